This is an optimization exercise on Yosys and OpenROAD, whose aim is small area, a short achievable clock period and few clock cycles per item, not a production implementation.
The RTL was checked by simulation tests, not by an equivalence proof against the original design.
The runs stand in the order in which they began. Some may have run side by side, so a run need not build on the results above it, and the first need not be the original design.
Some runs may be left out. An edit can pass the tests and still lose a function that they never use.

$ cat design/flow/config.mk
export PLATFORM = sky130hd
export DESIGN_NAME = front_middle_back_queue_top
export DESIGN_NICKNAME = front_middle_back_queue_top
export VERILOG_FILES = /design/flow/design.v
export SDC_FILE = /design/flow/constraint.sdc
export NUM_CORES = 4
export LEC_CHECK = 0
export CAP_MARGIN = 20
export CORE_MARGIN = 2
export CORE_UTILIZATION = 40
export SETUP_SLACK_MARGIN = 3.5
export SLEW_MARGIN = 20
export TNS_END_PERCENT = 5
$ cat design/flow/constraint.sdc
create_clock -name core_clock -period 7.0 [get_ports {clk}]
set_input_delay 1.4000 -clock core_clock [delete_from_list [all_inputs] [get_ports {clk}]]
set_output_delay 1.4000 -clock core_clock [all_outputs]
set_load 0.01 [all_outputs]
$ cat design/flow/design.v
package fmbq_pkg;
    localparam int FUNC_W = 3;
    localparam int VAL_W  = 32;
    localparam int STAT_W = 2;
    localparam int IN_W   = ((VAL_W + 7) / 8) * 8;
    localparam logic [FUNC_W-1:0] FN_PUSH_FRONT  = 3'd0;
    localparam logic [FUNC_W-1:0] FN_PUSH_MIDDLE = 3'd1;
    localparam logic [FUNC_W-1:0] FN_PUSH_BACK   = 3'd2;
    localparam logic [FUNC_W-1:0] FN_POP_FRONT   = 3'd3;
    localparam logic [FUNC_W-1:0] FN_POP_MIDDLE  = 3'd4;
    localparam logic [FUNC_W-1:0] FN_POP_BACK    = 3'd5;
    localparam logic [STAT_W-1:0] ST_DONE  = 2'd0;
    localparam logic [STAT_W-1:0] ST_EMPTY = 2'd1;
    localparam logic [STAT_W-1:0] ST_FULL  = 2'd2;
endpackage
module fmbq_half #(
    parameter int N  = 32,
    parameter int W  = 32
) (
    input  logic         clk,
    input  logic         rst_n,
    input  logic         wr_head,    
    input  logic         wr_tail,    
    input  logic         pop_head,   
    input  logic         pop_top,    
    input  logic         rd_head,    
    input  logic [W-1:0] wd,
    output logic [W-1:0] rd_val
);
    logic [N-1:0]  h_oh, t_oh;
    logic [W-1:0]  mem [N];
    always_ff @(posedge clk or negedge rst_n)
    begin
        if (!rst_n)
        begin
            h_oh <= N'(1);
            t_oh <= N'(1);
        end
        else
        begin
            if (wr_head)
                h_oh <= {h_oh[0], h_oh[N-1:1]};
            else if (pop_head)
                h_oh <= {h_oh[N-2:0], h_oh[N-1]};
            if (wr_tail)
                t_oh <= {t_oh[N-2:0], t_oh[N-1]};
            else if (pop_top)
                t_oh <= {t_oh[0], t_oh[N-1:1]};
        end
    end
    for (genvar i = 0; i < N; i++)
    begin : g_slot
        logic we;
        assign we = (wr_head && h_oh[(i + 1) % N]) || (wr_tail && t_oh[i]);
        always_ff @(posedge clk)
        begin
            if (we)
                mem[i] <= wd;
        end
    end
    logic [N-1:0] r_oh;
    always_comb
    begin
        rd_val = '0;
        for (int i = 0; i < N; i++)
        begin
            r_oh[i] = rd_head ? h_oh[i] : t_oh[(i + 1) % N];
            rd_val  = rd_val | ({W{r_oh[i]}} & mem[i]);
        end
    end
endmodule
module fmbq_datapath #(
    parameter int DEPTH = 64,
    localparam int CW = $clog2(DEPTH + 1),
    localparam int OUT_W = ((fmbq_pkg::VAL_W + CW + 7) / 8) * 8
) (
    input  logic                         clk,
    input  logic                         rst_n,
    input  logic [fmbq_pkg::FUNC_W-1:0]  s_tuser,
    input  logic [fmbq_pkg::IN_W-1:0]    s_tdata,
    output logic [OUT_W-1:0]             m_tdata,
    output logic [fmbq_pkg::STAT_W-1:0]  m_tuser,
    input  logic                         fire,
    input  logic                         ld0_res,
    input  logic                         ld0_s1
);
    localparam int VW = fmbq_pkg::VAL_W;
    localparam int RW = fmbq_pkg::STAT_W + CW + VW;
    logic [fmbq_pkg::FUNC_W-1:0] fn_reg;
    logic [VW-1:0]               din_reg;
    assign fn_reg  = s_tuser;
    assign din_reg = s_tdata[VW-1:0];
    logic [CW-1:0] n_reg, n_next;
    logic          odd, empty, full;
    assign odd   = n_reg[0];
    assign empty = (n_reg == '0);
    assign full  = n_reg[CW-1];
    logic is_pf, is_pm, is_pb, is_qf, is_qm, is_qb;
    logic push_f, push_m, push_b, pop_f, pop_m, pop_b;
    assign is_pf = (fn_reg == fmbq_pkg::FN_PUSH_FRONT);
    assign is_pm = (fn_reg == fmbq_pkg::FN_PUSH_MIDDLE);
    assign is_pb = (fn_reg == fmbq_pkg::FN_PUSH_BACK);
    assign is_qf = (fn_reg == fmbq_pkg::FN_POP_FRONT);
    assign is_qm = (fn_reg == fmbq_pkg::FN_POP_MIDDLE);
    assign is_qb = (fn_reg == fmbq_pkg::FN_POP_BACK);
    assign push_f = fire && is_pf && !full;
    assign push_m = fire && is_pm && !full;
    assign push_b = fire && is_pb && !full;
    assign pop_f  = fire && is_qf && !empty;
    assign pop_m  = fire && is_qm && !empty;
    assign pop_b  = fire && is_qb && !empty;
    logic          f_wr_head, f_wr_tail, f_pop_head, f_pop_top;
    logic          b_wr_head, b_wr_tail, b_pop_head, b_pop_top;
    logic [VW-1:0] f_wd, b_wd;
    logic [VW-1:0] f_rd, b_rd;
    assign f_wr_head  = push_f && !empty;
    assign f_wr_tail  = odd && (push_m || push_b || (pop_f && n_reg != CW'(1)));
    assign f_pop_head = pop_f && (n_reg != CW'(1));
    assign f_pop_top  = !odd && !empty && (push_f || pop_m || pop_b);
    assign b_wr_head  = push_b;
    assign b_wr_tail  = !odd && (push_m || push_f || pop_b);
    assign b_pop_head = pop_b;
    assign b_pop_top  = odd && (push_b || pop_m || pop_f);
    assign f_wd = (is_pf || is_pm) ? din_reg : b_rd;
    assign b_wd = (is_pb || is_pm || empty) ? din_reg : f_rd;
    fmbq_half #(.N(DEPTH / 2), .W(VW)) u_f (
        .clk      (clk),
        .rst_n    (rst_n),
        .wr_head  (f_wr_head),
        .wr_tail  (f_wr_tail),
        .pop_head (f_pop_head),
        .pop_top  (f_pop_top),
        .rd_head  (is_qf),
        .wd       (f_wd),
        .rd_val   (f_rd)
    );
    fmbq_half #(.N(DEPTH / 2), .W(VW)) u_b (
        .clk      (clk),
        .rst_n    (rst_n),
        .wr_head  (b_wr_head),
        .wr_tail  (b_wr_tail),
        .pop_head (b_pop_head),
        .pop_top  (b_pop_top),
        .rd_head  (is_qb),
        .wd       (b_wd),
        .rd_val   (b_rd)
    );
    logic [VW-1:0]               r_val;
    logic [fmbq_pkg::STAT_W-1:0] r_st;
    logic                        is_push, is_pop;
    assign is_push = is_pf || is_pm || is_pb;
    assign is_pop  = is_qf || is_qm || is_qb;
    always_comb
    begin
        n_next = n_reg;
        if (is_push && !full)
            n_next = n_reg + CW'(1);
        else if (is_pop && !empty)
            n_next = n_reg - CW'(1);
        r_st = fmbq_pkg::ST_DONE;
        if (is_push && full)
            r_st = fmbq_pkg::ST_FULL;
        else if (is_pop && empty)
            r_st = fmbq_pkg::ST_EMPTY;
        r_val = '0;
        if (is_pop)
        begin
            if (empty)
                r_val = '1;
            else if (is_qb || (is_qm && odd) || n_reg == CW'(1))
                r_val = b_rd;
            else
                r_val = f_rd;
        end
    end
    always_ff @(posedge clk or negedge rst_n)
    begin
        if (!rst_n)
            n_reg <= '0;
        else if (fire)
            n_reg <= n_next;
    end
    logic [RW-1:0] res, slot0, slot1;
    assign res = {r_st, n_next, r_val};
    always_ff @(posedge clk)
    begin
        if (fire)
            slot1 <= res;
        if (ld0_res)
            slot0 <= res;
        else if (ld0_s1)
            slot0 <= slot1;
    end
    assign m_tdata = OUT_W'(slot0[CW+VW-1:0]);
    assign m_tuser = slot0[RW-1:CW+VW];
endmodule
module fmbq_ctrl (
    input  logic clk,
    input  logic rst_n,
    input  logic s_tvalid,
    output logic s_tready,
    input  logic m_tready,
    output logic m_tvalid,
    output logic fire,       
    output logic ld0_res,    
    output logic ld0_s1      
);
    logic oc1;               
    logic oc2;               
    assign s_tready = !oc2;
    assign fire     = s_tvalid && !oc2;
    assign m_tvalid = oc1;
    assign ld0_res  = fire && (!oc1 || m_tready);
    assign ld0_s1   = oc2 && m_tready;
    always_ff @(posedge clk or negedge rst_n)
    begin
        if (!rst_n)
        begin
            oc1 <= 1'b0;
            oc2 <= 1'b0;
        end
        else
        begin
            oc1 <= fire || oc2 || (oc1 && !m_tready);
            oc2 <= (oc2 && !m_tready) || (fire && oc1 && !m_tready);
        end
    end
endmodule
module front_middle_back_queue_top #(
    parameter int DEPTH = 64,
    localparam int CW = $clog2(DEPTH + 1),
    localparam int OUT_W = ((fmbq_pkg::VAL_W + CW + 7) / 8) * 8
) (
    input  logic                         clk,
    input  logic                         rst_n,
    input  logic                         s_tvalid,
    output logic                         s_tready,
    input  logic [fmbq_pkg::IN_W-1:0]    s_tdata,
    input  logic [fmbq_pkg::FUNC_W-1:0]  s_tuser,
    output logic                         m_tvalid,
    input  logic                         m_tready,
    output logic [OUT_W-1:0]             m_tdata,
    output logic [fmbq_pkg::STAT_W-1:0]  m_tuser
);
    logic fire, ld0_res, ld0_s1;
    fmbq_ctrl u_ctrl (
        .clk      (clk),
        .rst_n    (rst_n),
        .s_tvalid (s_tvalid),
        .s_tready (s_tready),
        .m_tready (m_tready),
        .m_tvalid (m_tvalid),
        .fire     (fire),
        .ld0_res  (ld0_res),
        .ld0_s1   (ld0_s1)
    );
    fmbq_datapath #(
        .DEPTH (DEPTH)
    ) u_datapath (
        .clk      (clk),
        .rst_n    (rst_n),
        .s_tuser  (s_tuser),
        .s_tdata  (s_tdata),
        .m_tdata  (m_tdata),
        .m_tuser  (m_tuser),
        .fire     (fire),
        .ld0_res  (ld0_res),
        .ld0_s1   (ld0_s1)
    );
endmodule
$ cat design/flow/run.sh
#!/bin/bash
# synth_recipe.tcl (not shown) runs the flow's synth.tcl, then flattens the netlist and writes it again
# the make line also repeats each setting of config.mk as NAME=value (left out here)
make -C /OpenROAD-flow-scripts/flow DESIGN_CONFIG=/design/flow/config.mk WORK_HOME=/design/flow/orfs CLKGATE_MAP_FILE= SYNTH_SCRIPT=/design/flow/synth_recipe.tcl finish
==> run summary, run 1 <==
Die X=465 µm; DR iter-0 viols=13,635; Main synth FF type=edfxtp_1; Crit Path Class=in -> reg; top-area cell type share of the netlist area=75.4%; status=complete, but fails checks; Cells after Synth=4,842; min-delay src=u_datapath.u_b.h_oh[0]; CORE AREA=211,000 µm²; Fin Clk Skew=33.0 ps; CP required=7610 ps; R2R Path Start=u_datapath.n_reg[0]; # nets final=5,580; Compound-Gate Fraction of Synth Area=12.5%; asr flop ratio synth=6.04%; Max clock buf depth=3; TritonCTS clock tree=done; die area=216,000 µm²; worst hold slack=505 ps; All-Layer GR Usage=29.4%; Final Hold Fails=0; Seq/Total Area, Yosys=79.4%; Setup crit start kind=input port; Synth cell types=53; leading cell type in the layout, fill and taps excluded=edfxtp_1; Area Overhead vs Synth=26.2%; Synth Cell Area=84,800 µm²; Crit Path Max Fanout=10; most frequent cells in the layout=edfxtp_1, a22oi_1, nand2_1; clock latency on the worst-skew pair=890 ps; Syn Nets=4,884; main combinational cell family by area after synthesis=compound AO/OA/AOI/OAI gates; Row Count=169; simple-gate share of the synthesized area=4.54%; clk root buf=clkbuf_16; hold crit path type=reg -> reg; Tcrit/Tclk final=56.6%; CTS Buf Count=215; effective utilization at floorplan=40.1%; vias in the first global route=50,778; largest net degree at the start of global routing=75; share of cells above drive strength 1=25.0%; # IOs=83; layout check failures=max-capacitance violations, max-slew violations; antenna violations before repair=20; critical path endpoint category=flip-flop; post-synthesis register bit count=2,267; Slew headroom=-13.7%; GPL Wtd Cong=0.837; Tmin final=3960 ps; Routed WL=382,000 µm; Die Y=465 µm; critical path startpoint=s_tuser[2]; antenna-violating nets left=0; final setup fails=0; post-synthesis mux area share=1.75%; CTS H-tree depth=4; Fin Setup TNS=0 ps; final std cells w/o fill=8,553; RSZ-0062 raised after global routing=yes; reg-to-reg slack, setup=3550 ps; first-pass GRT wire length=435,000 µm; WL/cell=44.7 µm; actual slew at the worst max-slew pin=1700 ps; placed cells=7,648; Yosys top cell by area=edfxtp_1; GRT overflow=0; DRC=0; EDFF count, synth=2,130; Clock Pin Slew Worst Setup and Hold Paths=60 ps; XOR/XNOR share of the synthesized area=0.103%; worst path arrival time=4570 ps; HPWL Detailed=163,000 µm; fin util=50.6%; DRT Pass-1 Iters=17; Buffers on Ports=81; Final Max Slew Viols=4; area share of fa/ha/maj cells after synthesis=0.0442%; Avg Synthesized Cell Area=17.5 µm²; Max-Cap Viols=1; via count=60,769; number of fill cells=16,771; fmax=0.253 GHz; CTS sink count=2,267; vias per cell=7.10; Ys Warns=4; largest cells by area after synthesis=edfxtp_1, dfrtp_1, a22o_1
layout make-up:
cell class | instances | area, µm² | share of cell area, %
repair buffers | 643 | 7670 | 7.16
diodes | 16 | 40.0 | 0.0374
clock inverters | 134 | 1320 | 1.23
multi-input cells | 2403 | 21400 | 20.0
clock buffers | 261 | 5660 | 5.28
inverters | 8 | 32.5 | 0.0304
flip-flops and latches | 2267 | 67400 | 62.9
well taps | 2821 | 3530 | 3.30
metal layers:
layer	share of wire, %	vias to the layer above	GRT usage (%)	wire length, µm
met2	41	6754	43.3	157000
li1	-	21875	-	-
met1	32	30544	40.5	124000
met3	18	1566	7.25	68900
met5	0.20	-	0	764
met4	8.4	30	15.2	32100
worst paths after layout:
path	end	cells past startpoint
worst max-delay path	u_datapath.slot0[0]	11
worst min-delay path	u_datapath.u_b.h_oh[0]	2
worst max register to register	u_datapath.u_f.mem[11][16]	9
worst min register to register	u_datapath.u_b.h_oh[0]	2
max in group asynchronous	u_datapath.u_f.h_oh[23]	2
min in group asynchronous	u_datapath.u_b.h_oh[31]	1
timing repair:
item,in CTS,in global routing
gates resized for setup,207,329
hold buffers,0,0
setup endpoints to repair,4290,4256
gates cloned,33,114
pin swaps,43,165
setup buffers,70,276
cell families after synthesis:
group / count (synthesis)
buffers and inverters: 306
xor gates and xnor gates: 10
DFF: 2267
and+or+nand+nor: 813
other: 1
muxes: 131
adders and majority gates: 3
AOI/OAI and AO/OA: 1311
cell usage after synthesis (all sizes together), types with 4 or more instances:
cell,count
inv,8
o31ai,29
nor3,90
a221oi,341
and2,34
nor2,82
a2111oi,15
clkbuf,167
nand3b,4
a22o,364
a221o,32
nand3,12
o21ai,57
nand2,381
edfxtp,2130
and3,4
a21o,34
mux2,70
nand4,158
dfstp,4
mux2i,61
xnor2,7
buf,131
dfrtp,133
nor4,36
a22oi,392
a21oi,38
through the flow:
stage	setup slack, ps	cell area, µm²
2_1_floorplan	3150	86400
3_3_place_gp	781	90900
3_5_place_dp	972	90900
4_1_cts	2790	100000
5_1_grt	2960	107000
6_report	3040	107000
worst max-delay path, cell delays in order:
cell	delay, ps
buf_8	130
nand3b_1	240
buf_8	220
buf_16	170
mux2_4	420
buf_4	200
a22o_1	180
a221oi_1	400
nand4_1	320
nor4_2	680
o31ai_1	170
Testbench counts, summed over its fixed seeds: cycles 12,008, items 12,000.
Power of run 1 is not shown: the default activity estimate is doubtful for this run.
==> run 2: changes to the inputs <==
--- a/design/flow/design.v
+++ b/design/flow/design.v
@@ -15,7 +15,8 @@
 endpackage
 module fmbq_half #(
     parameter int N  = 32,
-    parameter int W  = 32
+    parameter int W  = 32,
+    localparam int AW = $clog2(N)
 ) (
     input  logic         clk,
     input  logic         rst_n,
@@ -27,25 +28,34 @@
     input  logic [W-1:0] wd,
     output logic [W-1:0] rd_val
 );
+    logic [AW-1:0] h_reg, t_reg;
     logic [N-1:0]  h_oh, t_oh;
     logic [W-1:0]  mem [N];
     always_ff @(posedge clk or negedge rst_n)
     begin
         if (!rst_n)
         begin
-            h_oh <= N'(1);
-            t_oh <= N'(1);
+            h_reg <= '0;
+            t_reg <= '0;
         end
         else
         begin
             if (wr_head)
-                h_oh <= {h_oh[0], h_oh[N-1:1]};
+                h_reg <= h_reg - AW'(1);
             else if (pop_head)
-                h_oh <= {h_oh[N-2:0], h_oh[N-1]};
+                h_reg <= h_reg + AW'(1);
             if (wr_tail)
-                t_oh <= {t_oh[N-2:0], t_oh[N-1]};
+                t_reg <= t_reg + AW'(1);
             else if (pop_top)
-                t_oh <= {t_oh[0], t_oh[N-1:1]};
+                t_reg <= t_reg - AW'(1);
+        end
+    end
+    always_comb
+    begin
+        for (int i = 0; i < N; i++)
+        begin
+            h_oh[i] = (h_reg == AW'(i));
+            t_oh[i] = (t_reg == AW'(i));
         end
     end
     for (genvar i = 0; i < N; i++)
@@ -91,10 +101,10 @@
     assign fn_reg  = s_tuser;
     assign din_reg = s_tdata[VW-1:0];
     logic [CW-1:0] n_reg, n_next;
-    logic          odd, empty, full;
-    assign odd   = n_reg[0];
-    assign empty = (n_reg == '0);
-    assign full  = n_reg[CW-1];
+    logic          odd, empty, one, full;
+    logic          empty_next, one_next, full_next;
+    logic          inc, dec;
+    assign odd = n_reg[0];
     logic is_pf, is_pm, is_pb, is_qf, is_qm, is_qb;
     logic push_f, push_m, push_b, pop_f, pop_m, pop_b;
     assign is_pf = (fn_reg == fmbq_pkg::FN_PUSH_FRONT);
@@ -114,8 +124,8 @@
     logic [VW-1:0] f_wd, b_wd;
     logic [VW-1:0] f_rd, b_rd;
     assign f_wr_head  = push_f && !empty;
-    assign f_wr_tail  = odd && (push_m || push_b || (pop_f && n_reg != CW'(1)));
-    assign f_pop_head = pop_f && (n_reg != CW'(1));
+    assign f_wr_tail  = odd && (push_m || push_b || (pop_f && !one));
+    assign f_pop_head = pop_f && !one;
     assign f_pop_top  = !odd && !empty && (push_f || pop_m || pop_b);
     assign b_wr_head  = push_b;
     assign b_wr_tail  = !odd && (push_m || push_f || pop_b);
@@ -150,13 +160,28 @@
     logic                        is_push, is_pop;
     assign is_push = is_pf || is_pm || is_pb;
     assign is_pop  = is_qf || is_qm || is_qb;
+    assign inc = is_push && !full;
+    assign dec = is_pop && !empty;
     always_comb
     begin
-        n_next = n_reg;
-        if (is_push && !full)
-            n_next = n_reg + CW'(1);
-        else if (is_pop && !empty)
-            n_next = n_reg - CW'(1);
+        n_next     = n_reg;
+        empty_next = empty;
+        one_next   = one;
+        full_next  = full;
+        if (inc)
+        begin
+            n_next     = n_reg + CW'(1);
+            empty_next = 1'b0;
+            one_next   = empty;
+            full_next  = (n_reg == CW'(DEPTH - 1));
+        end
+        else if (dec)
+        begin
+            n_next     = n_reg - CW'(1);
+            empty_next = one;
+            one_next   = (n_reg == CW'(2));
+            full_next  = 1'b0;
+        end
         r_st = fmbq_pkg::ST_DONE;
         if (is_push && full)
             r_st = fmbq_pkg::ST_FULL;
@@ -167,7 +192,7 @@
         begin
             if (empty)
                 r_val = '1;
-            else if (is_qb || (is_qm && odd) || n_reg == CW'(1))
+            else if (is_qb || (is_qm && odd) || one)
                 r_val = b_rd;
             else
                 r_val = f_rd;
@@ -176,20 +201,29 @@
     always_ff @(posedge clk or negedge rst_n)
     begin
         if (!rst_n)
+        begin
             n_reg <= '0;
+            empty <= 1'b1;
+            one   <= 1'b0;
+            full  <= 1'b0;
+        end
         else if (fire)
+        begin
             n_reg <= n_next;
+            empty <= empty_next;
+            one   <= one_next;
+            full  <= full_next;
+        end
     end
     logic [RW-1:0] res, slot0, slot1;
     assign res = {r_st, n_next, r_val};
+    logic hold0;
+    assign hold0 = !ld0_res && !ld0_s1;
     always_ff @(posedge clk)
     begin
         if (fire)
             slot1 <= res;
-        if (ld0_res)
-            slot0 <= res;
-        else if (ld0_s1)
-            slot0 <= slot1;
+        slot0 <= ({RW{ld0_res}} & res) | ({RW{ld0_s1}} & slot1) | ({RW{hold0}} & slot0);
     end
     assign m_tdata = OUT_W'(slot0[CW+VW-1:0]);
     assign m_tuser = slot0[RW-1:CW+VW];
==> design/flow/flow/run.sh (new file) <==
#!/bin/bash
# Layout flow: the standard ORFS flow (standard.sh), unchanged except for two settings of how
# the layout is made: the port buffers that buffer_ports inserts on every input and output are
# sky130_fd_sc_hd__buf_4 cells (the default choice is a slow delay buffer), and the resizer may
# swap a cell for one of another footprint when it repairs timing (MATCH_CELL_FOOTPRINT=0).
# The make output goes to flow_make.log in this folder; each ORFS step logs under orfs/logs/.
set -euo pipefail
bash standard.sh MATCH_CELL_FOOTPRINT=0 \
    "BUFFER_PORTS_ARGS=-buffer_cell sky130_fd_sc_hd__buf_4" \
    finish > flow_make.log 2>&1
==> design/flow/standard.sh (new file) <==
#!/bin/bash
# synth_recipe.tcl (not shown) runs the flow's synth.tcl, then flattens the netlist and writes it again
# the make line also repeats each setting of config.mk as NAME=value (left out here)
make -C /OpenROAD-flow-scripts/flow DESIGN_CONFIG=/design/flow/config.mk WORK_HOME=/design/flow/orfs CLKGATE_MAP_FILE= SYNTH_SCRIPT=/design/flow/synth_recipe.tcl "${@:-finish}"
removed: design/flow/run.sh
==> run summary, run 2 <==
antenna violations before repair=8; Setup crit start kind=input port; vias in the first global route=49,807; Final Hold Fails=0; worst path arrival time=4340 ps; DRC=0; number of fill cells=16,785; EDFF count, synth=2,089; vias per cell=6.67; TritonCTS clock tree=done; # hold bufs at CTS=0; CORE AREA=204,000 µm²; post-synthesis register bit count=2,162; first-pass GRT wire length=415,000 µm; Row Count=166; actual slew at the worst max-slew pin=1100 ps; DR iter-0 viols=9,424; All-Layer GR Usage=28.5%; Yosys top cell by area=edfxtp_1; Max clock buf depth=3; die area=209,000 µm²; Final Max Slew Viols=0; Clock Pin Slew Worst Setup and Hold Paths=70 ps; Syn Nets=4,866; # IOs=83; Cells after Synth=4,796; critical path, cell by cell=buf_6, nand3b_1, buf_6, clkbuf_16, mux2_8, buf_4, a22o_1, a221oi_1, and4_1, a31oi_2, buf_4; RSZ-0062 raised after global routing=yes; final instance area=98,800 µm²; Synth Cell Area=82,100 µm²; hold crit path type=reg -> reg; top-area cell type share of the netlist area=76.4%; Routed WL=310,000 µm; Fin Setup TNS=0 ps; CP max stage delay=450 ps; Buf+Inv Stages, Crit Path=5; most frequent cells in the layout=edfxtp_1, a22oi_1, buf_4; largest cells by area after synthesis=edfxtp_1, a22oi_1, a22o_1; fin util=48.4%; clk root buf=clkbuf_16; Die Y=457 µm; crit path max-delay cell type=mux2_8; Max-Cap Viols=0; Ys Warns=4; via count=53,906; effective utilization at floorplan=40.2%; Area Overhead vs Synth=20.4%; Tmin final=3780 ps; DRT Pass-1 Iters=6; Tcrit/Tclk final=54.0%; placed cell areas=88,300 µm²; Crit Path Max Fanout=32; leading cell type in the layout, fill and taps excluded=edfxtp_1; fmax=0.265 GHz; GPL Wtd Cong=0.881; status=finished clean; GRT overflow=0; Crit Path Class=in -> reg; Avg Synthesized Cell Area=17.1 µm²; Fin Clk Skew=53.6 ps; Slew headroom=26.8%; Main synth FF type=edfxtp_1; Die X=457 µm; largest net degree at the start of global routing=69; most instantiated cells after synthesis=edfxtp_1, a22oi_1, nand2_1, nand4_1, clkbuf_1; final setup fails=0; CTS sink count=2,162; most numerous cell in the Yosys netlist=edfxtp_1; Seq/Total Area, Yosys=78.4%; critical path endpoint category=flip-flop; share of cells above drive strength 1=22.2%; CP required=7560 ps; HPWL Detailed=162,000 µm; # nets final=5,292; Synth cell types=68; WL/cell=38.3 µm; CTS Buf Count=214; CTS H-tree depth=4; Buffers on Ports=81; asr flop ratio synth=1.48%; clock latency on the worst-skew pair=880 ps; antenna-violating nets left=0; delay-heaviest family, CP=buffers and inverters
run 2: cell types whose count changed after synthesis, sizes merged, moves of 37 or more:
cell / delta
a221oi: -212
a22o: -236
a22oi: +386
a31oi: +57
buf: +37
dfrtp: -102
dfxtp: +41
edfxtp: -41
nand2: -122
nand3: +72
nand4b: +43
nor4bb: +42
o22ai: +55
run 2: repair_timing:
action                                  in CTS  in global routing
endpoints found under the setup margin    4048               3774
cloned                                      22                 11
hold endpoints to repair                     0                  0
resized for setup                          214                 92
setup buffers                              138                 29
pin swaps                                   28                 22
run 2: area by class of cell:
class | count | area (µm²) | area share, %
inverters | 24 | 106 | 0.108
repair buffers | 501 | 4540 | 4.60
clock buffers | 258 | 5610 | 5.67
multi-input cells | 2319 | 19400 | 19.7
diodes | 5 | 12.5 | 0.0127
clock inverters | 128 | 1400 | 1.41
well taps | 2688 | 3360 | 3.40
flip-flops and latches | 2162 | 64400 | 65.1
run 2: path summary, 6_finish.rpt:
check | start | to | slack, ps | cells past startpoint
worst min-delay path | u_datapath.slot1[39] | u_datapath.slot0[39] | 460 | 2
min in group asynchronous | rst_n | u_ctrl.oc1 | 470 | 1
worst max register to register | u_datapath.u_b.h_reg[1] | u_datapath.u_f.mem[25][24] | 3230 | 9
max in group asynchronous | rst_n | u_datapath.empty | 6130 | 1
worst min register to register | u_datapath.slot1[39] | u_datapath.slot0[39] | 460 | 2
worst max-delay path | s_tuser[2] | u_datapath.u_b.mem[12][11] | 3220 | 11
run 2: metrics by stage:
step           std cells  hold slack, ps  setup slack, ps
2_1_floorplan       4796             431             2790
3_3_place_gp        7493             440             1420
3_5_place_dp        7494             445             1450
4_1_cts             8040             462             3270
5_1_grt             8083             484             3220
6_report            8085             463             3220
run 2: worst min-delay path, delay by kind of cell (launching register included):
kind             cells  cell delay [ps]
DFF                  1              320
and+or+nand+nor      2              110
run 2: kinds of logic after synthesis:
| kind of cell | count (synthesis) | synth area share (%) |
|---|---|---|
| DFF | 2162 | 78.4 |
| other | 1 | 0.00457 |
| muxes | 74 | 1.02 |
| adders and majority gates | 31 | 0.473 |
| and+or+nand+nor | 867 | 5.83 |
| xor gates and xnor gates | 23 | 0.245 |
| AOI/OAI and AO/OA | 1295 | 12.1 |
| buffers and inverters | 343 | 1.86 |
run 2: metal layers:
metal	track usage, %	part of all wire (%)	up-vias
li1	-	-	20941
met2	45.6	46	4392
met5	0	0.016	-
met3	6.56	13	834
met4	14.2	5.9	8
met1	36.7	35	27731
Testbench counts for the RTL of run 2, summed over its fixed seeds: cycles 12,008, items 12,000.
Power of run 2 is not shown: the default activity estimate is doubtful for this run.
==> run 3: changes to the inputs <==
--- a/design/flow/design.v
+++ b/design/flow/design.v
@@ -90,9 +90,7 @@
     input  logic [fmbq_pkg::IN_W-1:0]    s_tdata,
     output logic [OUT_W-1:0]             m_tdata,
     output logic [fmbq_pkg::STAT_W-1:0]  m_tuser,
-    input  logic                         fire,
-    input  logic                         ld0_res,
-    input  logic                         ld0_s1
+    input  logic                         fire
 );
     localparam int VW = fmbq_pkg::VAL_W;
     localparam int RW = fmbq_pkg::STAT_W + CW + VW;
@@ -215,15 +213,11 @@
             full  <= full_next;
         end
     end
-    logic [RW-1:0] res, slot0, slot1;
+    logic [RW-1:0] res, slot0;
     assign res = {r_st, n_next, r_val};
-    logic hold0;
-    assign hold0 = !ld0_res && !ld0_s1;
     always_ff @(posedge clk)
     begin
-        if (fire)
-            slot1 <= res;
-        slot0 <= ({RW{ld0_res}} & res) | ({RW{ld0_s1}} & slot1) | ({RW{hold0}} & slot0);
+        slot0 <= ({RW{fire}} & res) | ({RW{!fire}} & slot0);
     end
     assign m_tdata = OUT_W'(slot0[CW+VW-1:0]);
     assign m_tuser = slot0[RW-1:CW+VW];
@@ -235,29 +229,18 @@
     output logic s_tready,
     input  logic m_tready,
     output logic m_tvalid,
-    output logic fire,       
-    output logic ld0_res,    
-    output logic ld0_s1      
+    output logic fire        
 );
     logic oc1;               
-    logic oc2;               
-    assign s_tready = !oc2;
-    assign fire     = s_tvalid && !oc2;
+    assign s_tready = !oc1 || m_tready;
+    assign fire     = s_tvalid && s_tready;
     assign m_tvalid = oc1;
-    assign ld0_res  = fire && (!oc1 || m_tready);
-    assign ld0_s1   = oc2 && m_tready;
     always_ff @(posedge clk or negedge rst_n)
     begin
         if (!rst_n)
-        begin
             oc1 <= 1'b0;
-            oc2 <= 1'b0;
-        end
         else
-        begin
-            oc1 <= fire || oc2 || (oc1 && !m_tready);
-            oc2 <= (oc2 && !m_tready) || (fire && oc1 && !m_tready);
-        end
+            oc1 <= fire || (oc1 && !m_tready);
     end
 endmodule
 module front_middle_back_queue_top #(
@@ -276,7 +259,7 @@
     output logic [OUT_W-1:0]             m_tdata,
     output logic [fmbq_pkg::STAT_W-1:0]  m_tuser
 );
-    logic fire, ld0_res, ld0_s1;
+    logic fire;
     fmbq_ctrl u_ctrl (
         .clk      (clk),
         .rst_n    (rst_n),
@@ -284,9 +267,7 @@
         .s_tready (s_tready),
         .m_tready (m_tready),
         .m_tvalid (m_tvalid),
-        .fire     (fire),
-        .ld0_res  (ld0_res),
-        .ld0_s1   (ld0_s1)
+        .fire     (fire)
     );
     fmbq_datapath #(
         .DEPTH (DEPTH)
@@ -297,8 +278,6 @@
         .s_tdata  (s_tdata),
         .m_tdata  (m_tdata),
         .m_tuser  (m_tuser),
-        .fire     (fire),
-        .ld0_res  (ld0_res),
-        .ld0_s1   (ld0_s1)
-    );
-endmodule
+        .fire     (fire)
+    );
+endmodule
--- a/design/flow/config.mk
+++ b/design/flow/config.mk
@@ -6,6 +6,8 @@
 export NUM_CORES = 4
 export LEC_CHECK = 0
 export CAP_MARGIN = 20
+export CELL_PAD_IN_SITES_DETAIL_PLACEMENT = 1
+export CELL_PAD_IN_SITES_GLOBAL_PLACEMENT = 1
 export CORE_MARGIN = 2
 export CORE_UTILIZATION = 40
 export SETUP_SLACK_MARGIN = 3.5
==> run summary, run 3 <==
hold crit path type=in -> async; Setup crit start kind=input port; Cells after Synth=4,474; vias per cell=6.65; number of fill cells=18,391; CP required=7490 ps; EDFF count, synth=2,089; All-Layer GR Usage=30.9%; largest net degree at the start of global routing=55; Die X=451 µm; CTS Buf Count=214; Yosys top cell by area=edfxtp_1; leading cell type in the layout, fill and taps excluded=edfxtp_1; CORE AREA=199,000 µm²; Clock Pin Slew Worst Setup and Hold Paths=60 ps; Crit Path Class=in -> reg; post-synthesis register bit count=2,120; clock latency on the worst-skew pair=880 ps; Syn Nets=4,544; Row Count=164; largest cells by area after synthesis=edfxtp_1, a22oi_1, a22o_1; reg2reg path depth=9; actual slew at the worst max-slew pin=1200 ps; worst path arrival time=4550 ps; Fin Setup TNS=0 ps; fin util=48.8%; Die Y=451 µm; vias in the first global route=50,269; effective utilization at floorplan=40.1%; CTS H-tree depth=4; Avg Synthesized Cell Area=17.9 µm²; Top Usage Layer GRT=met2; final instance area=97,100 µm²; DR iter-0 viols=7,802; Main synth FF type=edfxtp_1; Final Hold Fails=0; status=finished clean; # nets final=5,026; TritonCTS clock tree=done; Fin Clk Skew=36.6 ps; GPL Wtd Cong=0.816; Area Overhead vs Synth=21.5%; RSZ-0062 raised after global routing=yes; Synth cell types=58; # IOs=83; DRC=0; antenna violations before repair=3; Routed WL=330,000 µm; Ys Warns=4; Synth Cell Area=79,900 µm²; most frequent cells in the layout=edfxtp_1, a22oi_1, buf_4; antenna-violating nets left=0; Slew headroom=19.8%; Max clock buf depth=3; Crit Path Max Fanout=19; M1 GR Usage=39.5%; clk root buf=clkbuf_16; R2R Path Start=u_datapath.u_f.t_reg[4]; asr flop ratio synth=1.46%; met3 Usage GRT=4.96%; via count=51,835; placed cell areas=86,100 µm²; # hold bufs at CTS=0; first-pass GRT wire length=433,000 µm; GRT overflow=0; top-area cell type share of the netlist area=78.5%; Final Max Slew Viols=0; fmax=0.246 GHz; most numerous cell in the Yosys netlist=edfxtp_1; Max-Cap Viols=0; grt met2 use=51.9%; CTS sink count=2,120; Buffers on Ports=81; WL/cell=42.3 µm; share of cells above drive strength 1=22.8%; Tcrit/Tclk final=58.0%; r2r endpoint=u_datapath.u_b.mem[4][11]; final setup fails=0; DRT Pass-1 Iters=6; die area=203,000 µm²; Seq/Total Area, Yosys=79.5%; HPWL Detailed=169,000 µm; most instantiated cells after synthesis=edfxtp_1, a22oi_1, clkbuf_1, nand4_1, nand2_1; reg-to-reg slack, setup=3060 ps; critical path endpoint category=flip-flop; Tmin final=4060 ps
[run 3: cell count changes after synthesis, sizes merged, moves of 20 or more]
cell / delta
a211o: -32
a21oi: -27
nor3: -26
nand2: -118
mux2: +23
dfxtp: -41
clkbuf: +41
nor2: -32
o211a: +31
or4: +20
a31oi: -25
o221a: -31
buf: -69
[run 3: worst max path at each step]
stage,cells past startpoint,slack [ps],endpoint,startpoint
floorplan,7,2690,u_datapath.u_b.mem[20][0],m_tready
global placement,10,1140,u_datapath.u_b.mem[1][7],s_tuser[2]
detailed placement,10,1080,u_datapath.u_b.mem[1][7],s_tuser[2]
CTS,7,2930,u_datapath.u_b.mem[1][18],s_tuser[1]
global route,10,2950,u_datapath.u_f.mem[18][20],s_tuser[2]
finish,10,2940,u_datapath.u_f.mem[18][20],s_tuser[2]
[run 3: metal layers]
layer / share of wire (%) / vias to the layer above
li1: - / 19953
met2: 49 / 3530
met4: 5.6 / 2
met3: 9.3 / 769
met1: 36 / 27581
met5: 0.0055 / -
[run 3: cell families (layout without fill, tap and decap cells)]
family,Yosys count,count (layout),synth area share [%]
AOI/OAI and AO/OA,1195,1195,11.6
xor gates and xnor gates,25,25,0.274
adders and majority gates,31,31,0.486
buffers and inverters,309,932,1.71
DFF,2120,2120,79.5
muxes,96,133,1.33
other,1,7,0.00469
and+or+nand+nor,697,698,5.10
[run 3: layout make-up]
cell class	count	area (µm²)	area share [%]
sequential	2120	63500	65.4
multi-input combinational	2083	18100	18.6
tap	2656	3320	3.42
clock inverter	122	1080	1.12
antenna	6	15.0	0.0155
timing repair buffer	519	5300	5.46
inverter	18	71.3	0.0735
clock buffer	273	5730	5.90
[run 3: timing repair]
action	CTS	global route
cloned	29	23
pin swaps	25	25
endpoints found under the setup margin	4072	3918
gates resized for setup	166	173
setup buffers	101	88
[run 3: critical path, stage by stage]
cell	delay [ps]
buf_12	110
nand3b_4	170
buf_12	160
nor4_4	290
a21oi_1	110
nor2_1	140
buf_4	200
nand2_1	500
o22ai_4	870
buf_4	540
[run 3: through the flow]
step / setup slack, ps / hold slack (ps) / cells
after floorplan: 2690 / 530 / 4474
after global placement: 1140 / 556 / 7152
after detailed placement: 1080 / 570 / 7154
after CTS: 2930 / 455 / 7679
after global routing: 2950 / 493 / 7792
final: 2940 / 472 / 7797
Testbench counts for the RTL of run 3, summed over its fixed seeds: cycles 12,008, items 12,000.
Power of run 3 is not shown: the default activity estimate is doubtful for this run.
==> run 4: changes to the inputs <==
==> design/flow/design.v: back to that of run 2 <==
==> design/flow/flow/run.sh (replaced) <==
#!/bin/bash
# Layout flow: the standard ORFS flow (standard.sh), unchanged except for three settings of
# how the layout is made: the port buffers that buffer_ports inserts on every input and output
# are sky130_fd_sc_hd__buf_4 cells (the default choice is a slow delay buffer); the resizer may
# swap a cell for one of another footprint when it repairs timing (MATCH_CELL_FOOTPRINT=0); and
# the floorplan step, whose timing repair only has wire-load estimates, repairs with no extra
# setup margin (SETUP_SLACK_MARGIN=0) while the later repairs use config.mk's margin.
# The make output goes to flow_make_*.log in this folder; each ORFS step logs under orfs/logs/.
set -euo pipefail
ARGS=(MATCH_CELL_FOOTPRINT=0 "BUFFER_PORTS_ARGS=-buffer_cell sky130_fd_sc_hd__buf_4")
bash standard.sh "${ARGS[@]}" SETUP_SLACK_MARGIN=0 floorplan > flow_make_floorplan.log 2>&1
bash standard.sh "${ARGS[@]}" finish > flow_make_finish.log 2>&1
--- a/design/flow/config.mk
+++ b/design/flow/config.mk
@@ -6,8 +6,6 @@
 export NUM_CORES = 4
 export LEC_CHECK = 0
 export CAP_MARGIN = 20
-export CELL_PAD_IN_SITES_DETAIL_PLACEMENT = 1
-export CELL_PAD_IN_SITES_GLOBAL_PLACEMENT = 1
 export CORE_MARGIN = 2
 export CORE_UTILIZATION = 40
 export SETUP_SLACK_MARGIN = 3.5
==> run summary, run 4 <==
status=finished clean; Routed WL=319,000 µm; Final Max Slew Viols=0; number of fill cells=16,647; main combinational cell family by area after synthesis=compound AO/OA/AOI/OAI gates; Buf+Inv Stages, Crit Path=5; clock latency on the worst-skew pair=850 ps; post-synthesis mux area share=1.02%; area share of fa/ha/maj cells after synthesis=0.473%; final setup fails=0; largest cells by area after synthesis=edfxtp_1, a22oi_1, a22o_1; most frequent cells in the layout=edfxtp_1, a22oi_1, buf_4; EDFF count, synth=2,089; RSZ-0062 raised after global routing=yes; CP max stage delay=530 ps; DRC=0; Main synth FF type=edfxtp_1; TritonCTS clock tree=done; # hold bufs at CTS=0; actual slew at the worst max-slew pin=1150 ps; Compound-Gate Fraction of Synth Area=12.1%; share of cells above drive strength 1=23.5%; asr flop ratio synth=1.48%; Clock Pin Slew Worst Setup and Hold Paths=60 ps; Synth cell types=68; min-delay src=u_datapath.slot1[32]; Cells after Synth=4,796; Tcrit/Tclk final=52.7%; fmax=0.271 GHz; largest net degree at the start of global routing=55; critical path startpoint=s_tuser[2]; Final Hold Fails=0; Seq/Total Area, Yosys=78.4%; top-area cell type share of the netlist area=76.4%; Area Overhead vs Synth=21.1%; GRT overflow=0; Ys Warns=4; simple-gate share of the synthesized area=5.83%; Max clock buf depth=3; antenna-violating nets left=0; Fin Setup TNS=0 ps; vias per cell=6.67; Avg Synthesized Cell Area=17.1 µm²; critical path endpoint category=flip-flop; first-pass GRT wire length=413,000 µm; Synth Cell Area=82,100 µm²; antenna violations before repair=7; vias in the first global route=49,821; Max-Cap Viols=0; critical path, cell by cell=buf_12, nand3b_1, buf_6, clkbuf_16, buf_12, mux2_8, buf_6, a22oi_1, nand4_1, or3_4, mux2_4; DRT Pass-1 Iters=6; Tmin final=3690 ps; # IOs=83; Buffers on Ports=81; CP required=7560 ps; die area=209,000 µm²; GPL Wtd Cong=0.865; Fin Clk Skew=39.5 ps; leading cell type in the layout, fill and taps excluded=edfxtp_1; crit path max-delay cell type=or3_4; Syn Nets=4,866; CTS Buf Count=209; most instantiated cells after synthesis=edfxtp_1, a22oi_1, nand2_1, nand4_1, clkbuf_1; clk root buf=clkbuf_16; Row Count=166; HPWL Detailed=169,000 µm; Die Y=457 µm; Crit Path Max Fanout=18; All-Layer GR Usage=28.4%; Setup crit start kind=input port; most numerous cell in the Yosys netlist=edfxtp_1; delay-heaviest family, CP=simple AND/OR/NAND/NOR gates; # nets final=5,364; CTS sink count=2,162; CTS H-tree depth=4; via count=54,475; Slew headroom=23.3%; effective utilization at floorplan=40.2%; WL/cell=39.1 µm; post-synthesis register bit count=2,162; Die X=457 µm; Yosys top cell by area=edfxtp_1; Crit Path Class=in -> reg; XOR/XNOR share of the synthesized area=0.245%; DR iter-0 viols=9,880; hold crit path type=reg -> reg; worst path arrival time=4250 ps; CORE AREA=204,000 µm²; R2R Path Start=u_datapath.u_f.h_reg[2]
[run 4: changes by cell type after synthesis, moves of 31 or more]
cell,previous run,this run
nand2_1,141,259
nor2_1,82,114
a211o_1,0,32
dfxtp_1,0,41
clkbuf_1,192,150
buf_2,55,131
o211a_1,32,1
[run 4: metal layers]
layer,track usage (%),wire length [µm]
met4,14.2,19900
met5,0,71
met1,35.9,109000
met2,45.9,148000
met3,6.37,41500
[run 4: timing repair]
| item | 4_1_cts | 5_1_grt |
|---|---|---|
| setup buffers | 91 | 112 |
| setup endpoints to repair | 4161 | 4141 |
| pin swaps | 22 | 34 |
| resized for setup | 117 | 267 |
| gates cloned | 2 | 38 |
[run 4: path summary, 6_finish.rpt]
check,to,cells past startpoint,slack (ps)
worst max register to register,u_datapath.u_b.mem[30][31],9,3380
worst min register to register,u_datapath.slot0[32],2,470
max in group asynchronous,u_datapath.u_b.t_reg[4],1,6090
worst min-delay path,u_datapath.slot0[32],2,470
worst max-delay path,u_datapath.u_b.mem[0][18],11,3310
min in group asynchronous,u_datapath.u_f.t_reg[4],1,520
[run 4: logic make-up after synthesis]
family	Yosys count
flip-flops	2162
AO/OA/AOI/OAI	1295
AND/OR/NAND/NOR	867
buffers and inverters	343
multiplexers	74
adder cells (fa/ha/maj)	31
XOR/XNOR	23
other	1
[run 4: worst min-delay path: cells and delay by family (launching register included)]
kind             cells  cell delay, ps
flip-flops           1             320
AND/OR/NAND/NOR      2             110
[run 4: layout make-up]
cell class              count  area [µm²]  area share, %
diodes                      4        10.0         0.0101
clock buffers             267        5560           5.60
clock inverters           121        1070           1.07
inverters                  24        90.1         0.0906
multi-input cells        2325       19500           19.6
flip-flops and latches   2162       64400           64.8
well taps                2688        3360           3.38
repair buffers            572        5400           5.44
[run 4: through the flow]
step / cell area (µm²) / hold WS, ps / setup slack [ps] / util (%) / std cells
after floorplan: 82100 / 431 / 891 / - / 4796
after global placement: 88500 / 442 / 1460 / 43.3 / 7527
after detailed placement: 88500 / 461 / 1460 / 43.4 / 7528
after CTS: 96500 / 474 / 2890 / 47.3 / 8009
after global routing: 99400 / 495 / 3330 / 48.7 / 8162
final: 99400 / 467 / 3310 / 48.7 / 8163
Testbench counts for the RTL of run 4, summed over its fixed seeds: cycles 12,008, items 12,000.
Power of run 4 is not shown: the default activity estimate is doubtful for this run.
==> run 5: changes to the inputs <==
--- a/design/flow/design.v
+++ b/design/flow/design.v
@@ -14,23 +14,44 @@
     localparam logic [STAT_W-1:0] ST_FULL  = 2'd2;
 endpackage
 module fmbq_half #(
-    parameter int N  = 32,
-    parameter int W  = 32,
+    parameter int N = 32,
+    parameter int W = 32,
     localparam int AW = $clog2(N)
 ) (
     input  logic         clk,
     input  logic         rst_n,
-    input  logic         wr_head,    
-    input  logic         wr_tail,    
-    input  logic         pop_head,   
-    input  logic         pop_top,    
-    input  logic         rd_head,    
+    input  logic         wr_head,        
+    input  logic         wr_tail,        
+    input  logic         pop_head,       
+    input  logic         pop_top,        
+    input  logic         wr_head_next,   
+    input  logic         wr_tail_next,   
+    input  logic         rd_head_next,   
     input  logic [W-1:0] wd,
     output logic [W-1:0] rd_val
 );
-    logic [AW-1:0] h_reg, t_reg;
-    logic [N-1:0]  h_oh, t_oh;
+    logic [AW-1:0] h_reg, t_reg, h_nx, t_nx;
+    logic [N-1:0]  h_oh, t_oh;   
+    logic [N-1:0]  r_oh, w_oh;   
     logic [W-1:0]  mem [N];
+    always_comb
+    begin
+        h_nx = h_reg;
+        if (wr_head)
+            h_nx = h_reg - AW'(1);
+        else if (pop_head)
+            h_nx = h_reg + AW'(1);
+        t_nx = t_reg;
+        if (wr_tail)
+            t_nx = t_reg + AW'(1);
+        else if (pop_top)
+            t_nx = t_reg - AW'(1);
+        for (int i = 0; i < N; i++)
+        begin
+            h_oh[i] = (h_nx == AW'(i));
+            t_oh[i] = (t_nx == AW'(i));
+        end
+    end
     always_ff @(posedge clk or negedge rst_n)
     begin
         if (!rst_n)
@@ -40,43 +61,31 @@
         end
         else
         begin
-            if (wr_head)
-                h_reg <= h_reg - AW'(1);
-            else if (pop_head)
-                h_reg <= h_reg + AW'(1);
-            if (wr_tail)
-                t_reg <= t_reg + AW'(1);
-            else if (pop_top)
-                t_reg <= t_reg - AW'(1);
+            h_reg <= h_nx;
+            t_reg <= t_nx;
         end
     end
-    always_comb
+    always_ff @(posedge clk)
     begin
         for (int i = 0; i < N; i++)
         begin
-            h_oh[i] = (h_reg == AW'(i));
-            t_oh[i] = (t_reg == AW'(i));
+            r_oh[i] <= rd_head_next ? h_oh[i] : t_oh[(i + 1) % N];
+            w_oh[i] <= (wr_head_next && h_oh[(i + 1) % N]) || (wr_tail_next && t_oh[i]);
         end
     end
     for (genvar i = 0; i < N; i++)
     begin : g_slot
-        logic we;
-        assign we = (wr_head && h_oh[(i + 1) % N]) || (wr_tail && t_oh[i]);
         always_ff @(posedge clk)
         begin
-            if (we)
+            if (w_oh[i])
                 mem[i] <= wd;
         end
     end
-    logic [N-1:0] r_oh;
     always_comb
     begin
         rd_val = '0;
         for (int i = 0; i < N; i++)
-        begin
-            r_oh[i] = rd_head ? h_oh[i] : t_oh[(i + 1) % N];
-            rd_val  = rd_val | ({W{r_oh[i]}} & mem[i]);
-        end
+            rd_val = rd_val | ({W{r_oh[i]}} & mem[i]);
     end
 endmodule
 module fmbq_datapath #(
@@ -90,19 +99,38 @@
     input  logic [fmbq_pkg::IN_W-1:0]    s_tdata,
     output logic [OUT_W-1:0]             m_tdata,
     output logic [fmbq_pkg::STAT_W-1:0]  m_tuser,
+    input  logic                         take,
     input  logic                         fire,
+    input  logic                         fire_next,
     input  logic                         ld0_res,
     input  logic                         ld0_s1
 );
     localparam int VW = fmbq_pkg::VAL_W;
     localparam int RW = fmbq_pkg::STAT_W + CW + VW;
-    logic [fmbq_pkg::FUNC_W-1:0] fn_reg;
+    function automatic logic [3:0] writes(input logic [fmbq_pkg::FUNC_W-1:0] f,
+                                          input logic o, input logic e, input logic n1,
+                                          input logic fl);
+        logic pf, pm, pb, qf, qb;
+        pf = (f == fmbq_pkg::FN_PUSH_FRONT) && !fl;
+        pm = (f == fmbq_pkg::FN_PUSH_MIDDLE) && !fl;
+        pb = (f == fmbq_pkg::FN_PUSH_BACK) && !fl;
+        qf = (f == fmbq_pkg::FN_POP_FRONT) && !e;
+        qb = (f == fmbq_pkg::FN_POP_BACK) && !e;
+        writes = {pf && !e, o && (pm || pb || (qf && !n1)), pb, !o && (pm || pf || qb)};
+    endfunction
+    logic [fmbq_pkg::FUNC_W-1:0] fn_reg, fn_next;
     logic [VW-1:0]               din_reg;
-    assign fn_reg  = s_tuser;
-    assign din_reg = s_tdata[VW-1:0];
-    logic [CW-1:0] n_reg, n_next;
+    assign fn_next = take ? s_tuser : fn_reg;
+    always_ff @(posedge clk)
+    begin
+        fn_reg <= fn_next;
+        if (take)
+            din_reg <= s_tdata[VW-1:0];
+    end
+    logic [CW-1:0] n_reg, n_next, n_upd;
     logic          odd, empty, one, full;
     logic          empty_next, one_next, full_next;
+    logic          empty_upd, one_upd, full_upd;
     logic          inc, dec;
     assign odd = n_reg[0];
     logic is_pf, is_pm, is_pb, is_qf, is_qm, is_qb;
@@ -121,39 +149,51 @@
     assign pop_b  = fire && is_qb && !empty;
     logic          f_wr_head, f_wr_tail, f_pop_head, f_pop_top;
     logic          b_wr_head, b_wr_tail, b_pop_head, b_pop_top;
+    logic [3:0]    wr_now, wr_next;
     logic [VW-1:0] f_wd, b_wd;
     logic [VW-1:0] f_rd, b_rd;
-    assign f_wr_head  = push_f && !empty;
-    assign f_wr_tail  = odd && (push_m || push_b || (pop_f && !one));
+    assign wr_now  = fire ? writes(fn_reg, odd, empty, one, full) : 4'b0000;
+    assign wr_next = fire_next ? writes(fn_next, n_upd[0], empty_upd, one_upd, full_upd) :
+                                 4'b0000;
+    assign {f_wr_head, f_wr_tail, b_wr_head, b_wr_tail} = wr_now;
     assign f_pop_head = pop_f && !one;
     assign f_pop_top  = !odd && !empty && (push_f || pop_m || pop_b);
-    assign b_wr_head  = push_b;
-    assign b_wr_tail  = !odd && (push_m || push_f || pop_b);
     assign b_pop_head = pop_b;
     assign b_pop_top  = odd && (push_b || pop_m || pop_f);
-    assign f_wd = (is_pf || is_pm) ? din_reg : b_rd;
-    assign b_wd = (is_pb || is_pm || empty) ? din_reg : f_rd;
+    logic f_wd_din, b_wd_din;
+    always_ff @(posedge clk)
+    begin
+        f_wd_din <= (fn_next == fmbq_pkg::FN_PUSH_FRONT) || (fn_next == fmbq_pkg::FN_PUSH_MIDDLE);
+        b_wd_din <= (fn_next == fmbq_pkg::FN_PUSH_BACK) || (fn_next == fmbq_pkg::FN_PUSH_MIDDLE) ||
+                    empty_upd;
+    end
+    assign f_wd = f_wd_din ? din_reg : b_rd;
+    assign b_wd = b_wd_din ? din_reg : f_rd;
     fmbq_half #(.N(DEPTH / 2), .W(VW)) u_f (
-        .clk      (clk),
-        .rst_n    (rst_n),
-        .wr_head  (f_wr_head),
-        .wr_tail  (f_wr_tail),
-        .pop_head (f_pop_head),
-        .pop_top  (f_pop_top),
-        .rd_head  (is_qf),
-        .wd       (f_wd),
-        .rd_val   (f_rd)
+        .clk          (clk),
+        .rst_n        (rst_n),
+        .wr_head      (f_wr_head),
+        .wr_tail      (f_wr_tail),
+        .pop_head     (f_pop_head),
+        .pop_top      (f_pop_top),
+        .wr_head_next (wr_next[3]),
+        .wr_tail_next (wr_next[2]),
+        .rd_head_next (fn_next == fmbq_pkg::FN_POP_FRONT),
+        .wd           (f_wd),
+        .rd_val       (f_rd)
     );
     fmbq_half #(.N(DEPTH / 2), .W(VW)) u_b (
-        .clk      (clk),
-        .rst_n    (rst_n),
-        .wr_head  (b_wr_head),
-        .wr_tail  (b_wr_tail),
-        .pop_head (b_pop_head),
-        .pop_top  (b_pop_top),
-        .rd_head  (is_qb),
-        .wd       (b_wd),
-        .rd_val   (b_rd)
+        .clk          (clk),
+        .rst_n        (rst_n),
+        .wr_head      (b_wr_head),
+        .wr_tail      (b_wr_tail),
+        .pop_head     (b_pop_head),
+        .pop_top      (b_pop_top),
+        .wr_head_next (wr_next[1]),
+        .wr_tail_next (wr_next[0]),
+        .rd_head_next (fn_next == fmbq_pkg::FN_POP_BACK),
+        .wd           (b_wd),
+        .rd_val       (b_rd)
     );
     logic [VW-1:0]               r_val;
     logic [fmbq_pkg::STAT_W-1:0] r_st;
@@ -198,6 +238,10 @@
                 r_val = f_rd;
         end
     end
+    assign n_upd     = fire ? n_next : n_reg;
+    assign empty_upd = fire ? empty_next : empty;
+    assign one_upd   = fire ? one_next : one;
+    assign full_upd  = fire ? full_next : full;
     always_ff @(posedge clk or negedge rst_n)
     begin
         if (!rst_n)
@@ -207,17 +251,17 @@
             one   <= 1'b0;
             full  <= 1'b0;
         end
-        else if (fire)
+        else
         begin
-            n_reg <= n_next;
-            empty <= empty_next;
-            one   <= one_next;
-            full  <= full_next;
+            n_reg <= n_upd;
+            empty <= empty_upd;
+            one   <= one_upd;
+            full  <= full_upd;
         end
     end
     logic [RW-1:0] res, slot0, slot1;
-    assign res = {r_st, n_next, r_val};
-    logic hold0;
+    logic          hold0;
+    assign res   = {r_st, n_next, r_val};
     assign hold0 = !ld0_res && !ld0_s1;
     always_ff @(posedge clk)
     begin
@@ -235,28 +279,39 @@
     output logic s_tready,
     input  logic m_tready,
     output logic m_tvalid,
+    output logic take,       
     output logic fire,       
+    output logic fire_next,  
     output logic ld0_res,    
     output logic ld0_s1      
 );
+    logic op_valid;
     logic oc1;               
     logic oc2;               
-    assign s_tready = !oc2;
-    assign fire     = s_tvalid && !oc2;
+    logic op_valid_next, oc1_next, oc2_next;
+    assign s_tready = !op_valid || !oc2;
+    assign take     = s_tvalid && s_tready;
+    assign fire     = op_valid && !oc2;
     assign m_tvalid = oc1;
     assign ld0_res  = fire && (!oc1 || m_tready);
     assign ld0_s1   = oc2 && m_tready;
+    assign op_valid_next = take || (op_valid && !fire);
+    assign oc1_next      = fire || oc2 || (oc1 && !m_tready);
+    assign oc2_next      = (oc2 && !m_tready) || (fire && oc1 && !m_tready);
+    assign fire_next     = op_valid_next && !oc2_next;
     always_ff @(posedge clk or negedge rst_n)
     begin
         if (!rst_n)
         begin
-            oc1 <= 1'b0;
-            oc2 <= 1'b0;
+            op_valid <= 1'b0;
+            oc1      <= 1'b0;
+            oc2      <= 1'b0;
         end
         else
         begin
-            oc1 <= fire || oc2 || (oc1 && !m_tready);
-            oc2 <= (oc2 && !m_tready) || (fire && oc1 && !m_tready);
+            op_valid <= op_valid_next;
+            oc1      <= oc1_next;
+            oc2      <= oc2_next;
         end
     end
 endmodule
@@ -276,7 +331,7 @@
     output logic [OUT_W-1:0]             m_tdata,
     output logic [fmbq_pkg::STAT_W-1:0]  m_tuser
 );
-    logic fire, ld0_res, ld0_s1;
+    logic take, fire, fire_next, ld0_res, ld0_s1;
     fmbq_ctrl u_ctrl (
         .clk      (clk),
         .rst_n    (rst_n),
@@ -284,9 +339,11 @@
         .s_tready (s_tready),
         .m_tready (m_tready),
         .m_tvalid (m_tvalid),
-        .fire     (fire),
-        .ld0_res  (ld0_res),
-        .ld0_s1   (ld0_s1)
+        .take     (take),
+        .fire      (fire),
+        .fire_next (fire_next),
+        .ld0_res   (ld0_res),
+        .ld0_s1    (ld0_s1)
     );
     fmbq_datapath #(
         .DEPTH (DEPTH)
@@ -297,8 +354,10 @@
         .s_tdata  (s_tdata),
         .m_tdata  (m_tdata),
         .m_tuser  (m_tuser),
-        .fire     (fire),
-        .ld0_res  (ld0_res),
-        .ld0_s1   (ld0_s1)
+        .take     (take),
+        .fire      (fire),
+        .fire_next (fire_next),
+        .ld0_res   (ld0_res),
+        .ld0_s1    (ld0_s1)
     );
 endmodule
==> run summary, run 5 <==
Main synth FF type=edfxtp_1; Crit Path Max Fanout=25; TritonCTS clock tree=done; final std cells w/o fill=8,109; final setup fails=0; Syn Nets=4,991; Crit Path Class=reg -> reg; Area Overhead vs Synth=13.2%; # IOs=83; DRC=0; Clock Pin Slew Worst Setup and Hold Paths=70 ps; GRT overflow=0; CTS H-tree depth=4; Die Y=464 µm; Slew headroom=30.0%; largest cells by area after synthesis=edfxtp_1, a22oi_1, dfxtp_1; Max-Cap Viols=0; first-pass GRT wire length=407,000 µm; CP required=7770 ps; CTS sink count=2,328; vias per cell=6.58; Row Count=168; antenna violations before repair=8; clock latency on the worst-skew pair=890 ps; placed cells=7,700; RSZ-0062 raised after global routing=yes; Tmin final=3390 ps; Fin Setup TNS=0 ps; DR iter-0 viols=8,953; Routed WL=303,000 µm; antenna-violating nets left=0; Tcrit/Tclk final=48.4%; EDFF count, synth=2,121; asr flop ratio synth=1.42%; largest net degree at the start of global routing=42; most numerous cell in the Yosys netlist=edfxtp_1; HPWL Detailed=147,000 µm; dpl ws=2210 ps; Fin Clk Skew=35.8 ps; Synth Cell Area=84,700 µm²; fin worst setup slack=3610 ps; critical path startpoint=u_ctrl.oc2; most instantiated cells after synthesis=edfxtp_1, a22oi_1, nand2_1, clkbuf_1, nand4_1; # hold bufs at CTS=0; CORE AREA=210,000 µm²; die area=216,000 µm²; status=finished clean; number of fill cells=17,811; Synth cell types=90; via count=53,317; share of cells above drive strength 1=14.3%; worst path arrival time=4160 ps; leading cell type in the layout, fill and taps excluded=edfxtp_1; Yosys top cell by area=edfxtp_1; GPL Wtd Cong=0.834; fmax=0.295 GHz; Cells after Synth=4,941; Max clock buf depth=3; Buffers on Ports=81; most frequent cells in the layout=edfxtp_1, a22oi_1, nand2_1; hold crit path type=in -> async; effective utilization at floorplan=40.3%; Final Hold Fails=0; DRT Pass-1 Iters=8; clk root buf=clkbuf_16; vias in the first global route=50,418; Ys Warns=4; # nets final=5,166; CTS Buf Count=219; fin util=45.7%; post-CTS setup repair buffer count=0; Seq/Total Area, Yosys=80.3%; actual slew at the worst max-slew pin=1050 ps; top-area cell type share of the netlist area=75.2%; WL/cell=37.3 µm; Die X=464 µm; Avg Synthesized Cell Area=17.1 µm²; post-synthesis register bit count=2,328; R2R Path Start=u_ctrl.oc2; critical path endpoint category=flip-flop; Final Max Slew Viols=0; Setup crit start kind=flip-flop; All-Layer GR Usage=27.3%
==> run 5: layer usage <==
metal / track usage, % / part of all wire (%) / up-vias
met1: 38.6 / 38 / 27617
met3: 5.62 / 13 / 633
met2: 40.6 / 44 / 4307
met4: 12.6 / 5.1 / 6
met5: 0 / 0.013 / -
li1: - / - / 20754
==> run 5: final cells by class <==
class / instances / area (µm²) / area share [%]
antenna: 1 / 2.50 / 0.00261
clock buffer: 297 / 5900 / 6.15
clock inverter: 111 / 908 / 0.947
inverter: 30 / 120 / 0.125
multi-input combinational: 2318 / 15600 / 16.3
sequential: 2328 / 68200 / 71.1
tap: 2805 / 3510 / 3.66
timing repair buffer: 219 / 1660 / 1.73
==> run 5: cells by family after synthesis <==
family	Yosys count	share of synthesized area, %
flip-flops	2328	80.3
buffers and inverters	295	1.39
AND/OR/NAND/NOR	854	5.10
XOR/XNOR	24	0.275
other	1	0.00443
AO/OA/AOI/OAI	1349	11.8
multiplexers	79	1.03
adder cells (fa/ha/maj)	11	0.162
==> run 5: what timing repair did <==
item | in CTS | in global routing
endpoints found under the setup margin | 114 | 119
resized for setup | 12 | 10
pin swaps | 0 | 0
==> run 5: per-stage QoR <==
stage	hold WS [ps]	instance area (µm²)
3_3_place_gp	461	89000
2_1_floorplan	446	84700
5_1_grt	473	95900
6_report	469	95900
3_5_place_dp	461	89000
4_1_cts	446	95900
==> run 5: worst paths after layout <==
check | to | slack (ps) | cells past startpoint
max in group asynchronous | u_datapath.empty | 6160 | 1
min in group core_clock | u_datapath.slot0[35] | 470 | 2
hold / removal | u_datapath.u_b.t_reg[3] | 470 | 1
setup / recovery | u_datapath.u_b.w_oh[6] | 3610 | 7
hold reg to reg | u_datapath.slot0[35] | 470 | 2
setup reg to reg | u_datapath.u_b.w_oh[6] | 3610 | 7
==> run 5: worst max-delay path, stage by stage, from the launching register on <==
cell and delay (ps):
dfrtp_1 560, nand2b_4 330, inv_8 250, o311a_1 370, a31o_1 250, xor2_2 220, or4_1 880, o32ai_1 410
Testbench counts for the RTL of run 5, summed over its fixed seeds: cycles 12,016, items 12,000.
Power of run 5 is not shown: the default activity estimate is doubtful for this run.
==> run 6: changes to the inputs <==
--- a/design/flow/design.v
+++ b/design/flow/design.v
@@ -31,6 +31,7 @@
     output logic [W-1:0] rd_val
 );
     logic [AW-1:0] h_reg, t_reg, h_nx, t_nx;
+    logic [N-1:0]  h_dec, t_dec;
     logic [N-1:0]  h_oh, t_oh;   
     logic [N-1:0]  r_oh, w_oh;   
     logic [W-1:0]  mem [N];
@@ -48,9 +49,19 @@
             t_nx = t_reg - AW'(1);
         for (int i = 0; i < N; i++)
         begin
-            h_oh[i] = (h_nx == AW'(i));
-            t_oh[i] = (t_nx == AW'(i));
+            h_dec[i] = (h_reg == AW'(i));
+            t_dec[i] = (t_reg == AW'(i));
         end
+        h_oh = h_dec;
+        if (wr_head)
+            h_oh = {h_dec[0], h_dec[N-1:1]};
+        else if (pop_head)
+            h_oh = {h_dec[N-2:0], h_dec[N-1]};
+        t_oh = t_dec;
+        if (wr_tail)
+            t_oh = {t_dec[N-2:0], t_dec[N-1]};
+        else if (pop_top)
+            t_oh = {t_dec[0], t_dec[N-1:1]};
     end
     always_ff @(posedge clk or negedge rst_n)
     begin
==> run summary, run 6 <==
# IOs=83; Synth cell types=79; EDFF count, synth=2,121; worst hold slack=473 ps; number of fill cells=18,326; share of cells above drive strength 1=15.5%; clk root buf=clkbuf_16; actual slew at the worst max-slew pin=1180 ps; most instantiated cells after synthesis=edfxtp_1, a22oi_1, clkbuf_1, nand4_1, nand2_1; All-Layer GR Usage=27.3%; WL/cell=36.6 µm; post-synthesis register bit count=2,328; vias in the first global route=52,230; Ys Warns=4; Crit Path Class=reg -> reg; RSZ-0062 raised after global routing=yes; CTS H-tree depth=4; # nets final=5,422; Clock Pin Slew Worst Setup and Hold Paths=60 ps; Syn Nets=5,206; top-area cell type share of the netlist area=74.1%; CTS sink count=2,328; HPWL Detailed=152,000 µm; GPL Wtd Cong=0.843; Die X=467 µm; DRC=0; status=finished clean; CORE AREA=214,000 µm²; TritonCTS clock tree=done; Main synth FF type=edfxtp_1; Die Y=467 µm; via count=55,523; Synth Cell Area=85,900 µm²; Seq/Total Area, Yosys=79.2%; clock latency on the worst-skew pair=890 ps; Avg Synthesized Cell Area=16.7 µm²; critical path endpoint category=flip-flop; largest cells by area after synthesis=edfxtp_1, a22oi_1, dfxtp_1; Fin Setup TNS=0 ps; Row Count=170; worst path arrival time=4180 ps; most frequent cells in the layout=edfxtp_1, a22oi_1, buf_4; effective utilization at floorplan=40.1%; Tcrit/Tclk final=48.5%; first-pass GRT wire length=415,000 µm; Setup crit start kind=flip-flop; Final Hold Fails=0; most numerous cell in the Yosys netlist=edfxtp_1; antenna violations before repair=6; Cells after Synth=5,136; Fin Clk Skew=76.4 ps; fin worst setup slack=3610 ps; Routed WL=306,000 µm; largest net degree at the start of global routing=52; CTS Buf Count=221; DRT Pass-1 Iters=5; post-CTS setup repair buffer count=0; GRT overflow=0; CP required=7780 ps; DR iter-0 viols=9,533; leading cell type in the layout, fill and taps excluded=edfxtp_1; # hold bufs at CTS=0; asr flop ratio synth=1.42%; hold crit path type=reg -> reg; dpl ws=2900 ps; antenna-violating nets left=0; Tmin final=3390 ps; vias per cell=6.62; fmax=0.295 GHz; Yosys top cell by area=edfxtp_1; Crit Path Max Fanout=51; final setup fails=0; Buffers on Ports=81; die area=219,000 µm²; Final Max Slew Viols=0; Area Overhead vs Synth=14.4%; Slew headroom=20.5%; Max clock buf depth=3; Max-Cap Viols=0
run 6: changes by cell type after synthesis, moves of 46 or more:
cell      previous run  this run
a21oi_1             48       129
mux2i_1             13        91
nand3_1            112        35
nor4_1               3        73
nand2_1            247       184
mux2_2              65         8
nand4_1            204       260
clkbuf_1           232       284
o22ai_1             72       118
run 6: critical path, cell delays in order (launching register included):
cell and delay, ps:
dfrtp_1 510, nand2b_1 430, inv_2 130, buf_6 510
a22o_1 310, nor2_1 130, nor4_1 870, nand2b_1 170
o22ai_1 220
run 6: logic make-up after synthesis:
| group | after synthesis | share of synthesized area [%] |
|---|---|---|
| AO/OA/AOI/OAI | 1469 | 12.4 |
| other | 1 | 0.00436 |
| buffers and inverters | 374 | 1.68 |
| adder cells (fa/ha/maj) | 31 | 0.451 |
| flip-flops | 2328 | 79.2 |
| XOR/XNOR | 25 | 0.255 |
| multiplexers | 100 | 1.18 |
| AND/OR/NAND/NOR | 808 | 4.92 |
run 6: per-layer routing:
metal	global-route usage [%]	vias up	wire, µm
li1	-	21617	-
met1	38.3	28633	114000
met2	41.4	4567	137000
met3	5.44	704	41100
met4	12.0	2	15100
met5	0	-	15
run 6: layout make-up:
type | instances | area [µm²] | area share [%]
sequential | 2328 | 68200 | 69.4
multi-input combinational | 2434 | 16900 | 17.2
clock buffer | 277 | 5810 | 5.91
tap | 2838 | 3550 | 3.61
timing repair buffer | 305 | 2290 | 2.33
clock inverter | 133 | 1300 | 1.33
inverter | 62 | 234 | 0.238
antenna | 4 | 10.0 | 0.0102
run 6: through the flow:
step	utilization (%)	instance area, µm²	cells
3_3_place_gp	42.6	91100	7967
4_1_cts	45.9	98300	8377
5_1_grt	45.9	98300	8380
6_report	45.9	98300	8381
3_5_place_dp	42.6	91100	7967
2_1_floorplan	-	85900	5136
run 6: path summary, 6_finish.rpt:
check | from | to | slack [ps] | cells past startpoint
setup / recovery | u_ctrl.oc2 | u_datapath.u_f.w_oh[20] | 3610 | 8
hold / removal | u_datapath.slot1[32] | u_datapath.slot0[32] | 470 | 2
setup reg to reg | u_ctrl.oc2 | u_datapath.u_f.w_oh[20] | 3610 | 8
hold reg to reg | u_datapath.slot1[32] | u_datapath.slot0[32] | 470 | 2
max in group asynchronous | rst_n | u_datapath.empty | 6140 | 1
min in group asynchronous | rst_n | u_datapath.u_b.h_reg[2] | 490 | 1
run 6: timing repair:
item	CTS	global route
setup endpoints to repair	11	75
resized for setup	1	1
pin swaps	0	0
Testbench counts for the RTL of run 6, summed over its fixed seeds: cycles 12,016, items 12,000.
Power of run 6 is not shown: the default activity estimate is doubtful for this run.
==> run 7: changes to the inputs <==
--- a/design/flow/design.v
+++ b/design/flow/design.v
@@ -26,6 +26,7 @@
     input  logic         pop_top,        
     input  logic         wr_head_next,   
     input  logic         wr_tail_next,   
+    input  logic         fire,           
     input  logic         rd_head_next,   
     input  logic [W-1:0] wd,
     output logic [W-1:0] rd_val
@@ -88,7 +89,7 @@
     begin : g_slot
         always_ff @(posedge clk)
         begin
-            if (w_oh[i])
+            if (w_oh[i] && fire)
                 mem[i] <= wd;
         end
     end
@@ -129,6 +130,17 @@
         qb = (f == fmbq_pkg::FN_POP_BACK) && !e;
         writes = {pf && !e, o && (pm || pb || (qf && !n1)), pb, !o && (pm || pf || qb)};
     endfunction
+    function automatic logic [3:0] drops(input logic [fmbq_pkg::FUNC_W-1:0] f,
+                                         input logic o, input logic e, input logic n1,
+                                         input logic fl);
+        logic pf, pb, qf, qm, qb;
+        pf = (f == fmbq_pkg::FN_PUSH_FRONT) && !fl;
+        pb = (f == fmbq_pkg::FN_PUSH_BACK) && !fl;
+        qf = (f == fmbq_pkg::FN_POP_FRONT) && !e;
+        qm = (f == fmbq_pkg::FN_POP_MIDDLE) && !e;
+        qb = (f == fmbq_pkg::FN_POP_BACK) && !e;
+        drops = {qf && !n1, !o && !e && (pf || qm || qb), qb, o && (pb || qm || qf)};
+    endfunction
     logic [fmbq_pkg::FUNC_W-1:0] fn_reg, fn_next;
     logic [VW-1:0]               din_reg;
     assign fn_next = take ? s_tuser : fn_reg;
@@ -145,32 +157,37 @@
     logic          inc, dec;
     assign odd = n_reg[0];
     logic is_pf, is_pm, is_pb, is_qf, is_qm, is_qb;
-    logic push_f, push_m, push_b, pop_f, pop_m, pop_b;
     assign is_pf = (fn_reg == fmbq_pkg::FN_PUSH_FRONT);
     assign is_pm = (fn_reg == fmbq_pkg::FN_PUSH_MIDDLE);
     assign is_pb = (fn_reg == fmbq_pkg::FN_PUSH_BACK);
     assign is_qf = (fn_reg == fmbq_pkg::FN_POP_FRONT);
     assign is_qm = (fn_reg == fmbq_pkg::FN_POP_MIDDLE);
     assign is_qb = (fn_reg == fmbq_pkg::FN_POP_BACK);
-    assign push_f = fire && is_pf && !full;
-    assign push_m = fire && is_pm && !full;
-    assign push_b = fire && is_pb && !full;
-    assign pop_f  = fire && is_qf && !empty;
-    assign pop_m  = fire && is_qm && !empty;
-    assign pop_b  = fire && is_qb && !empty;
     logic          f_wr_head, f_wr_tail, f_pop_head, f_pop_top;
     logic          b_wr_head, b_wr_tail, b_pop_head, b_pop_top;
-    logic [3:0]    wr_now, wr_next;
+    logic [3:0]    wr_now, wr_next, dr_now, dr_next;
     logic [VW-1:0] f_wd, b_wd;
     logic [VW-1:0] f_rd, b_rd;
-    assign wr_now  = fire ? writes(fn_reg, odd, empty, one, full) : 4'b0000;
-    assign wr_next = fire_next ? writes(fn_next, n_upd[0], empty_upd, one_upd, full_upd) :
+    logic [3:0] wr_cls;
+    assign wr_cls  = writes(fn_next, n_upd[0], empty_upd, one_upd, full_upd);
+    assign wr_next = fire_next ? wr_cls : 4'b0000;
+    assign dr_next = fire_next ? drops(fn_next, n_upd[0], empty_upd, one_upd, full_upd) :
                                  4'b0000;
+    always_ff @(posedge clk or negedge rst_n)
+    begin
+        if (!rst_n)
+        begin
+            wr_now <= 4'b0000;
+            dr_now <= 4'b0000;
+        end
+        else
+        begin
+            wr_now <= wr_next;
+            dr_now <= dr_next;
+        end
+    end
     assign {f_wr_head, f_wr_tail, b_wr_head, b_wr_tail} = wr_now;
-    assign f_pop_head = pop_f && !one;
-    assign f_pop_top  = !odd && !empty && (push_f || pop_m || pop_b);
-    assign b_pop_head = pop_b;
-    assign b_pop_top  = odd && (push_b || pop_m || pop_f);
+    assign {f_pop_head, f_pop_top, b_pop_head, b_pop_top} = dr_now;
     logic f_wd_din, b_wd_din;
     always_ff @(posedge clk)
     begin
@@ -187,8 +204,9 @@
         .wr_tail      (f_wr_tail),
         .pop_head     (f_pop_head),
         .pop_top      (f_pop_top),
-        .wr_head_next (wr_next[3]),
-        .wr_tail_next (wr_next[2]),
+        .wr_head_next (wr_cls[3]),
+        .wr_tail_next (wr_cls[2]),
+        .fire         (fire),
         .rd_head_next (fn_next == fmbq_pkg::FN_POP_FRONT),
         .wd           (f_wd),
         .rd_val       (f_rd)
@@ -200,8 +218,9 @@
         .wr_tail      (b_wr_tail),
         .pop_head     (b_pop_head),
         .pop_top      (b_pop_top),
-        .wr_head_next (wr_next[1]),
-        .wr_tail_next (wr_next[0]),
+        .wr_head_next (wr_cls[1]),
+        .wr_tail_next (wr_cls[0]),
+        .fire         (fire),
         .rd_head_next (fn_next == fmbq_pkg::FN_POP_BACK),
         .wd           (b_wd),
         .rd_val       (b_rd)
@@ -300,8 +319,9 @@
     logic oc1;               
     logic oc2;               
     logic op_valid_next, oc1_next, oc2_next;
-    assign s_tready = !op_valid || !oc2;
-    assign take     = s_tvalid && s_tready;
+    logic ready;             
+    assign s_tready = ready;
+    assign take     = s_tvalid && ready;
     assign fire     = op_valid && !oc2;
     assign m_tvalid = oc1;
     assign ld0_res  = fire && (!oc1 || m_tready);
@@ -317,12 +337,14 @@
             op_valid <= 1'b0;
             oc1      <= 1'b0;
             oc2      <= 1'b0;
+            ready    <= 1'b1;
         end
         else
         begin
             op_valid <= op_valid_next;
             oc1      <= oc1_next;
             oc2      <= oc2_next;
+            ready    <= !op_valid_next || !oc2_next;
         end
     end
 endmodule
--- a/design/flow/config.mk
+++ b/design/flow/config.mk
@@ -8,6 +8,8 @@
 export CAP_MARGIN = 20
 export CORE_MARGIN = 2
 export CORE_UTILIZATION = 40
+export CTS_CLUSTER_DIAMETER = 100
+export CTS_CLUSTER_SIZE = 30
 export SETUP_SLACK_MARGIN = 3.5
 export SLEW_MARGIN = 20
 export TNS_END_PERCENT = 5
==> run summary, run 7 <==
status=finished clean; CORE AREA=217,000 µm²; clk root buf=clkbuf_16; Final Hold Fails=0; Endpoint, Worst Hold=u_datapath.slot0[39]; DRT Pass-1 Iters=6; CTS sink count=2,337; Max clock buf depth=3; R2R Path Start=u_ctrl.oc2; DRC=0; WL/cell=37.2 µm; Setup crit start kind=flip-flop; Buffers on Ports=81; worst hold slack=507 ps; Avg Synthesized Cell Area=16.7 µm²; All-Layer GR Usage=26.5%; reg2reg path depth=5; Ys Warns=4; Slew headroom=13.6%; Fin Clk Skew=41.2 ps; vias in the first global route=50,415; antenna-violating nets left=0; Main synth FF type=edfxtp_1; DR iter-0 viols=9,187; Die Y=470 µm; EDFF count, synth=2,121; Routed WL=304,000 µm; most instantiated cells after synthesis=edfxtp_1, a22oi_1, clkbuf_1, nand4_1, dfxtp_1; critical path, cell by cell=nand2b_1, inv_4, buf_6, and2_2, buf_4; GPL Wtd Cong=0.870; # IOs=83; Tcrit/Tclk final=50.0%; worst hold path depth=2; largest cells by area after synthesis=edfxtp_1, a22oi_1, dfxtp_1; final std cells w/o fill=8,160; CP max stage delay=580 ps; post-synthesis mux area share=1.74%; hold crit path type=reg -> reg; Syn Nets=5,261; antenna violations before repair=5; Final Max Slew Viols=0; clock latency on the worst-skew pair=780 ps; GRT overflow=0; Row Count=171; largest net degree at the start of global routing=65; Fin Setup TNS=0 ps; # nets final=5,341; min-delay src=u_datapath.slot1[39]; main combinational cell family by area after synthesis=compound AO/OA/AOI/OAI gates; die area=221,000 µm²; Synth cell types=85; final setup fails=0; Die X=470 µm; CP required=7400 ps; via count=54,029; crit path max-delay cell type=buf_4; Clock Pin Slew Worst Setup and Hold Paths=120 ps; Tmin final=3500 ps; share of cells above drive strength 1=13.3%; reg-to-reg slack, setup=3500 ps; effective utilization at floorplan=40.1%; HPWL Detailed=159,000 µm; XOR/XNOR share of the synthesized area=0.261%; worst path arrival time=3890 ps; area share of fa/ha/maj cells after synthesis=0.447%; Seq/Total Area, Yosys=78.6%; simple-gate share of the synthesized area=5.36%; Crit Path Class=reg -> reg; top-area cell type share of the netlist area=73.4%; leading cell type in the layout, fill and taps excluded=edfxtp_1; CTS Buf Count=88; asr flop ratio synth=1.80%; Compound-Gate Fraction of Synth Area=11.9%; vias per cell=6.62; Crit Path Max Fanout=64; post-CTS setup repair buffer count=0; # hold bufs at CTS=0; Yosys top cell by area=edfxtp_1; post-synthesis register bit count=2,337; fmax=0.286 GHz; Synth Cell Area=86,800 µm²; most frequent cells in the layout=edfxtp_1, a22oi_1, buf_4; most numerous cell in the Yosys netlist=edfxtp_1; CTS H-tree depth=3; r2r endpoint=u_datapath.u_b.mem[27][20]; Buf+Inv Stages, Crit Path=3; Area Overhead vs Synth=8.95%; first-pass GRT wire length=410,000 µm; placed cells=8,034; critical path endpoint category=flip-flop; RSZ-0062 raised after global routing=yes; fin util=43.7%; Max-Cap Viols=0; delay-heaviest family, CP=buffers and inverters; Cells after Synth=5,191; actual slew at the worst max-slew pin=1280 ps; TritonCTS clock tree=done
## run 7: cell count changes after synthesis, moves of 23 or more
cell and delta:
o22ai_1 -38, mux2_2 +35, o21ai_0 +28, and2_1 +57, nor3_1 -23, nand2_1 -29
## run 7: final cells by class
cell class	count	area, µm²
antenna	3	7.51
clock buffer	118	2420
fill	18841	122000
sequential	2337	68300
tap	2854	3570
inverter	73	282
clock inverter	4	53.8
timing repair buffer	302	2290
multi-input combinational	2469	17600
## run 7: cell families after synthesis
kind of cell / Yosys count
flops: 2337
other cells: 1
simple gates: 854
mux: 145
compound gates: 1413
fa+ha+maj: 31
buf+inv: 385
xor+xnor: 25
## run 7: worst reg2reg max path: cells and delay by family (launching register included)
| family | cells | cell delay (ps) |
|---|---|---|
| buf+inv | 3 | 1620 |
| flops | 1 | 450 |
| simple gates | 2 | 1020 |
## run 7: worst max path at each step
stage | startpoint | end | slack (ps) | depth (start not counted)
3_5_place_dp | s_tvalid | u_datapath.u_f.w_oh[5] | 2510 | 8
2_1_floorplan | u_ctrl.oc2 | u_datapath.u_b.mem[0][0] | 3560 | 5
5_1_grt | u_ctrl.oc2 | u_datapath.slot0[22] | 3370 | 7
6_report | u_ctrl.oc2 | u_datapath.u_b.mem[27][20] | 3500 | 5
4_1_cts | u_ctrl.oc2 | u_datapath.u_b.mem[16][13] | 3510 | 5
3_3_place_gp | s_tvalid | u_datapath.u_f.w_oh[20] | 2620 | 8
## run 7: timing repair
action                                  in CTS  in global routing
gates resized for setup                      4                  3
pin swaps                                    1                  0
endpoints found under the setup margin    1035                141
## run 7: per-layer routing
metal  global-route usage, %  wire [µm]  vias up
met2                    40.7     136000     4001
met4                    12.1      15900        4
met3                    4.92      38100      572
met5                       0         28        -
met1                    36.8     114000    28230
li1                        -          -    21222
## run 7: metrics by stage
stage                     instance area [µm²]  setup WS, ps
final                                   94600          3500
after floorplan                         86800          3560
after global routing                    94600          3370
after CTS                               94500          3510
after global placement                  92000          2620
after detailed placement                92100          2510
Testbench counts for the RTL of run 7, summed over its fixed seeds: cycles 12,016, items 12,000.
Power of run 7 is not shown: the default activity estimate is doubtful for this run.
==> run 8: changes to the inputs <==
==> design/flow/design.v: back to that of run 5 <==
--- a/design/flow/config.mk
+++ b/design/flow/config.mk
@@ -10,6 +10,6 @@
 export CORE_UTILIZATION = 40
 export CTS_CLUSTER_DIAMETER = 100
 export CTS_CLUSTER_SIZE = 30
-export SETUP_SLACK_MARGIN = 3.5
+export SETUP_SLACK_MARGIN = 4.5
 export SLEW_MARGIN = 20
 export TNS_END_PERCENT = 5
==> run summary, run 8 <==
main combinational cell family by area after synthesis=compound AO/OA/AOI/OAI gates; clk root buf=clkbuf_16; r2r endpoint=u_datapath.slot1[29]; first-pass GRT wire length=406,000 µm; # IOs=83; Fin Setup TNS=0 ps; # hold bufs at CTS=0; CTS Buf Count=88; Fin Clk Skew=61.8 ps; asr flop ratio synth=1.42%; Avg Synthesized Cell Area=17.1 µm²; min-delay src=u_datapath.slot0[35]; simple-gate share of the synthesized area=5.10%; vias in the first global route=49,610; Synth cell types=90; Final Hold Fails=0; Max-Cap Viols=0; EDFF count, synth=2,121; reg-to-reg slack, setup=4070 ps; largest cells by area after synthesis=edfxtp_1, a22oi_1, dfxtp_1; worst path arrival time=3440 ps; Max clock buf depth=3; CORE AREA=210,000 µm²; number of fill cells=17,918; GPL Wtd Cong=0.834; Crit Path Max Fanout=22; top-area cell type share of the netlist area=75.2%; final setup fails=0; Buffers on Ports=81; largest net degree at the start of global routing=42; Tmin final=2930 ps; CP required=7520 ps; most numerous cell in the Yosys netlist=edfxtp_1; CP max stage delay=550 ps; critical path, cell by cell=buf_4, a22oi_1, nand4_1, nor3_1, nand3_1, a21oi_1, nor2_1; DRT Pass-1 Iters=6; share of cells above drive strength 1=16.7%; Endpoint, Worst Hold=u_datapath.slot0[35]; Synth Cell Area=84,700 µm²; Tcrit/Tclk final=41.8%; most frequent cells in the layout=edfxtp_1, a22oi_1, buf_4; Syn Nets=4,991; Final Max Slew Viols=0; effective utilization at floorplan=40.3%; area share of fa/ha/maj cells after synthesis=0.162%; vias per cell=6.69; Area Overhead vs Synth=11.1%; Yosys top cell by area=edfxtp_1; antenna violations before repair=7; status=finished clean; post-synthesis mux area share=1.03%; actual slew at the worst max-slew pin=1060 ps; via count=53,459; R2R Path Start=u_datapath.u_f.r_oh[29]; worst hold path depth=2; leading cell type in the layout, fill and taps excluded=edfxtp_1; Setup crit start kind=flip-flop; fmax=0.342 GHz; Crit Path Class=reg -> reg; CTS H-tree depth=3; hold crit path type=reg -> reg; critical path endpoint category=flip-flop; XOR/XNOR share of the synthesized area=0.275%; Cells after Synth=4,941; die area=216,000 µm²; Routed WL=306,000 µm; most instantiated cells after synthesis=edfxtp_1, a22oi_1, nand2_1, clkbuf_1, nand4_1; RSZ-0062 raised after global routing=yes; crit path max-delay cell type=a21oi_1; Die Y=464 µm; Slew headroom=29.2%; HPWL Detailed=147,000 µm; clock latency on the worst-skew pair=780 ps; post-synthesis register bit count=2,328; GRT overflow=0; TritonCTS clock tree=done; DR iter-0 viols=9,721; Compound-Gate Fraction of Synth Area=11.8%; antenna-violating nets left=0; Ys Warns=4; All-Layer GR Usage=27.2%; DRC=0; WL/cell=38.2 µm; Main synth FF type=edfxtp_1; Seq/Total Area, Yosys=80.3%; Row Count=168; Die X=464 µm; reg2reg path depth=7; CTS sink count=2,328; Clock Pin Slew Worst Setup and Hold Paths=110 ps; # nets final=5,166
[run 8: worst max-delay path: cells and delay by family, from the launching register on]
family | cells | cell delay (ps)
buffers and inverters | 1 | 420
AOI/OAI and AO/OA | 2 | 810
DFF | 1 | 540
and+or+nand+nor | 4 | 900
[run 8: metrics by stage]
| step | utilization, % | hold slack, ps | instances | instance area (µm²) | worst slack, ps |
|---|---|---|---|---|---|
| floorplan | - | 446 | 4941 | 84700 | 3090 |
| global placement | 42.4 | 461 | 7700 | 89000 | 2320 |
| detailed placement | 42.4 | 461 | 7700 | 89000 | 2210 |
| CTS | 44.1 | 487 | 7918 | 92600 | 4130 |
| global route | 44.8 | 507 | 7989 | 94100 | 4130 |
| finish | 44.8 | 483 | 7992 | 94100 | 4070 |
[run 8: worst max path at each step]
stage / slack, ps / endpoint / startpoint
floorplan: 3090 / u_datapath.u_b.w_oh[4] / s_tvalid
global placement: 2320 / u_datapath.u_f.w_oh[13] / s_tvalid
detailed placement: 2210 / u_datapath.u_f.w_oh[12] / s_tvalid
CTS: 4130 / s_tready / u_ctrl.op_valid
global route: 4130 / u_datapath.u_f.w_oh[13] / u_ctrl.op_valid
finish: 4070 / u_datapath.slot1[29] / u_datapath.u_f.r_oh[29]
[run 8: cell families (layout without fill, tap and decap cells)]
group                    Yosys count  after routing
adder cells (fa/ha/maj)           11             11
AND/OR/NAND/NOR                  854            856
AO/OA/AOI/OAI                   1349           1351
flip-flops                      2328           2328
multiplexers                      79             81
buffers and inverters            295            531
other                              1              5
XOR/XNOR                          24             24
[run 8: layout make-up]
cell class	instances	area (µm²)	area share (%)
Timing Repair inverter	2	16.3	0.0173
Antenna cell	4	10.0	0.0106
Inverter	30	135	0.144
Clock buffer	151	2500	2.66
Tap cell	2805	3510	3.73
Sequential cell	2328	68200	72.5
Clock inverter	6	71.3	0.0758
Timing Repair Buffer	342	2780	2.96
Multi-Input combinational cell	2324	16900	17.9
[run 8: repair_timing]
item / in CTS / in global routing
hold endpoints to repair: 0 / 0
gates resized for setup: 121 / 183
pin swaps: 9 / 49
setup buffers: 55 / 64
gates cloned: 6 / 6
endpoints found under the setup margin: 2153 / 2283
[run 8: routing by layer]
layer	routed length (µm)	part of all wire, %	vias up	GRT usage [%]
met5	34	0.011	-	0
met4	15000	4.9	6	12.1
met3	38900	13	625	4.48
met2	137000	45	4303	41.1
met1	115000	38	27904	38.8
li1	-	-	20621	-
Testbench counts for the RTL of run 8, summed over its fixed seeds: cycles 12,016, items 12,000.
Power of run 8 is not shown: the default activity estimate is doubtful for this run.
==> run 9: changes to the inputs <==
--- a/design/flow/config.mk
+++ b/design/flow/config.mk
@@ -8,8 +8,6 @@
 export CAP_MARGIN = 20
 export CORE_MARGIN = 2
 export CORE_UTILIZATION = 40
-export CTS_CLUSTER_DIAMETER = 100
-export CTS_CLUSTER_SIZE = 30
 export SETUP_SLACK_MARGIN = 4.5
 export SLEW_MARGIN = 20
 export TNS_END_PERCENT = 5
==> run summary, run 9 <==
status=finished clean; CTS H-tree depth=4; DRT Pass-1 Iters=8; Main synth FF type=edfxtp_1; Crit Path Max Fanout=2; RSZ-0062 raised after global routing=yes; most instantiated cells after synthesis=edfxtp_1, a22oi_1, nand2_1, clkbuf_1, nand4_1; critical path endpoint category=output pin; Synth cell types=90; CP max stage delay=500 ps; Avg Synthesized Cell Area=17.1 µm²; vias in the first global route=51,500; crit path max-delay cell type=dfxtp_1; most frequent cells in the layout=edfxtp_1, a22oi_1, buf_4; final setup fails=0; effective utilization at floorplan=40.3%; worst path arrival time=1560 ps; Die Y=464 µm; Synth Cell Area=84,700 µm²; GPL Wtd Cong=0.834; Max-Cap Viols=0; share of cells above drive strength 1=19.6%; clock latency on the worst-skew pair=890 ps; All-Layer GR Usage=27.8%; Cells after Synth=4,941; Tcrit/Tclk final=42.2%; Yosys top cell by area=edfxtp_1; most numerous cell in the Yosys netlist=edfxtp_1; Slew headroom=29.1%; Syn Nets=4,991; Routed WL=309,000 µm; critical path, cell by cell=buf_4; Final Max Slew Viols=0; Buf+Inv Stages, Crit Path=1; Area Overhead vs Synth=16.3%; vias per cell=6.60; asr flop ratio synth=1.42%; hold crit path type=in -> async; grt met2 use=41.6%; Die X=464 µm; clk root buf=clkbuf_16; CTS sink count=2,328; # nets final=5,296; # hold bufs at CTS=0; leading cell type in the layout, fill and taps excluded=edfxtp_1; delay-heaviest family, CP=flip-flops; DR iter-0 viols=9,366; fin worst setup slack=4040 ps; Fin Clk Skew=43.3 ps; M1 GR Usage=39.1%; WL/cell=37.5 µm; CP required=5600 ps; largest net degree at the start of global routing=42; CORE AREA=210,000 µm²; Fin Setup TNS=0 ps; Clock Pin Slew Worst Setup and Hold Paths=70 ps; GRT overflow=0; antenna-violating nets left=0; top-area cell type share of the netlist area=75.2%; met3 Usage GRT=5.74%; Row Count=168; via count=54,431; die area=216,000 µm²; Setup crit start kind=flip-flop; # IOs=83; antenna violations before repair=9; Ys Warns=4; Crit Path Class=reg -> out; fmax=0.338 GHz; Buffers on Ports=81; dpl ws=2210 ps; Seq/Total Area, Yosys=80.3%; actual slew at the worst max-slew pin=1060 ps; post-synthesis register bit count=2,328; CTS Buf Count=219; number of fill cells=17,507; largest cells by area after synthesis=edfxtp_1, a22oi_1, dfxtp_1; Top Usage Layer GRT=met2; TritonCTS clock tree=done; first-pass GRT wire length=416,000 µm; Max clock buf depth=3; Final Hold Fails=0; Tmin final=2960 ps; EDFF count, synth=2,121; HPWL Detailed=147,000 µm; DRC=0
-- run 9: layout make-up --
| class | count | area (µm²) | area share, % |
|---|---|---|---|
| multi-input cells | 2324 | 17000 | 17.2 |
| flip-flops and latches | 2328 | 68200 | 69.3 |
| clock buffers | 297 | 5900 | 5.99 |
| inverters | 30 | 138 | 0.140 |
| clock inverters | 111 | 908 | 0.922 |
| well taps | 2805 | 3510 | 3.56 |
| repair inverters | 2 | 16.3 | 0.0165 |
| diodes | 3 | 7.51 | 0.00762 |
| repair buffers | 341 | 2820 | 2.87 |
-- run 9: logic make-up after synthesis --
logic type | after synthesis | synth area share (%)
flops | 2328 | 80.3
compound gates | 1349 | 11.8
other cells | 1 | 0.00443
simple gates | 854 | 5.10
xor+xnor | 24 | 0.275
buf+inv | 295 | 1.39
mux | 79 | 1.03
fa+ha+maj | 11 | 0.162
-- run 9: per-stage QoR --
step           area (µm²)  std cells  util, %  hold slack, ps
2_1_floorplan       84700       4941        -             446
3_3_place_gp        89000       7700     42.4             461
3_5_place_dp        89000       7700     42.4             461
4_1_cts             98300       8228     46.8             446
5_1_grt             98500       8239     46.9             479
6_report            98500       8241     46.9             472
-- run 9: repair_timing --
item                        CTS  global route
pin swaps                    92             1
gates cloned                 10             2
resized for setup           290            34
setup buffers               110             8
setup endpoints to repair  2276          2285
-- run 9: routing by layer --
| layer | vias to the layer above | wire, µm |
|---|---|---|
| li1 | 21043 | - |
| met1 | 28147 | 114000 |
| met2 | 4517 | 137000 |
| met3 | 718 | 41500 |
| met4 | 6 | 16000 |
| met5 | - | 40 |
-- run 9: worst paths after layout --
path / from / endpoint / slack [ps] / cells past startpoint
min reg2reg: u_datapath.slot0[35] / u_datapath.slot0[35] / 470 / 2
min: rst_n / u_datapath.u_b.t_reg[3] / 470 / 1
max reg2reg: u_datapath.u_f.r_oh[29] / u_datapath.slot1[29] / 4060 / 7
max in group asynchronous: rst_n / u_ctrl.oc2 / 6140 / 1
max: u_datapath.slot0[26] / m_tdata[26] / 4040 / 1
min in group core_clock: u_datapath.slot0[35] / u_datapath.slot0[35] / 470 / 2
Power of run 9 is not shown: the default activity estimate is doubtful for this run.

[afterwards: timing with drivers on the ports]
The results above use ideal ports. As a check the final layouts listed here were re-extracted and re-timed, cells and wires unchanged.
Step 1 sets driving cells, clkbuf_16 on the clock port and buf_2 on the other inputs (assumed; they add their load-dependent delay and slew).
Step 2 adds t to the input delays and takes it off the output delays; t is the mean of the earliest and latest rising clock arrival at the registers after step 1. Input paths then give back, and output paths get back, about the clock's delay inside the block.
Three values: ideal ports, drivers, drivers and shift; two values: the first two.
run	t, ns	setup WS [ns]	hold WS [ns]	clock arrival spread, ns
run 1	0.968	3.041 / 3.091 / 2.123	0.505 / 0.505 / 0.505	0.037 / 0.038
run 2	0.949	3.220 / 3.235 / 2.327	0.463 / 0.404 / 0.463	0.055 / 0.054
run 3	0.942	2.938 / 2.962 / 2.020	0.472 / 0.413 / 0.566	0.039 / 0.040
run 4	0.920	3.311 / 3.290 / 2.370	0.467 / 0.467 / 0.467	0.044 / 0.043
run 5	0.955	3.612 / 3.612 / 2.824	0.469 / 0.408 / 0.472	0.045 / 0.046
run 6	0.939	3.606 / 3.606 / 2.815	0.473 / 0.432 / 0.473	0.082 / 0.082
run 7	0.843	3.503 / 3.503 / 2.902	0.507 / 0.507 / 0.507	0.042 / 0.042
run 8	0.836	4.074 / 4.074 / 3.420	0.483 / 0.483 / 0.483	0.064 / 0.065
run 9	0.951	4.043 / 3.962 / 3.363	0.472 / 0.415 / 0.472	0.046 / 0.046
The setup slack of run 4, which loses most, moves by -0.021 ns with the drivers and by -0.941 ns with both steps.
